From an optimization exercise on the open Yosys and OpenROAD flow, aimed at small area, a short achievable clock period and few clock cycles; shortcuts taken in it are not production practice. Only simulation tests tie the RTL to the original design; equivalence was not proved. Runs are listed by start time; runs that overlapped did not see each other's results, and the first one shown may already differ from the original design. Some runs may be left out. An edit can pass the tests and still lose a function that they never use. No driver is modelled on the clock port, so clocking that relies on it looks cheaper here than on a real chip. Power and IR drop assume default switching activity.

**design/flow/config.mk**
```make
export PLATFORM = sky130hd
export DESIGN_NAME = axi_lite_multi_channel_stream_bridge
export DESIGN_NICKNAME = axi_lite_multi_channel_stream_bridge
export VERILOG_FILES = /design/flow/design.v
export SDC_FILE = /design/flow/constraint.sdc
export NUM_CORES = 4
export LEC_CHECK = 0
export CAP_MARGIN = 20
export CORE_MARGIN = 2
export CORE_UTILIZATION = 45
export PLACE_DENSITY = 0.6
export SLEW_MARGIN = 20
```
**design/flow/constraint.sdc**
```tcl
create_clock -name core_clock -period 5.0 [get_ports {S_AXI_ACLK}]
set_input_delay 1.0000 -clock core_clock [delete_from_list [all_inputs] [get_ports {S_AXI_ACLK}]]
set_output_delay 1.0000 -clock core_clock [all_outputs]
set_load 0.01 [all_outputs]
```
**design/flow/design.v**
```verilog
`default_nettype none
module axi_lite_multi_channel_stream_bridge #(
  parameter int NUM_CHANNELS = 4,
  parameter int WORD_WIDTH   = 32,
  parameter int FIFO_DEPTH   = 8,
  parameter int ADDR_WIDTH   = 8
) (
  input  logic                               S_AXI_ACLK,
  input  logic                               S_AXI_ARESETN,
  input  logic [ADDR_WIDTH-1:0]              s_axi_awaddr,
  input  logic [2:0]                         s_axi_awprot,
  input  logic                               s_axi_awvalid,
  output logic                               s_axi_awready,
  input  logic [31:0]                        s_axi_wdata,
  input  logic [3:0]                         s_axi_wstrb,
  input  logic                               s_axi_wvalid,
  output logic                               s_axi_wready,
  output logic [1:0]                         s_axi_bresp,
  output logic                               s_axi_bvalid,
  input  logic                               s_axi_bready,
  input  logic [ADDR_WIDTH-1:0]              s_axi_araddr,
  input  logic [2:0]                         s_axi_arprot,
  input  logic                               s_axi_arvalid,
  output logic                               s_axi_arready,
  output logic [31:0]                        s_axi_rdata,
  output logic [1:0]                         s_axi_rresp,
  output logic                               s_axi_rvalid,
  input  logic                               s_axi_rready,
  output logic [NUM_CHANNELS*WORD_WIDTH-1:0] tx_data,
  output logic [NUM_CHANNELS-1:0]            tx_valid,
  input  logic [NUM_CHANNELS-1:0]            tx_ready,
  input  logic [NUM_CHANNELS*WORD_WIDTH-1:0] rx_data,
  input  logic [NUM_CHANNELS-1:0]            rx_valid,
  output logic [NUM_CHANNELS-1:0]            rx_ready,
  output logic                               array_enable,
  input  logic                               array_halted
);
  localparam int         AW          = $clog2(FIFO_DEPTH);
  localparam int         PW          = AW + 1;
  localparam logic [1:0] RESP_OKAY   = 2'b00;
  localparam logic [1:0] RESP_SLVERR = 2'b10;
  localparam logic [1:0] RESP_DECERR = 2'b11;
  typedef enum logic [1:0] {W_IDLE, W_ACCEPT, W_RESP} wstate_e;
  typedef enum logic [1:0] {R_IDLE, R_ACCEPT, R_DATA} rstate_e;
  wstate_e wstate_q, wstate_d;
  rstate_e rstate_q, rstate_d;
  logic [1:0]  bresp_q, bresp_d, rresp_q, rresp_d;
  logic [31:0] rdata_q, rdata_d;
  logic        enable_q, flush_q, live_q;
  logic [WORD_WIDTH-1:0] tx_mem_q [NUM_CHANNELS][FIFO_DEPTH];
  logic [WORD_WIDTH-1:0] rx_mem_q [NUM_CHANNELS][FIFO_DEPTH];
  logic [PW-1:0] tx_wr_q [NUM_CHANNELS];
  logic [PW-1:0] tx_rd_q [NUM_CHANNELS];
  logic [PW-1:0] rx_wr_q [NUM_CHANNELS];
  logic [PW-1:0] rx_rd_q [NUM_CHANNELS];
  logic [NUM_CHANNELS-1:0] w_tx_empty, w_tx_full, w_rx_empty, w_rx_full;
  logic [NUM_CHANNELS-1:0] w_tx_push, w_tx_pop, w_rx_push, w_rx_pop;
  logic [NUM_CHANNELS-1:0] w_wr_sel, w_rd_sel;
  logic [5:0]  w_wr_idx, w_rd_idx;
  logic        w_wr_ch_ok, w_rd_ch_ok, w_wr_en, w_rd_en, w_ctrl_wr;
  logic [1:0]  w_wr_resp, w_rd_resp;
  logic [31:0] w_rd_data;
  logic        w_unused;
  assign w_wr_idx   = s_axi_awaddr[7:2];
  assign w_rd_idx   = s_axi_araddr[7:2];
  assign w_wr_ch_ok = int'(w_wr_idx[3:0]) < NUM_CHANNELS;
  assign w_rd_ch_ok = int'(w_rd_idx[3:0]) < NUM_CHANNELS;
  assign w_ctrl_wr  = w_wr_en && (w_wr_idx == 6'd0) && s_axi_wstrb[0];
  assign w_unused   = ^{s_axi_awprot, s_axi_arprot, s_axi_wdata, s_axi_wstrb,
                        s_axi_awaddr, s_axi_araddr};
  generate
    for (genvar c = 0; c < NUM_CHANNELS; c++) begin : g_ch
      assign w_wr_sel[c]   = (w_wr_idx[3:0] == 4'(c));
      assign w_rd_sel[c]   = (w_rd_idx[3:0] == 4'(c));
      assign w_tx_empty[c] = (tx_wr_q[c] == tx_rd_q[c]);
      assign w_tx_full[c]  = ((tx_wr_q[c] - tx_rd_q[c]) == PW'(FIFO_DEPTH));
      assign w_rx_empty[c] = (rx_wr_q[c] == rx_rd_q[c]);
      assign w_rx_full[c]  = ((rx_wr_q[c] - rx_rd_q[c]) == PW'(FIFO_DEPTH));
      assign tx_data[c*WORD_WIDTH +: WORD_WIDTH] = tx_mem_q[c][tx_rd_q[c][AW-1:0]];
      assign tx_valid[c]   = !w_tx_empty[c];
      assign rx_ready[c]   = !w_rx_full[c] && live_q;
      assign w_tx_pop[c]   = tx_valid[c] && tx_ready[c];
      assign w_rx_push[c]  = rx_valid[c] && rx_ready[c];
      assign w_tx_push[c]  = w_wr_en && (w_wr_idx[5:4] == 2'b01) && w_wr_ch_ok
                             && w_wr_sel[c] && !w_tx_full[c];
      assign w_rx_pop[c]   = w_rd_en && (w_rd_idx[5:4] == 2'b10) && w_rd_ch_ok
                             && w_rd_sel[c] && !w_rx_empty[c];
    end
  endgenerate
  always_ff @(posedge S_AXI_ACLK) begin
    for (int c = 0; c < NUM_CHANNELS; c++) begin
      if (w_tx_push[c]) tx_mem_q[c][tx_wr_q[c][AW-1:0]] <= s_axi_wdata[WORD_WIDTH-1:0];
      if (w_rx_push[c]) rx_mem_q[c][rx_wr_q[c][AW-1:0]] <= rx_data[c*WORD_WIDTH +: WORD_WIDTH];
    end
  end
  always_ff @(posedge S_AXI_ACLK) begin
    for (int c = 0; c < NUM_CHANNELS; c++) begin
      if (!S_AXI_ARESETN || flush_q) begin
        tx_wr_q[c] <= '0;
        tx_rd_q[c] <= '0;
        rx_wr_q[c] <= '0;
        rx_rd_q[c] <= '0;
      end else begin
        if (w_tx_push[c]) tx_wr_q[c] <= tx_wr_q[c] + PW'(1);
        if (w_tx_pop[c])  tx_rd_q[c] <= tx_rd_q[c] + PW'(1);
        if (w_rx_push[c]) rx_wr_q[c] <= rx_wr_q[c] + PW'(1);
        if (w_rx_pop[c])  rx_rd_q[c] <= rx_rd_q[c] + PW'(1);
      end
    end
  end
  always_ff @(posedge S_AXI_ACLK) begin
    if (!S_AXI_ARESETN) begin
      enable_q <= 1'b0;
      flush_q  <= 1'b0;
      live_q   <= 1'b0;
    end else begin
      live_q  <= 1'b1;
      flush_q <= 1'b0;
      if (w_ctrl_wr) begin
        enable_q <= s_axi_wdata[0];
        flush_q  <= s_axi_wdata[1];
      end
    end
  end
  assign array_enable = enable_q;
  always_comb begin
    w_wr_resp = RESP_DECERR;
    case (w_wr_idx[5:4])
      2'b00:   if (w_wr_idx[3:2] == 2'b00) w_wr_resp = RESP_OKAY;
      2'b01:   if (w_wr_ch_ok) w_wr_resp = |(w_tx_full & w_wr_sel) ? RESP_SLVERR : RESP_OKAY;
      2'b10:   if (w_wr_ch_ok) w_wr_resp = RESP_OKAY;
      default: begin
      end
    endcase
  end
  always_comb begin
    w_rd_resp = RESP_DECERR;
    w_rd_data = '0;
    case (w_rd_idx[5:4])
      2'b00: begin
        w_rd_resp = RESP_OKAY;
        case (w_rd_idx[3:0])
          4'd0:    w_rd_data[0] = enable_q;
          4'd1:    w_rd_data[2:0] = {|(~w_rx_empty), |tx_valid, array_halted};
          4'd2:    w_rd_data[NUM_CHANNELS-1:0] = w_tx_full;
          4'd3:    w_rd_data[NUM_CHANNELS-1:0] = w_rx_empty;
          default: w_rd_resp = RESP_DECERR;
        endcase
      end
      2'b01: if (w_rd_ch_ok) w_rd_resp = RESP_OKAY;
      2'b10: begin
        if (w_rd_ch_ok) begin
          w_rd_resp = |(w_rx_empty & w_rd_sel) ? RESP_SLVERR : RESP_OKAY;
          for (int c = 0; c < NUM_CHANNELS; c++)
            if (w_rd_sel[c] && !w_rx_empty[c])
              w_rd_data[WORD_WIDTH-1:0] = rx_mem_q[c][rx_rd_q[c][AW-1:0]];
        end
      end
      default: begin
      end
    endcase
  end
  always_ff @(posedge S_AXI_ACLK) begin
    if (!S_AXI_ARESETN) begin
      wstate_q <= W_IDLE;
      bresp_q  <= 2'b00;
      rstate_q <= R_IDLE;
      rresp_q  <= 2'b00;
      rdata_q  <= '0;
    end else begin
      wstate_q <= wstate_d;
      bresp_q  <= bresp_d;
      rstate_q <= rstate_d;
      rresp_q  <= rresp_d;
      rdata_q  <= rdata_d;
    end
  end
  always_comb begin
    wstate_d      = wstate_q;
    bresp_d       = bresp_q;
    w_wr_en       = 1'b0;
    s_axi_awready = 1'b0;
    s_axi_wready  = 1'b0;
    s_axi_bvalid  = 1'b0;
    case (wstate_q)
      W_IDLE:   if (s_axi_awvalid && s_axi_wvalid) wstate_d = W_ACCEPT;
      W_ACCEPT: begin
        s_axi_awready = 1'b1;
        s_axi_wready  = 1'b1;
        w_wr_en       = 1'b1;
        bresp_d       = w_wr_resp;
        wstate_d      = W_RESP;
      end
      W_RESP: begin
        s_axi_bvalid = 1'b1;
        if (s_axi_bready) wstate_d = W_IDLE;
      end
      default: wstate_d = W_IDLE;
    endcase
  end
  assign s_axi_bresp = bresp_q;
  always_comb begin
    rstate_d      = rstate_q;
    rresp_d       = rresp_q;
    rdata_d       = rdata_q;
    w_rd_en       = 1'b0;
    s_axi_arready = 1'b0;
    s_axi_rvalid  = 1'b0;
    case (rstate_q)
      R_IDLE:   if (s_axi_arvalid) rstate_d = R_ACCEPT;
      R_ACCEPT: begin
        s_axi_arready = 1'b1;
        w_rd_en       = 1'b1;
        rresp_d       = w_rd_resp;
        rdata_d       = w_rd_data;
        rstate_d      = R_DATA;
      end
      R_DATA: begin
        s_axi_rvalid = 1'b1;
        if (s_axi_rready) rstate_d = R_IDLE;
      end
      default: rstate_d = R_IDLE;
    endcase
  end
  assign s_axi_rresp = rresp_q;
  assign s_axi_rdata = rdata_q;
endmodule
`default_nettype wire
```
**design/flow/run.sh**
```bash
#!/bin/bash
# synth_recipe.tcl (not shown) runs the flow's synth.tcl, then flattens the netlist and writes it again
# the make line also repeats each setting of config.mk as NAME=value (left out here)
make -C /OpenROAD-flow-scripts/flow DESIGN_CONFIG=/design/flow/config.mk WORK_HOME=/design/flow/orfs CLKGATE_MAP_FILE= SYNTH_SCRIPT=/design/flow/synth_recipe.tcl finish
```
==> results of run 1 <==
[sequential cells by signal, indices dropped and copies added (netlist names), named ones only]
name      cells
rx_mem_q   1024
tx_mem_q   1024
rdata_q      32
rx_rd_q      16
rx_wr_q      16
tx_rd_q      16
tx_wr_q      16
bresp_q       2
rresp_q       2
rstate_q      2
wstate_q      2
enable_q      1
flush_q       1
live_q        1
[stage by stage]
| stage | instances | setup TNS, ps | hold slack, ps |
|---|---|---|---|
| floorplan | 4110 | -16750 | 403 |
| global placement | 6886 | 0 | 410 |
| detailed placement | 6886 | 0 | 428 |
| CTS | 7281 | 0 | 434 |
| global route | 7284 | 0 | 465 |
| finish | 7289 | 0 | 433 |
[report_power, final]
part	leakage, nW	switching (mW)	internal (mW)
registers	19.4	0.0381	19.9
logic	8.12	0.546	0.297
clock network	3.31	6.70	8.99
total	30.8	7.28	29.2
[cell families (layout without fill, tap and decap cells)]
group | Yosys count | after routing | synth area share [%]
simple gates | 751 | 751 | 3.85
xor+xnor | 47 | 47 | 0.494
mux | 627 | 627 | 15.3
other cells | 0 | 7 | 0
buf+inv | 248 | 956 | 1.19
compound gates | 216 | 216 | 1.68
fa+ha+maj | 60 | 60 | 0.901
flops | 2161 | 2161 | 76.6
[worst max-delay path, delay by kind of cell, from the launching register on]
| family | cells | cell delay [ps] |
|---|---|---|
| buffers and inverters | 2 | 1370 |
| flip-flops | 1 | 440 |
| multiplexers | 1 | 370 |
| AND/OR/NAND/NOR | 2 | 280 |
[final cells by class]
type / count / area, um^2 / area share [%]
sequential: 2161 / 63800 / 65.2
multi-input combinational: 1701 / 18800 / 19.2
inverter: 47 / 176 / 0.180
antenna: 7 / 17.5 / 0.0179
timing repair buffer: 514 / 5120 / 5.24
clock inverter: 135 / 1230 / 1.26
tap: 2464 / 3080 / 3.15
clock buffer: 260 / 5610 / 5.73
[worst max path at each step]
stage | end | cells after the start
3_3_place_gp | tx_mem_q[0][5] | 10
2_1_floorplan | rx_mem_q[16][0] | 10
4_1_cts | tx_data[60] | 5
5_1_grt | tx_data[60] | 5
3_5_place_dp | tx_mem_q[0][5] | 10
6_report | tx_data[64] | 5
[cells in the mapped netlist (17+ instances only)]
cell,number,area share (%)
sky130_fd_sc_hd__a211oi_1,32,0.29
sky130_fd_sc_hd__a21oi_1,57,0.34
sky130_fd_sc_hd__and2_1,21,0.16
sky130_fd_sc_hd__and3_1,20,0.15
sky130_fd_sc_hd__buf_1,57,0.26
sky130_fd_sc_hd__buf_2,30,0.18
sky130_fd_sc_hd__clkbuf_1,110,0.50
sky130_fd_sc_hd__dfxtp_1,113,2.7
sky130_fd_sc_hd__edfxtp_1,2048,74
sky130_fd_sc_hd__ha_1,60,0.90
sky130_fd_sc_hd__inv_1,42,0.19
sky130_fd_sc_hd__mux2_2,35,0.47
sky130_fd_sc_hd__mux2i_1,77,0.93
sky130_fd_sc_hd__mux4_2,515,14
sky130_fd_sc_hd__nand2_1,426,1.9
sky130_fd_sc_hd__nand3_1,20,0.12
sky130_fd_sc_hd__nor2_1,183,0.82
sky130_fd_sc_hd__o21ai_0,50,0.30
sky130_fd_sc_hd__o22ai_1,33,0.25
sky130_fd_sc_hd__xnor2_1,30,0.32
sky130_fd_sc_hd__xor2_1,17,0.18
[routing by layer]
metal / up-vias / global-route usage [%] / wire length [um]
met5: - / 0 / 203
met4: 34 / 6.72 / 5910
met3: 307 / 3.95 / 10500
met2: 1015 / 35.6 / 101000
met1: 21200 / 27.6 / 81200
li1: 17700 / - / -
==> impl_metrics.env, run 1 <==
export IMPL_yosys_register_bits=2161
export IMPL_post_cts_setup_buffers=0
export IMPL_skew_ps=27.4
export IMPL_top_level_pins=380
export IMPL_wire_length_of_the_first_global_routing_pass_mm=285
export IMPL_via_count=40200
export IMPL_dpl_instance_area_um2=91000
export IMPL_run_status="complete, no violations"
export IMPL_critical_path_required_ps=4000
export IMPL_cts_inserted_buffers=214
export IMPL_design_final_nets=4901
export IMPL_initial_core_util_pct=45.4
export IMPL_count_of_tritonroute_iterations_in_the_first_routing_pass=5
export IMPL_synth_edff_count=2048
export IMPL_flow_area_growth_from_synthesis_pct=17.5
export IMPL_ys_flop_type="sky130_fd_sc_hd__edfxtp_1"
export IMPL_finalWeightedCongestion=0.888
export IMPL_grt_setup_unrepaired="no"
export IMPL_dp_hpwl_mm=119
export IMPL_p_leak_nw=30.8
export IMPL_hold_buffers=0
export IMPL_grt_overflow=0
export IMPL_cts_resized=0
export IMPL_end_kind="primary output"
export IMPL_drt_iter0_drc=3221
export IMPL_clk_transition_reported_paths_ps=60
export IMPL_layout_setup_ws_ps=610
export IMPL_slowest_stage="sky130_fd_sc_hd__buf_4"
export IMPL_final_cell_mix="sky130_fd_sc_hd__edfxtp_1, sky130_fd_sc_hd__mux4_2, sky130_fd_sc_hd__nand2_1, sky130_fd_sc_hd__clkdlybuf4s50_1, sky130_fd_sc_hd__clkbuf_16"
export IMPL_largest_fanout_of_any_net_on_the_critical_path=62
export IMPL_tritoncts_clock_tree="built"
export IMPL_layout_commonest_cell="sky130_fd_sc_hd__edfxtp_1"
export IMPL_grt_start_max_net_pins=68
export IMPL_port_buffers=366
export IMPL_timing_critical_path_arrival_ps=3390
export IMPL_worst_setup_path_type="reg2out"
export IMPL_htree_levels=4
export IMPL_synth_avg_cell_area_um2=20.3
export IMPL_total_power_mw=36.5
export IMPL_whs_path_depth=1
export IMPL_netlist_area_um2=83300
export IMPL_async_reset_ff_share_pct=0
export IMPL_synthDistinctLibCells=73
export IMPL_synthesized_netlist_net_count=4372
export IMPL_drive_above_1_share_pct=22.8
export IMPL_final_fill_count=14400
export IMPL_post_place_ws_ps=361
export IMPL_worst_r2r_startpoint="tx_rd_q[3][0]"
export IMPL_die_width_um=434
export IMPL_num_rows=157
export IMPL_drc=0
export IMPL_routed_wl_mm=199
export IMPL_tightest_slew_ps=1140
export IMPL_postSynthCellCount=4110
export IMPL_path_cells="buf_4 -> mux4_2 -> nand2_1 -> nand2_1 -> clkdlybuf4s50_1"
export IMPL_cp_startpoint="tx_rd_q[2][1]"
export IMPL_detail_route_vias_per_cell=5.52
export IMPL_worst_r2r_path_depth=10
export IMPL_seq_area_frac_synth_pct=76.6
export IMPL_clock_tree_buffer_depth=3
export IMPL_core_area_um2=183000
export IMPL_reg2reg_slack_ps=1150
export IMPL_utilization_pct=53.4
export IMPL_min_period_ps=4390
export IMPL_final_max_slew_viol_count=0
export IMPL_finish_instance_area_um2=97900
export IMPL_regToRegEndpoint="tx_mem_q[3][9]"
export IMPL_average_routed_wire_per_standard_cell_um=27.3
export IMPL_clock_latency_ps=830
export IMPL_vdd_ir_drop_worst_v=0.000271
export IMPL_track_usage_pct=21.1
export IMPL_dieHeight_um=434
export IMPL_critical_path_max_stage_delay_ps=750
export IMPL_cts_num_sinks=2161
export IMPL_cts_root_buffer="sky130_fd_sc_hd__clkbuf_16"
export IMPL_cap_viol_max_count=0
export IMPL_powerDensity_nw_per_um2=373
export IMPL_max_slew_margin_rel_pct=23.7
export IMPL_min_to="rstate_q[0]"
export IMPL_timing_critical_path_mode_cell="sky130_fd_sc_hd__nand2_1"
export IMPL_worstSetupStartpointType="flip-flop"
export IMPL_die_area_um2=189000
export IMPL_first_global_vias=40700
export IMPL_timing_hold_worst_class="reg2reg"
export IMPL_timing_fmax_ghz=0.228
export IMPL_grt_antenna_before_repair=48
export IMPL_drtAntennaViolNets=0
export IMPL_final_setup_viol_count=0
export IMPL_hold_start="rstate_q[1]"
export IMPL_layout_worst_path_cycle_share_pct=87.8
export IMPL_final_hold_violation_count=0
export IMPL_yosys_warnings=5
Testbench counts, summed over its fixed seeds: cycles 7,205.
==> run 2: changes to the inputs <==
==> design/flow/design.v (replaced) <==
`default_nettype none
module axil_bridge_fifo #(
  parameter int W = 32
) (
  input  logic         clk,
  input  logic         clr,       
  input  logic         push,
  input  logic         pop,       
  input  logic [W-1:0] din,
  output logic [W-1:0] head,
  output logic         hv,        
  output logic         room       
);
  logic [W-1:0] mem_q [7];
  logic [W-1:0] head_q;
  logic [2:0]   wp_q, rp_q, mcnt_q;
  logic         hv_q, room_q;
  logic         pop_e, mem_nz, m2h, d2m, hv_d;
  logic [2:0]   mcnt_d;
  assign pop_e  = pop && hv_q;
  assign mem_nz = (mcnt_q != 3'd0);
  assign m2h    = pop_e && mem_nz;
  assign d2m    = push && hv_q && !(pop_e && !mem_nz);
  assign hv_d   = m2h || push || (hv_q && !pop_e);
  assign mcnt_d = mcnt_q + {2'b00, d2m} - {2'b00, m2h};
  always_ff @(posedge clk) begin
    if (mcnt_q != 3'd7) mem_q[wp_q] <= din;
    if (m2h)                head_q <= mem_q[rp_q];
    else if (!hv_q || pop_e) head_q <= din;
  end
  always_ff @(posedge clk) begin
    if (clr) begin
      wp_q   <= '0;
      rp_q   <= '0;
      mcnt_q <= '0;
      hv_q   <= 1'b0;
      room_q <= 1'b1;
    end else begin
      if (d2m) wp_q <= (wp_q == 3'd6) ? 3'd0 : wp_q + 3'd1;
      if (m2h) rp_q <= (rp_q == 3'd6) ? 3'd0 : rp_q + 3'd1;
      mcnt_q <= mcnt_d;
      hv_q   <= hv_d;
      room_q <= !(hv_d && mcnt_d == 3'd7);
    end
  end
  assign head = head_q;
  assign hv   = hv_q;
  assign room = room_q;
endmodule
module axi_lite_multi_channel_stream_bridge #(
  parameter int NUM_CHANNELS = 4,
  parameter int WORD_WIDTH   = 32,
  parameter int FIFO_DEPTH   = 8,
  parameter int ADDR_WIDTH   = 8
) (
  input  logic                               S_AXI_ACLK,
  input  logic                               S_AXI_ARESETN,
  input  logic [ADDR_WIDTH-1:0]              s_axi_awaddr,
  input  logic [2:0]                         s_axi_awprot,
  input  logic                               s_axi_awvalid,
  output logic                               s_axi_awready,
  input  logic [31:0]                        s_axi_wdata,
  input  logic [3:0]                         s_axi_wstrb,
  input  logic                               s_axi_wvalid,
  output logic                               s_axi_wready,
  output logic [1:0]                         s_axi_bresp,
  output logic                               s_axi_bvalid,
  input  logic                               s_axi_bready,
  input  logic [ADDR_WIDTH-1:0]              s_axi_araddr,
  input  logic [2:0]                         s_axi_arprot,
  input  logic                               s_axi_arvalid,
  output logic                               s_axi_arready,
  output logic [31:0]                        s_axi_rdata,
  output logic [1:0]                         s_axi_rresp,
  output logic                               s_axi_rvalid,
  input  logic                               s_axi_rready,
  output logic [NUM_CHANNELS*WORD_WIDTH-1:0] tx_data,
  output logic [NUM_CHANNELS-1:0]            tx_valid,
  input  logic [NUM_CHANNELS-1:0]            tx_ready,
  input  logic [NUM_CHANNELS*WORD_WIDTH-1:0] rx_data,
  input  logic [NUM_CHANNELS-1:0]            rx_valid,
  output logic [NUM_CHANNELS-1:0]            rx_ready,
  output logic                               array_enable,
  input  logic                               array_halted
);
  localparam logic [1:0] RESP_OKAY   = 2'b00;
  localparam logic [1:0] RESP_SLVERR = 2'b10;
  localparam logic [1:0] RESP_DECERR = 2'b11;
  logic rst;
  assign rst = !S_AXI_ARESETN;
  logic        awready_q, wready_q, bvalid_q;
  logic [1:0]  bresp_q;
  logic [5:0]  awidx_q;
  logic [31:0] wdata_q;
  logic        wstrb0_q, ctrl_q, enable_q, flush;
  logic [NUM_CHANNELS-1:0] txpush_q, txpush_d;
  logic        aw_hs, w_hs, complete;
  logic [5:0]  widx;
  logic [1:0]  wresp;
  logic [NUM_CHANNELS-1:0] tx_hv, tx_room, rx_hv, rx_room, rxpop_q, rxpop_d;
  logic [WORD_WIDTH-1:0]   rx_head [NUM_CHANNELS];
  assign aw_hs    = s_axi_awvalid && awready_q;
  assign w_hs     = s_axi_wvalid && wready_q;
  assign complete = (aw_hs || !awready_q) && (w_hs || !wready_q) && !bvalid_q;
  assign widx     = awready_q ? s_axi_awaddr[7:2] : awidx_q;
  always_comb begin
    wresp = RESP_DECERR;
    if (widx[3:2] == 2'b00) begin
      case (widx[5:4])
        2'b00:   wresp = RESP_OKAY;
        2'b01:   wresp = tx_room[widx[1:0]] ? RESP_OKAY : RESP_SLVERR;
        2'b10:   wresp = RESP_OKAY;
        default: wresp = RESP_DECERR;
      endcase
    end
  end
  always_comb begin
    for (int c = 0; c < NUM_CHANNELS; c++)
      txpush_d[c] = complete && (widx == (6'h10 + 6'(c))) && tx_room[c];
  end
  always_ff @(posedge S_AXI_ACLK) begin
    if (rst) begin
      awready_q <= 1'b1;
      wready_q  <= 1'b1;
      bvalid_q  <= 1'b0;
      txpush_q  <= '0;
      ctrl_q    <= 1'b0;
      enable_q  <= 1'b0;
    end else begin
      if (aw_hs) awready_q <= 1'b0;
      if (w_hs)  wready_q  <= 1'b0;
      if (complete) bvalid_q <= 1'b1;
      if (bvalid_q && s_axi_bready) begin
        bvalid_q  <= 1'b0;
        awready_q <= 1'b1;
        wready_q  <= 1'b1;
      end
      txpush_q <= txpush_d;
      ctrl_q   <= complete && (widx == 6'd0);
      if (ctrl_q && wstrb0_q) enable_q <= wdata_q[0];
    end
  end
  always_ff @(posedge S_AXI_ACLK) begin
    if (complete) bresp_q <= wresp;
    if (awready_q) awidx_q <= s_axi_awaddr[7:2];
    if (wready_q) begin
      wdata_q  <= s_axi_wdata;
      wstrb0_q <= s_axi_wstrb[0];
    end
  end
  assign flush = ctrl_q && wstrb0_q && wdata_q[1];
  assign s_axi_awready = awready_q;
  assign s_axi_wready  = wready_q;
  assign s_axi_bvalid  = bvalid_q;
  assign s_axi_bresp   = bresp_q;
  assign array_enable  = enable_q;
  generate
    for (genvar c = 0; c < NUM_CHANNELS; c++) begin : g_ch
      axil_bridge_fifo #(.W(WORD_WIDTH)) u_tx (
        .clk (S_AXI_ACLK),
        .clr (rst || flush),
        .push(txpush_q[c]),
        .pop (tx_ready[c]),
        .din (wdata_q[WORD_WIDTH-1:0]),
        .head(tx_data[c*WORD_WIDTH +: WORD_WIDTH]),
        .hv  (tx_hv[c]),
        .room(tx_room[c])
      );
      axil_bridge_fifo #(.W(WORD_WIDTH)) u_rx (
        .clk (S_AXI_ACLK),
        .clr (rst || flush),
        .push(rx_valid[c] && rx_room[c]),
        .pop (rxpop_q[c]),
        .din (rx_data[c*WORD_WIDTH +: WORD_WIDTH]),
        .head(rx_head[c]),
        .hv  (rx_hv[c]),
        .room(rx_room[c])
      );
    end
  endgenerate
  assign tx_valid = tx_hv;
  assign rx_ready = rx_room;
  logic        arready_q, rvalid_q;
  logic [1:0]  rresp_q, rresp_d;
  logic [31:0] rdata_q, rdata_d;
  logic [5:0]  ridx;
  logic        ar_hs;
  assign ar_hs = s_axi_arvalid && arready_q;
  assign ridx  = s_axi_araddr[7:2];
  always_comb begin
    rresp_d = RESP_DECERR;
    rdata_d = '0;
    rxpop_d = '0;
    if (ridx[3:2] == 2'b00) begin
      case (ridx[5:4])
        2'b00: begin
          rresp_d = RESP_OKAY;
          case (ridx[1:0])
            2'd0:    rdata_d[0] = enable_q;
            2'd1:    rdata_d[2:0] = {|rx_hv, |tx_hv, array_halted};
            2'd2:    rdata_d[NUM_CHANNELS-1:0] = ~tx_room;
            default: rdata_d[NUM_CHANNELS-1:0] = ~rx_hv;
          endcase
        end
        2'b01: rresp_d = RESP_OKAY;
        2'b10: begin
          rresp_d = rx_hv[ridx[1:0]] ? RESP_OKAY : RESP_SLVERR;
          for (int c = 0; c < NUM_CHANNELS; c++)
            if (ridx[1:0] == 2'(c) && rx_hv[c]) begin
              rdata_d    = rx_head[c];
              rxpop_d[c] = ar_hs;
            end
        end
        default: rresp_d = RESP_DECERR;
      endcase
    end
  end
  always_ff @(posedge S_AXI_ACLK) begin
    if (rst) begin
      arready_q <= 1'b1;
      rvalid_q  <= 1'b0;
      rxpop_q   <= '0;
    end else begin
      rxpop_q <= rxpop_d;
      if (ar_hs) begin
        arready_q <= 1'b0;
        rvalid_q  <= 1'b1;
      end
      if (rvalid_q && s_axi_rready) begin
        rvalid_q  <= 1'b0;
        arready_q <= 1'b1;
      end
    end
  end
  always_ff @(posedge S_AXI_ACLK) begin
    if (arready_q) begin
      rdata_q <= rdata_d;
      rresp_q <= rresp_d;
    end
  end
  assign s_axi_arready = arready_q;
  assign s_axi_rvalid  = rvalid_q;
  assign s_axi_rresp   = rresp_q;
  assign s_axi_rdata   = rdata_q;
  logic unused;
  assign unused = ^{s_axi_awprot, s_axi_arprot, s_axi_wstrb[3:1],
                    s_axi_awaddr[1:0], s_axi_araddr[1:0]};
endmodule
`default_nettype wire
--- a/design/flow/config.mk
+++ b/design/flow/config.mk
@@ -6,7 +6,9 @@
 export NUM_CORES = 4
 export LEC_CHECK = 0
+export ABC_CLOCK_PERIOD_IN_PS = 2000
 export CAP_MARGIN = 20
 export CORE_MARGIN = 2
 export CORE_UTILIZATION = 45
 export PLACE_DENSITY = 0.6
+export SETUP_SLACK_MARGIN = 3.0
 export SLEW_MARGIN = 20
==> impl_metrics.env, run 2 <==
export IMPL_run_status="complete, no violations"
export IMPL_tritoncts_clock_tree="built"
export IMPL_final_setup_viol_count=0
export IMPL_utilization_pct=53.8
export IMPL_min_period_ps=2630
export IMPL_grtUsageMet2_pct=38.7
export IMPL_seqCellArea_um2=66400
export IMPL_post_place_ws_ps=1260
export IMPL_vdd_ir_drop_worst_v=0.000389
export IMPL_core_area_um2=192000
export IMPL_num_rows=161
export IMPL_yosys_register_bits=2250
export IMPL_worst_r2r_startpoint="g_ch[1].u_tx.mcnt_q[0]"
export IMPL_first_global_vias=45100
export IMPL_synth_simple_area_share_pct=4.16
export IMPL_drc=0
export IMPL_drtAntennaViolNets=0
export IMPL_flow_area_growth_from_synthesis_pct=19.0
export IMPL_yosysTopAreaCellShare_pct=73.1
export IMPL_skew_ps=35.5
export IMPL_timing_critical_path_arrival_ps=1630
export IMPL_track_usage_pct=22.3
export IMPL_layout_commonest_cell="sky130_fd_sc_hd__edfxtp_1"
export IMPL_reg2reg_slack_ps=2790
export IMPL_global_route_peak_usage_layer="met2"
export IMPL_die_width_um=444
export IMPL_drive_above_1_share_pct=23.1
export IMPL_final_fill_count=15100
export IMPL_yosys_area_top_type="sky130_fd_sc_hd__edfxtp_1"
export IMPL_critical_path_required_ps=4000
export IMPL_path_cells="buf_6"
export IMPL_met3_usage_grt_pct=3.76
export IMPL_timing_hold_worst_class="reg2reg"
export IMPL_layout_setup_ws_ps=2370
export IMPL_setup_total_negative_slack_ps=0
export IMPL_ys_flop_type="sky130_fd_sc_hd__edfxtp_1"
export IMPL_synth_compound_area_share_pct=4.67
export IMPL_yosys_warnings=3
export IMPL_worstSetupStartpointType="flip-flop"
export IMPL_cts_num_sinks=2250
export IMPL_gr_met1_demand_resource_pct=28.3
export IMPL_regToRegEndpoint="g_ch[1].u_tx.room_q"
export IMPL_grt_setup_unrepaired="yes"
export IMPL_netlist_top_cells_count="sky130_fd_sc_hd__edfxtp_1, sky130_fd_sc_hd__nand2_1, sky130_fd_sc_hd__mux2i_1"
export IMPL_wire_length_of_the_first_global_routing_pass_mm=318
export IMPL_synth_avg_cell_area_um2=17.4
export IMPL_whs_path_depth=2
export IMPL_dieHeight_um=444
export IMPL_htree_levels=4
export IMPL_average_routed_wire_per_standard_cell_um=26.6
export IMPL_final_cell_mix="sky130_fd_sc_hd__edfxtp_1, sky130_fd_sc_hd__nand2_1, sky130_fd_sc_hd__mux2i_1, sky130_fd_sc_hd__o21ai_0, sky130_fd_sc_hd__mux4_2"
export IMPL_final_hold_violation_count=0
export IMPL_muxShareOfSynthArea_pct=12.7
export IMPL_timing_fmax_ghz=0.380
export IMPL_drt_iter0_drc=3747
export IMPL_tightest_slew_ps=982
export IMPL_critical_path_max_stage_delay_ps=550
export IMPL_design_final_nets=5829
export IMPL_main_combinational_cell_family_by_area_after_synthesis="multiplexers"
export IMPL_routed_wl_mm=222
export IMPL_finalWeightedCongestion=0.814
export IMPL_postSynthCellCount=4995
export IMPL_synthAdderAreaFrac_pct=0.299
export IMPL_p_leak_nw=33.2
export IMPL_clock_tree_buffer_depth=3
export IMPL_timing_critical_path_buf_inv=1
export IMPL_cts_inserted_buffers=227
export IMPL_synth_xor_area_share_pct=0.161
export IMPL_top_level_pins=380
export IMPL_dp_hpwl_mm=126
export IMPL_initial_core_util_pct=45.2
export IMPL_footprint_of_the_multi_input_gates_um2=20500
export IMPL_slowest_stage="sky130_fd_sc_hd__edfxtp_1"
export IMPL_powerDensity_nw_per_um2=383
export IMPL_worst_setup_path_type="reg2out"
export IMPL_cap_viol_max_count=0
export IMPL_hold_start="g_ch[2].u_rx.rp_q[2]"
export IMPL_grt_start_max_net_pins=68
export IMPL_port_buffers=366
export IMPL_seq_area_frac_synth_pct=76.1
export IMPL_cpLargestDelayFamily="flip-flops"
export IMPL_grt_overflow=0
export IMPL_hold_buffers=0
export IMPL_end_kind="primary output"
export IMPL_synth_edff_count=2117
export IMPL_final_max_slew_viol_count=0
export IMPL_synthesized_netlist_net_count=5213
export IMPL_clk_transition_reported_paths_ps=60
export IMPL_via_count=46100
export IMPL_leading_cell_type_by_number_of_instances_after_synthesis="sky130_fd_sc_hd__edfxtp_1"
export IMPL_detail_route_vias_per_cell=5.53
export IMPL_cts_root_buffer="sky130_fd_sc_hd__clkbuf_16"
export IMPL_worst_r2r_path_depth=7
export IMPL_instances_no_fill=8339
export IMPL_dp_cell_count=7740
export IMPL_largest_fanout_of_any_net_on_the_critical_path=1
export IMPL_die_area_um2=197000
export IMPL_synthDistinctLibCells=58
export IMPL_grt_antenna_before_repair=40
export IMPL_netlist_area_um2=87000
export IMPL_max_slew_margin_rel_pct=34.5
export IMPL_clock_latency_ps=900
export IMPL_netlist_top_cells_area="sky130_fd_sc_hd__edfxtp_1, sky130_fd_sc_hd__mux4_2, sky130_fd_sc_hd__mux2i_1"
export IMPL_async_reset_ff_share_pct=0
export IMPL_layout_worst_path_cycle_share_pct=52.7
export IMPL_count_of_tritonroute_iterations_in_the_first_routing_pass=5
==> run 2: changes by cell type in the layout (fill, tap and decap cells not counted), moves of 32 or more <==
| cell | before | now |
|---|---|---|
| sky130_fd_sc_hd__edfxtp_1 | 2048 | 2117 |
| sky130_fd_sc_hd__buf_4 | 120 | 233 |
| sky130_fd_sc_hd__o22ai_1 | 33 | 1 |
| sky130_fd_sc_hd__o21ai_1 | 2 | 93 |
| sky130_fd_sc_hd__buf_6 | 0 | 53 |
| sky130_fd_sc_hd__ha_1 | 60 | 0 |
| sky130_fd_sc_hd__nor2_1 | 157 | 45 |
| sky130_fd_sc_hd__buf_2 | 2 | 148 |
| sky130_fd_sc_hd__clkdlybuf4s50_1 | 363 | 181 |
| sky130_fd_sc_hd__mux4_2 | 515 | 258 |
| sky130_fd_sc_hd__nand2_1 | 426 | 585 |
| sky130_fd_sc_hd__mux2i_1 | 77 | 518 |
| sky130_fd_sc_hd__o21ai_0 | 50 | 447 |
==> run 2: final cells by class <==
| cell class | instances | area share (%) |
|---|---|---|
| tap | 2526 | 3.05 |
| inverter | 40 | 0.159 |
| sequential | 2250 | 64.1 |
| clock buffer | 296 | 5.82 |
| clock inverter | 125 | 1.24 |
| multi-input combinational | 2420 | 19.8 |
| antenna | 10 | 0.0242 |
| timing repair buffer | 672 | 5.77 |
==> run 2: how the worst max path moves through the flow <==
stage / cells after the start / endpoint / start
after floorplan: 10 / g_ch[3].u_tx.room_q / tx_ready[3]
after global placement: 6 / rresp_q[1] / s_axi_araddr[6]
after detailed placement: 6 / rresp_q[1] / s_axi_araddr[6]
after CTS: 1 / tx_data[103] / g_ch[3].u_tx.head_q[7]
after global routing: 1 / tx_data[103] / g_ch[3].u_tx.head_q[7]
final: 1 / tx_data[103] / g_ch[3].u_tx.head_q[7]
==> run 2: timing repair <==
item                       CTS  global route
cloned                       7             0
setup endpoints to repair  818           348
resized for setup          918            57
setup buffers              130            31
pin swaps                   49            19
==> run 2: power breakdown <==
part / switching, mW / leakage [nW] / internal, mW / total [mW]
combinational: 0.973 / 8.61 / 0.610 / 1.58
clock: 7.25 / 3.57 / 9.40 / 16.7
sequential: 0.244 / 21.0 / 21.2 / 21.4
total: 8.46 / 33.2 / 31.2 / 39.6
==> run 2: worst register-to-register path: cells and delay by family (launching register included) <==
family | cells | cell delay [ps]
compound gates | 1 | 250
fa+ha+maj | 2 | 710
buf+inv | 1 | 130
flops | 1 | 320
simple gates | 3 | 670
==> run 2: layer usage <==
metal / part of all wire [%] / vias up
met5: 0.085 / -
met4: 3.4 / 32
met3: 5.5 / 334
met2: 51 / 1305
met1: 40 / 23700
li1: - / 20700
==> run 2: kinds of logic (layout without fill, tap and decap cells) <==
group	count (synthesis)	in the layout
buffers and inverters	332	1133
and+or+nand+nor	852	858
adders and majority gates	16	16
xor gates and xnor gates	16	16
other	0	10
AOI/OAI and AO/OA	747	748
DFF	2250	2250
muxes	782	782
==> run 2: through the flow <==
| stage | hold slack, ps | power [mW] | cell area (um^2) |
|---|---|---|---|
| after floorplan | 446 | 22.4 | 87900 |
| after global placement | 467 | 23.4 | 94600 |
| after detailed placement | 476 | 23.4 | 94600 |
| after CTS | 504 | 40.0 | 103000 |
| after global routing | 539 | 40.8 | 104000 |
| final | 500 | 39.6 | 104000 |
Testbench counts for the RTL of run 2, summed over its fixed seeds: cycles 4,814.
==> run 3: changes to the inputs <==
--- a/design/flow/design.v
+++ b/design/flow/design.v
@@ -13,19 +13,37 @@
 );
   logic [W-1:0] mem_q [7];
-  logic [W-1:0] head_q;
-  logic [2:0]   wp_q, rp_q, mcnt_q;
+  logic [W-1:0] head_q, head_nxt;
+  logic [2:0]   wp_q, rp_q;
+  logic [6:0]   occ_q, occ_d;
   logic         hv_q, room_q;
-  logic         pop_e, mem_nz, m2h, d2m, hv_d;
-  logic [2:0]   mcnt_d;
-  assign pop_e  = pop && hv_q;
-  assign mem_nz = (mcnt_q != 3'd0);
-  assign m2h    = pop_e && mem_nz;
-  assign d2m    = push && hv_q && !(pop_e && !mem_nz);
-  assign hv_d   = m2h || push || (hv_q && !pop_e);
-  assign mcnt_d = mcnt_q + {2'b00, d2m} - {2'b00, m2h};
+  logic         pop_e, mem_nz, m2h, d2m, hv_d, head_ld;
+  assign pop_e   = pop && hv_q;
+  assign mem_nz  = occ_q[0];
+  assign m2h     = pop_e && mem_nz;
+  assign d2m     = push && hv_q && !(pop_e && !mem_nz);
+  assign hv_d    = m2h || push || (hv_q && !pop_e);
+  assign head_ld = m2h || !hv_q || pop_e;
+  always_comb begin
+    occ_d = occ_q;
+    if (d2m && !m2h) occ_d = {occ_q[5:0], 1'b1};
+    if (m2h && !d2m) occ_d = {1'b0, occ_q[6:1]};
+  end
+  logic [2:0] hsel;
+  assign hsel = m2h ? rp_q : 3'd7;
+  always_comb begin
+    case (hsel)
+      3'd0: head_nxt = mem_q[0];
+      3'd1: head_nxt = mem_q[1];
+      3'd2: head_nxt = mem_q[2];
+      3'd3: head_nxt = mem_q[3];
+      3'd4: head_nxt = mem_q[4];
+      3'd5: head_nxt = mem_q[5];
+      3'd6: head_nxt = mem_q[6];
+      default: head_nxt = din;
+    endcase
+  end
   always_ff @(posedge clk) begin
-    if (mcnt_q != 3'd7) mem_q[wp_q] <= din;
-    if (m2h)                head_q <= mem_q[rp_q];
-    else if (!hv_q || pop_e) head_q <= din;
+    if (!occ_q[6]) mem_q[wp_q] <= din;
+    if (head_ld) head_q <= head_nxt;
   end
   always_ff @(posedge clk) begin
@@ -33,5 +51,5 @@
       wp_q   <= '0;
       rp_q   <= '0;
-      mcnt_q <= '0;
+      occ_q  <= '0;
       hv_q   <= 1'b0;
       room_q <= 1'b1;
@@ -39,7 +57,7 @@
       if (d2m) wp_q <= (wp_q == 3'd6) ? 3'd0 : wp_q + 3'd1;
       if (m2h) rp_q <= (rp_q == 3'd6) ? 3'd0 : rp_q + 3'd1;
-      mcnt_q <= mcnt_d;
+      occ_q  <= occ_d;
       hv_q   <= hv_d;
-      room_q <= !(hv_d && mcnt_d == 3'd7);
+      room_q <= !(hv_d && occ_d[6]);
     end
   end
@@ -234,8 +252,6 @@
   end
   always_ff @(posedge S_AXI_ACLK) begin
-    if (arready_q) begin
-      rdata_q <= rdata_d;
-      rresp_q <= rresp_d;
-    end
+    rdata_q <= ({32{arready_q}} & rdata_d) | ({32{!arready_q}} & rdata_q);
+    rresp_q <= ({2{arready_q}} & rresp_d) | ({2{!arready_q}} & rresp_q);
   end
   assign s_axi_arready = arready_q;
--- a/design/flow/config.mk
+++ b/design/flow/config.mk
@@ -6,9 +6,10 @@
 export NUM_CORES = 4
 export LEC_CHECK = 0
-export ABC_CLOCK_PERIOD_IN_PS = 2000
 export CAP_MARGIN = 20
 export CORE_MARGIN = 2
-export CORE_UTILIZATION = 45
-export PLACE_DENSITY = 0.6
+export CORE_UTILIZATION = 70
+export CTS_CLUSTER_DIAMETER = 80
+export CTS_CLUSTER_SIZE = 25
+export PLACE_DENSITY = 0.8
 export SETUP_SLACK_MARGIN = 3.0
 export SLEW_MARGIN = 20
==> impl_metrics.env, run 3 <==
export IMPL_timing_hold_worst_class="reg2reg"
export IMPL_grt_antenna_before_repair=24
export IMPL_async_reset_ff_share_pct=0
export IMPL_synthDistinctLibCells=80
export IMPL_hold_start="awidx_q[2]"
export IMPL_skew_ps=24.6
export IMPL_dp_hpwl_mm=130
export IMPL_hold_buffers=0
export IMPL_worst_r2r_path_depth=5
export IMPL_cts_inserted_buffers=103
export IMPL_instances_no_fill=7600
export IMPL_wl_met1_mm=79.8
export IMPL_drtAntennaViolNets=0
export IMPL_netlist_top_cells_count="sky130_fd_sc_hd__edfxtp_1, sky130_fd_sc_hd__nand2_1, sky130_fd_sc_hd__nor2_1"
export IMPL_timing_critical_path_arrival_ps=1510
export IMPL_postSynthCellCount=5379
export IMPL_dieHeight_um=357
export IMPL_run_status="complete, no violations"
export IMPL_final_cell_mix="sky130_fd_sc_hd__edfxtp_1, sky130_fd_sc_hd__nand2_1, sky130_fd_sc_hd__a21oi_1, sky130_fd_sc_hd__nor2_1, sky130_fd_sc_hd__buf_4"
export IMPL_drt_iter0_drc=9059
export IMPL_netlist_top_cells_area="sky130_fd_sc_hd__edfxtp_1, sky130_fd_sc_hd__dfxtp_1, sky130_fd_sc_hd__mux2_2"
export IMPL_die_area_um2=127000
export IMPL_dp_cell_count=7154
export IMPL_num_rows=129
export IMPL_setup_total_negative_slack_ps=0
export IMPL_initial_core_util_pct=70.4
export IMPL_drc=0
export IMPL_critical_path_required_ps=4000
export IMPL_whs_path_depth=1
export IMPL_yosysTopAreaCellShare_pct=73.0
export IMPL_die_width_um=357
export IMPL_grt_overflow=0
export IMPL_vdd_ir_drop_worst_v=0.000341
export IMPL_combPwrFrac_pct=4.9
export IMPL_routed_wl_mm=238
export IMPL_yosys_area_top_type="sky130_fd_sc_hd__edfxtp_1"
export IMPL_synth_avg_cell_area_um2=16.2
export IMPL_first_global_vias=51100
export IMPL_grt_setup_unrepaired="yes"
export IMPL_final_hold_violation_count=0
export IMPL_core_area_um2=124000
export IMPL_top_level_pins=380
export IMPL_average_routed_wire_per_standard_cell_um=31.3
export IMPL_grt_start_max_net_pins=76
export IMPL_min_to="awidx_q[2]"
export IMPL_final_setup_viol_count=0
export IMPL_cap_viol_max_count=0
export IMPL_cts_root_buffer="sky130_fd_sc_hd__clkbuf_16"
export IMPL_slowest_stage="sky130_fd_sc_hd__edfxtp_1"
export IMPL_powerDensity_nw_per_um2=326
export IMPL_cpLargestDelayFamily="flip-flops"
export IMPL_top_layer_used="met5"
export IMPL_leading_cell_type_by_number_of_instances_after_synthesis="sky130_fd_sc_hd__edfxtp_1"
export IMPL_finalWeightedCongestion=0.900
export IMPL_port_buffers=366
export IMPL_worst_r2r_startpoint="g_ch[0].u_rx.hv_q"
export IMPL_design_final_nets=6096
export IMPL_via_count=53900
export IMPL_min_period_ps=2510
export IMPL_yosys_warnings=3
export IMPL_final_max_slew_viol_count=0
export IMPL_finalHoldWorstSlack_ps=517
export IMPL_layout_commonest_cell="sky130_fd_sc_hd__edfxtp_1"
export IMPL_track_usage_pct=36.2
export IMPL_worstSetupStartpointType="flip-flop"
export IMPL_yosys_register_bits=2258
export IMPL_count_of_tritonroute_iterations_in_the_first_routing_pass=10
export IMPL_netlist_area_um2=87100
export IMPL_ys_flop_type="sky130_fd_sc_hd__edfxtp_1"
export IMPL_tritoncts_clock_tree="built"
export IMPL_synth_edff_count=2117
export IMPL_swShare_pct=21.0
export IMPL_length_of_routed_met2_wiring_mm=114
export IMPL_max_slew_margin_rel_pct=28.0
export IMPL_wl_met3_mm=30.0
export IMPL_clk_transition_reported_paths_ps=90
export IMPL_timing_fmax_ghz=0.399
export IMPL_clock_latency_ps=730
export IMPL_cts_num_sinks=2258
export IMPL_worst_setup_path_type="reg2out"
export IMPL_net_switching_power_mw=6.86
export IMPL_detail_route_vias_per_cell=7.09
export IMPL_seq_area_frac_synth_pct=76.2
export IMPL_p_leak_nw=31.9
export IMPL_clock_tree_buffer_depth=3
export IMPL_drive_above_1_share_pct=21.4
export IMPL_clockPowerShare_pct=29.7
export IMPL_internal_power_mw=25.9
export IMPL_utilization_pct=81.2
export IMPL_power_share_sequential_pct=65.4
export IMPL_layout_worst_path_cycle_share_pct=50.1
export IMPL_end_kind="primary output"
export IMPL_reg2reg_slack_ps=2930
export IMPL_wire_length_of_the_first_global_routing_pass_mm=336
export IMPL_timing_critical_path_buf_inv=1
export IMPL_flow_area_growth_from_synthesis_pct=15.3
export IMPL_largest_fanout_of_any_net_on_the_critical_path=1
export IMPL_htree_levels=3
export IMPL_path_cells="buf_2"
export IMPL_tightest_slew_ps=1080
export IMPL_synthesized_netlist_net_count=5597
export IMPL_critical_path_max_stage_delay_ps=560
[run 3: repair_timing]
action | in CTS | in global routing
setup buffers | 152 | 50
gates resized for setup | 1112 | 153
setup endpoints to repair | 1191 | 904
cloned | 40 | 14
pin swaps | 64 | 30
[run 3: logic make-up after synthesis]
kind of cell             synth area share, %
adder cells (fa/ha/maj)                0.230
AND/OR/NAND/NOR                         5.79
buffers and inverters                   2.13
AO/OA/AOI/OAI                           10.3
flip-flops                              76.2
multiplexers                            5.31
[run 3: final cells by class]
class                      instances  area [um^2]
sequential                      2258        66500
clock inverter                    18          168
timing repair buffer             730         7290
multi-input combinational       2740        21200
antenna                           12         30.0
clock buffer                     160         2900
fill                            6053        23200
inverter                          45          219
tap                             1637         2050
[run 3: power groups by stage]
stage,Sequential [mW],Combinational (mW),Clock [mW]
floorplan,21.9,0.500,0
global placement,21.8,1.48,0
detailed placement,21.8,1.54,0
CTS,21.4,1.51,9.71
global route,21.4,1.66,10.4
finish,21.4,1.59,9.72
[run 3: worst max path at each step]
stage / startpoint / to / slack, ps / depth (start not counted)
final: flip-flop / s_axi_rdata[0] / 2490 / 1
after global routing: g_ch[2].u_tx.head_q[17] / tx_data[81] / 2510 / 1
after CTS: g_ch[0].u_tx.hv_q / tx_valid[0] / 2460 / 1
after detailed placement: tx_ready[0] / g_ch[0].u_tx.head_q[11] / 1030 / 5
after global placement: tx_ready[0] / g_ch[0].u_tx.head_q[11] / 1110 / 5
after floorplan: rx_valid[0] / g_ch[0].u_rx.occ_q[0] / 2770 / 8
[run 3: through the flow]
| step | area [um^2] | setup WS (ps) | power [mW] |
|---|---|---|---|
| finish | 100000 | 2490 | 32.7 |
| global route | 100000 | 2510 | 33.5 |
| CTS | 99000 | 2460 | 32.6 |
| detailed placement | 93300 | 1030 | 23.4 |
| global placement | 93200 | 1110 | 23.3 |
| floorplan | 88700 | 2770 | 22.4 |
[run 3: worst reg2reg max path, delay by kind of cell (launching register included)]
kind | cells | cell delay, ps
simple gates | 1 | 170
buf+inv | 2 | 270
flops | 1 | 380
compound gates | 2 | 990
[run 3: per-layer routing]
metal | vias to the layer above | track usage (%)
li1 | 22500 | -
met1 | 26700 | 47.8
met2 | 4074 | 57.3
met3 | 675 | 8.23
met4 | 24 | 18.8
met5 | - | 0
Testbench counts for the RTL of run 3, summed over its fixed seeds: cycles 4,814.
==> run 4: changes to the inputs <==
==> design/flow/flow/run.sh (new file) <==
#!/bin/bash
# Own layout flow: the standard ORFS flow (standard.sh, unchanged synthesis)
# with two placement/CTS options changed:
#  - ports buffered with buf_2 instead of the default delay-cell buffer.
# Every tool's output goes to logs in this folder (standard_flow.log, orfs/logs).
set -euo pipefail
cat >> config.mk <<'EOC'
export CTS_ARGS = -sink_clustering_enable -repair_clock_nets -dont_use_dummy_load -sink_clustering_size 25 -sink_clustering_max_diameter 80
export BUFFER_PORTS_ARGS = -buffer_cell sky130_fd_sc_hd__buf_2
EOC
bash standard.sh > standard_flow.log 2>&1
==> design/flow/standard.sh (new file) <==
#!/bin/bash
# synth_recipe.tcl (not shown) runs the flow's synth.tcl, then flattens the netlist and writes it again
# the make line also repeats each setting of config.mk as NAME=value (left out here)
make -C /OpenROAD-flow-scripts/flow DESIGN_CONFIG=/design/flow/config.mk WORK_HOME=/design/flow/orfs CLKGATE_MAP_FILE= SYNTH_SCRIPT=/design/flow/synth_recipe.tcl "${@:-finish}"
--- a/design/flow/config.mk
+++ b/design/flow/config.mk
@@ -14,2 +14,4 @@
 export SETUP_SLACK_MARGIN = 3.0
 export SLEW_MARGIN = 20
+export CTS_ARGS = -sink_clustering_enable -repair_clock_nets -dont_use_dummy_load -sink_clustering_size 25 -sink_clustering_max_diameter 80
+export BUFFER_PORTS_ARGS = -buffer_cell sky130_fd_sc_hd__buf_2
removed: design/flow/run.sh
==> impl_metrics.env, run 4 <==
export IMPL_p_leak_nw=31.4
export IMPL_synthesized_netlist_net_count=5597
export IMPL_worst_setup_path_type="reg2out"
export IMPL_power_share_sequential_pct=67.2
export IMPL_setup_total_negative_slack_ps=0
export IMPL_leading_cell_type_by_number_of_instances_after_synthesis="sky130_fd_sc_hd__edfxtp_1"
export IMPL_routed_wl_mm=230
export IMPL_internal_power_mw=25.3
export IMPL_design_final_nets=6086
export IMPL_seqCellArea_um2=66500
export IMPL_tritoncts_clock_tree="built"
export IMPL_drt_iter0_drc=8506
export IMPL_timing_critical_path_buf_inv=1
export IMPL_yosysTopAreaCellShare_pct=73.0
export IMPL_ys_flop_type="sky130_fd_sc_hd__edfxtp_1"
export IMPL_netlist_area_um2=87100
export IMPL_synth_avg_cell_area_um2=16.2
export IMPL_dp_hpwl_mm=129
export IMPL_cpLargestDelayFamily="flip-flops"
export IMPL_min_period_ps=2440
export IMPL_flow_area_growth_from_synthesis_pct=12.6
export IMPL_final_fill_count=6488
export IMPL_cap_viol_max_count=0
export IMPL_footprint_of_the_multi_input_gates_um2=20700
export IMPL_skew_ps=43.1
export IMPL_htree_levels=3
export IMPL_die_width_um=357
export IMPL_synth_edff_count=2117
export IMPL_grt_antenna_before_repair=45
export IMPL_clockPowerShare_pct=28.2
export IMPL_worstSetupStartpointType="flip-flop"
export IMPL_core_area_um2=124000
export IMPL_seq_area_frac_synth_pct=76.2
export IMPL_clk_transition_reported_paths_ps=100
export IMPL_drtAntennaViolNets=0
export IMPL_grt_setup_unrepaired="yes"
export IMPL_max_slew_margin_rel_pct=30.0
export IMPL_hold_buffers=0
export IMPL_reg2reg_slack_ps=2870
export IMPL_vdd_ir_drop_worst_v=0.000366
export IMPL_powerDensity_nw_per_um2=325
export IMPL_yosys_register_bits=2258
export IMPL_path_cells="buf_2"
export IMPL_final_cell_mix="sky130_fd_sc_hd__edfxtp_1, sky130_fd_sc_hd__nand2_1, sky130_fd_sc_hd__buf_2, sky130_fd_sc_hd__a21oi_1, sky130_fd_sc_hd__buf_4"
export IMPL_clock_latency_ps=730
export IMPL_synthDistinctLibCells=80
export IMPL_instances_no_fill=7531
export IMPL_layout_commonest_cell="sky130_fd_sc_hd__edfxtp_1"
export IMPL_num_rows=129
export IMPL_track_usage_pct=35.3
export IMPL_async_reset_ff_share_pct=0
export IMPL_dp_cell_count=7147
export IMPL_critical_path_max_stage_delay_ps=530
export IMPL_timing_critical_path_arrival_ps=1440
export IMPL_end_kind="primary output"
export IMPL_yosys_warnings=3
export IMPL_initial_core_util_pct=70.4
export IMPL_timing_hold_worst_class="in2reg"
export IMPL_critical_path_required_ps=4000
export IMPL_postSynthCellCount=5379
export IMPL_average_routed_wire_per_standard_cell_um=30.5
export IMPL_dieHeight_um=357
export IMPL_final_hold_violation_count=0
export IMPL_via_count=53000
export IMPL_grt_start_max_net_pins=67
export IMPL_layout_worst_path_cycle_share_pct=48.8
export IMPL_final_max_slew_viol_count=0
export IMPL_net_switching_power_mw=6.55
export IMPL_first_global_vias=50500
export IMPL_finish_instance_area_um2=98000
export IMPL_cts_inserted_buffers=102
export IMPL_finalWeightedCongestion=0.870
export IMPL_drc=0
export IMPL_tightest_slew_ps=1050
export IMPL_wire_length_of_the_first_global_routing_pass_mm=328
export IMPL_swShare_pct=20.6
export IMPL_cts_root_buffer="sky130_fd_sc_hd__clkbuf_16"
export IMPL_yosys_area_top_type="sky130_fd_sc_hd__edfxtp_1"
export IMPL_count_of_tritonroute_iterations_in_the_first_routing_pass=9
export IMPL_timing_fmax_ghz=0.410
export IMPL_netlist_top_cells_area="sky130_fd_sc_hd__edfxtp_1, sky130_fd_sc_hd__dfxtp_1, sky130_fd_sc_hd__mux2_2"
export IMPL_top_level_pins=380
export IMPL_run_status="complete, no violations"
export IMPL_combPwrFrac_pct=4.6
export IMPL_dpl_instance_area_um2=91400
export IMPL_slowest_stage="sky130_fd_sc_hd__edfxtp_1"
export IMPL_die_area_um2=127000
export IMPL_drive_above_1_share_pct=23.3
export IMPL_final_setup_viol_count=0
export IMPL_detail_route_vias_per_cell=7.03
export IMPL_grt_overflow=0
export IMPL_port_buffers=366
export IMPL_netlist_top_cells_count="sky130_fd_sc_hd__edfxtp_1, sky130_fd_sc_hd__nand2_1, sky130_fd_sc_hd__nor2_1"
export IMPL_cts_num_sinks=2258
export IMPL_largest_fanout_of_any_net_on_the_critical_path=1
export IMPL_clock_tree_buffer_depth=3
==> run 4: cell counts after synthesis <==
No cell type changed its count.
==> run 4: logic make-up (layout without fill, tap and decap cells) <==
| logic type | count (synthesis) | after routing | share of synthesized area [%] |
|---|---|---|---|
| and+or+nand+nor | 1061 | 1086 | 5.79 |
| buffers and inverters | 413 | 872 | 2.13 |
| DFF | 2258 | 2258 | 76.2 |
| adders and majority gates | 16 | 16 | 0.230 |
| muxes | 388 | 388 | 5.31 |
| AOI/OAI and AO/OA | 1243 | 1246 | 10.3 |
| other | 0 | 28 | 0 |
==> run 4: layer usage <==
layer | wire length (um) | up-vias | GRT usage (%) | part of all wire [%]
met5 | 265 | - | 0 | 0.12
met4 | 15000 | 38 | 19.6 | 6.5
met3 | 27600 | 654 | 7.01 | 12
met2 | 109000 | 3729 | 55.8 | 47
met1 | 77900 | 26200 | 46.8 | 34
li1 | - | 22400 | - | -
==> run 4: final timing paths <==
kind | to | cells after the start | startpoint
max | tx_data[123] | 1 | g_ch[3].u_tx.head_q[27]
min | wstrb0_q | 1 | s_axi_wstrb[0]
max reg2reg | g_ch[3].u_rx.head_q[3] | 6 | g_ch[3].u_rx.hv_q
min reg2reg | awidx_q[3] | 1 | awidx_q[3]
==> run 4: area by class of cell <==
cell class / count / share of cell area, %
clock buffer: 102 / 2.60
tap: 1637 / 2.09
timing repair buffer: 725 / 6.04
inverter: 45 / 0.217
multi-input combinational: 2736 / 21.1
sequential: 2258 / 67.9
antenna: 28 / 0.0715
==> run 4: what timing repair did <==
| action | CTS | global route |
|---|---|---|
| setup endpoints to repair | 1113 | 1057 |
| gates cloned | 29 | 7 |
| setup buffers | 150 | 64 |
| pin swaps | 46 | 32 |
| gates resized for setup | 261 | 115 |
==> run 4: through the flow <==
stage	total power, mW	hold slack [ps]	setup WS, ps	util, %
finish	31.9	446	2560	79.3
global route	32.6	431	2530	79.2
CTS	31.8	414	2550	78.2
detailed placement	23.2	475	1490	73.9
global placement	23.1	465	1570	73.9
floorplan	22.4	445	2770	-
==> run 4: power by group through the flow <==
stage	combinational, mW	clock [mW]	sequential (mW)
after floorplan	0.500	0	21.9
after global placement	1.27	0	21.8
after detailed placement	1.33	0	21.9
after CTS	1.40	9.01	21.4
after global routing	1.53	9.65	21.4
final	1.46	8.98	21.4
==> run 5: changes to the inputs <==
--- a/design/flow/config.mk
+++ b/design/flow/config.mk
@@ -12,5 +12,5 @@
 export CTS_CLUSTER_SIZE = 25
 export PLACE_DENSITY = 0.8
-export SETUP_SLACK_MARGIN = 3.0
+export SETUP_SLACK_MARGIN = 2.8
 export SLEW_MARGIN = 20
 export CTS_ARGS = -sink_clustering_enable -repair_clock_nets -dont_use_dummy_load -sink_clustering_size 25 -sink_clustering_max_diameter 80
==> impl_metrics.env, run 5 <==
export IMPL_run_status="complete, no violations"
export IMPL_num_rows=129
export IMPL_netlist_top_cells_count="sky130_fd_sc_hd__edfxtp_1, sky130_fd_sc_hd__nand2_1, sky130_fd_sc_hd__nor2_1"
export IMPL_finalWeightedCongestion=0.923
export IMPL_final_setup_viol_count=0
export IMPL_path_cells="buf_2"
export IMPL_powerDensity_nw_per_um2=333
export IMPL_synthDistinctLibCells=80
export IMPL_grt_overflow=0
export IMPL_netlist_area_um2=87100
export IMPL_largest_fanout_of_any_net_on_the_critical_path=1
export IMPL_synthesized_netlist_net_count=5597
export IMPL_timing_critical_path_buf_inv=1
export IMPL_cap_viol_max_count=0
export IMPL_worstSetupStartpointType="flip-flop"
export IMPL_dieHeight_um=357
export IMPL_worst_setup_path_type="reg2out"
export IMPL_final_fill_count=6770
export IMPL_routed_wl_mm=216
export IMPL_final_hold_violation_count=0
export IMPL_cts_num_sinks=2258
export IMPL_netlist_top_cells_area="sky130_fd_sc_hd__edfxtp_1, sky130_fd_sc_hd__dfxtp_1, sky130_fd_sc_hd__mux2_2"
export IMPL_layout_worst_path_cycle_share_pct=49.1
export IMPL_htree_levels=3
export IMPL_die_width_um=357
export IMPL_timing_critical_path_arrival_ps=1460
export IMPL_critical_path_required_ps=4000
export IMPL_total_power_mw=31.7
export IMPL_worst_r2r_path_depth=6
export IMPL_wire_length_of_the_first_global_routing_pass_mm=313
export IMPL_main_combinational_cell_family_by_area_after_synthesis="compound AO/OA/AOI/OAI gates"
export IMPL_flow_area_growth_from_synthesis_pct=9.53
export IMPL_whs_path_depth=1
export IMPL_tritoncts_clock_tree="built"
export IMPL_initial_core_util_pct=70.4
export IMPL_p_leak_nw=30.3
export IMPL_grtUsageMet2_pct=53.6
export IMPL_cts_inserted_buffers=102
export IMPL_synth_avg_cell_area_um2=16.2
export IMPL_gr_met1_demand_resource_pct=45.2
export IMPL_seq_area_frac_synth_pct=76.2
export IMPL_clk_transition_reported_paths_ps=100
export IMPL_clock_latency_ps=720
export IMPL_synth_xor_area_share_pct=0
export IMPL_synthAdderAreaFrac_pct=0.230
export IMPL_min_to="wdata_q[31]"
export IMPL_timing_fmax_ghz=0.407
export IMPL_worst_r2r_startpoint="g_ch[1].u_rx.rp_q[0]"
export IMPL_port_buffers=366
export IMPL_tightest_slew_ps=1130
export IMPL_skew_ps=41.1
export IMPL_count_of_tritonroute_iterations_in_the_first_routing_pass=10
export IMPL_grt_start_max_net_pins=64
export IMPL_critical_path_max_stage_delay_ps=530
export IMPL_hold_buffers=0
export IMPL_design_final_nets=5930
export IMPL_leading_cell_type_by_number_of_instances_after_synthesis="sky130_fd_sc_hd__edfxtp_1"
export IMPL_yosysTopAreaCellShare_pct=73.0
export IMPL_dp_hpwl_mm=128
export IMPL_synth_edff_count=2117
export IMPL_synth_compound_area_share_pct=10.3
export IMPL_grt_setup_unrepaired="yes"
export IMPL_first_global_vias=48800
export IMPL_min_period_ps=2460
export IMPL_max_slew_margin_rel_pct=24.3
export IMPL_average_routed_wire_per_standard_cell_um=29.3
export IMPL_core_area_um2=124000
export IMPL_top_level_pins=380
export IMPL_drtAntennaViolNets=0
export IMPL_yosys_warnings=3
export IMPL_end_kind="primary output"
export IMPL_ys_flop_type="sky130_fd_sc_hd__edfxtp_1"
export IMPL_final_cell_mix="sky130_fd_sc_hd__edfxtp_1, sky130_fd_sc_hd__nand2_1, sky130_fd_sc_hd__buf_2, sky130_fd_sc_hd__a21oi_1, sky130_fd_sc_hd__nor2_1"
export IMPL_detail_route_vias_per_cell=6.93
export IMPL_hold_start="s_axi_wdata[31]"
export IMPL_slowest_stage="sky130_fd_sc_hd__edfxtp_1"
export IMPL_drt_iter0_drc=8035
export IMPL_grt_antenna_before_repair=45
export IMPL_muxShareOfSynthArea_pct=5.31
export IMPL_die_area_um2=127000
export IMPL_layout_commonest_cell="sky130_fd_sc_hd__edfxtp_1"
export IMPL_drc=0
export IMPL_regToRegEndpoint="g_ch[1].u_rx.head_q[13]"
export IMPL_cts_root_buffer="sky130_fd_sc_hd__clkbuf_16"
export IMPL_synth_simple_area_share_pct=5.79
export IMPL_crit_cells=1
export IMPL_yosys_register_bits=2258
export IMPL_cpLargestDelayFamily="flip-flops"
export IMPL_vdd_ir_drop_worst_v=0.000446
export IMPL_postSynthCellCount=5379
export IMPL_final_max_slew_viol_count=0
export IMPL_timing_hold_worst_class="in2reg"
export IMPL_clock_tree_buffer_depth=3
export IMPL_drive_above_1_share_pct=19.8
export IMPL_setup_total_negative_slack_ps=0
export IMPL_async_reset_ff_share_pct=0
export IMPL_reg2reg_slack_ps=2830
export IMPL_global_route_peak_usage_layer="met2"
export IMPL_track_usage_pct=33.4
export IMPL_via_count=51100
export IMPL_yosys_area_top_type="sky130_fd_sc_hd__edfxtp_1"
export IMPL_met3_usage_grt_pct=6.76
run 5: cell counts after synthesis:
No cell type changed its count.
run 5: routing by layer:
layer | vias up | wire, um
met2 | 3321 | 105000
met3 | 453 | 25500
met4 | 30 | 10200
li1 | 22000 | -
met1 | 25300 | 75800
met5 | - | 191
run 5: repair_timing:
item                                    CTS  global route
endpoints found under the setup margin  732           527
resized for setup                       162            61
pin swaps                                19             5
setup buffers                            53            12
cloned                                   11             2
run 5: how the worst max path moves through the flow:
stage / from / endpoint / slack (ps)
floorplan: g_ch[1].u_rx.wp_q[2] / g_ch[1].u_rx.mem_q[5][0] / 2370
global placement: tx_ready[2] / g_ch[2].u_tx.head_q[29] / 1740
detailed placement: tx_ready[2] / g_ch[2].u_tx.head_q[8] / 1670
CTS: flip-flop / s_axi_rdata[4] / 2540
global route: flip-flop / s_axi_rdata[4] / 2510
finish: flip-flop / s_axi_rdata[27] / 2540
run 5: power breakdown:
group / leakage [nW] / switching (mW) / internal (mW)
combinational: 8.02 / 0.893 / 0.451
clock: 1.26 / 5.31 / 3.64
sequential: 21.0 / 0.268 / 21.2
total: 30.3 / 6.48 / 25.3
run 5: worst register-to-register path, stage by stage, from the launching register on:
cell	delay (ps)
sky130_fd_sc_hd__dfxtp_4	510
sky130_fd_sc_hd__buf_4	320
sky130_fd_sc_hd__nand2b_2	210
sky130_fd_sc_hd__nor3_4	280
sky130_fd_sc_hd__buf_4	200
sky130_fd_sc_hd__nand2_1	80
sky130_fd_sc_hd__a21oi_1	340
run 5: logic make-up after synthesis:
logic type      after synthesis
compound gates             1243
simple gates               1061
mux                         388
fa+ha+maj                    16
flops                      2258
buf+inv                     413
run 5: final cells by class:
class                           instances  area (um^2)  share of cell area (%)
Inverter                               45          186                   0.195
Timing Repair Buffer                  584         4040                    4.24
Timing Repair inverter                  1         7.51                 0.00787
Sequential cell                      2258        66500                    69.7
Multi-Input combinational cell       2720        20000                    20.9
Clock buffer                          102         2550                    2.68
Tap cell                             1637         2050                    2.15
Antenna cell                           24         60.1                  0.0630
run 5: per-stage QoR:
step           hold WS (ps)  area, um^2  instances  utilization [%]  worst slack, ps
6_report                460       95400       7371             77.1             2540
5_1_grt                 434       95300       7358             77.1             2510
4_1_cts                 426       94900       7332             76.8             2540
3_5_place_dp            471       91200       7166             73.8             1670
3_3_place_gp            463       91200       7163             73.7             1740
2_1_floorplan           445       87600       5379                -             2370
==> run 6: changes to the inputs <==
--- a/design/flow/design.v
+++ b/design/flow/design.v
@@ -64,4 +64,46 @@
   assign head = head_q;
   assign hv   = hv_q;
+  assign room = room_q;
+endmodule
+module axil_bridge_rxfifo #(
+  parameter int W = 32
+) (
+  input  logic         clk,
+  input  logic         clr,       
+  input  logic         push,      
+  input  logic         pop,       
+  input  logic [W-1:0] din,
+  output logic [W-1:0] head,
+  output logic         hv,        
+  output logic         room       
+);
+  logic [W-1:0] mem_q [8];
+  logic [2:0]   wp_q, rp_q;
+  logic [7:0]   occ_q, occ_d;
+  logic         pop_e, room_q;
+  assign pop_e = pop && occ_q[0];
+  always_comb begin
+    occ_d = occ_q;
+    if (push && !pop_e) occ_d = {occ_q[6:0], 1'b1};
+    if (pop_e && !push) occ_d = {1'b0, occ_q[7:1]};
+  end
+  always_ff @(posedge clk) begin
+    if (!occ_q[7]) mem_q[wp_q] <= din;
+  end
+  always_ff @(posedge clk) begin
+    if (clr) begin
+      wp_q  <= '0;
+      rp_q  <= '0;
+      occ_q  <= '0;
+      room_q <= 1'b1;
+    end else begin
+      if (push)  wp_q <= wp_q + 3'd1;
+      if (pop_e) rp_q <= rp_q + 3'd1;
+      occ_q  <= occ_d;
+      room_q <= !occ_d[7];
+    end
+  end
+  assign head = mem_q[rp_q];
+  assign hv   = occ_q[0];
   assign room = room_q;
 endmodule
@@ -185,5 +227,5 @@
         .room(tx_room[c])
       );
-      axil_bridge_fifo #(.W(WORD_WIDTH)) u_rx (
+      axil_bridge_rxfifo #(.W(WORD_WIDTH)) u_rx (
         .clk (S_AXI_ACLK),
         .clr (rst || flush),
--- a/design/flow/config.mk
+++ b/design/flow/config.mk
@@ -12,5 +12,5 @@
 export CTS_CLUSTER_SIZE = 25
 export PLACE_DENSITY = 0.8
-export SETUP_SLACK_MARGIN = 2.8
+export SETUP_SLACK_MARGIN = 2.7
 export SLEW_MARGIN = 20
 export CTS_ARGS = -sink_clustering_enable -repair_clock_nets -dont_use_dummy_load -sink_clustering_size 25 -sink_clustering_max_diameter 80
==> impl_metrics.env, run 6 <==
export IMPL_seqCellArea_um2=66700
export IMPL_grt_start_max_net_pins=77
export IMPL_netlist_top_cells_count="sky130_fd_sc_hd__edfxtp_1, sky130_fd_sc_hd__mux2i_1, sky130_fd_sc_hd__nor2_1"
export IMPL_final_max_slew_viol_count=0
export IMPL_core_area_um2=121000
export IMPL_tritoncts_clock_tree="built"
export IMPL_synth_avg_cell_area_um2=18.4
export IMPL_detail_route_vias_per_cell=6.83
export IMPL_timing_hold_worst_class="in2reg"
export IMPL_synth_edff_count=2117
export IMPL_num_rows=128
export IMPL_postSynthCellCount=4642
export IMPL_port_buffers=366
export IMPL_average_routed_wire_per_standard_cell_um=29.9
export IMPL_utilization_pct=77.7
export IMPL_timing_fmax_ghz=0.416
export IMPL_track_usage_pct=31.8
export IMPL_critical_path_required_ps=5460
export IMPL_post_place_ws_ps=1560
export IMPL_initial_core_util_pct=70.2
export IMPL_synthesized_netlist_net_count=4868
export IMPL_design_final_nets=5291
export IMPL_drtAntennaViolNets=0
export IMPL_wire_length_of_the_first_global_routing_pass_mm=290
export IMPL_cts_inserted_buffers=101
export IMPL_cap_viol_max_count=0
export IMPL_async_reset_ff_share_pct=0
export IMPL_tightest_slew_ps=1180
export IMPL_min_period_ps=2400
export IMPL_top_level_pins=380
export IMPL_hold_start="s_axi_wdata[0]"
export IMPL_largest_fanout_of_any_net_on_the_critical_path=14
export IMPL_leading_cell_type_by_number_of_instances_after_synthesis="sky130_fd_sc_hd__edfxtp_1"
export IMPL_die_width_um=353
export IMPL_yosysTopAreaCellShare_pct=74.6
export IMPL_yosys_register_bits=2270
export IMPL_cts_root_buffer="sky130_fd_sc_hd__clkbuf_16"
export IMPL_dp_cell_count=6508
export IMPL_flow_area_growth_from_synthesis_pct=10.7
export IMPL_layout_worst_path_cycle_share_pct=48.0
export IMPL_dieHeight_um=353
export IMPL_clock_tree_buffer_depth=3
export IMPL_skew_ps=59.8
export IMPL_largest_register="g_ch.u_rx.mem_q"
export IMPL_first_global_vias=44700
export IMPL_layout_setup_ws_ps=2600
export IMPL_worst_setup_path_type="in2reg"
export IMPL_total_power_mw=32.0
export IMPL_htree_levels=3
export IMPL_worstSetupStartpointType="primary input"
export IMPL_drt_iter0_drc=5999
export IMPL_cts_num_sinks=2270
export IMPL_ys_flop_type="sky130_fd_sc_hd__edfxtp_1"
export IMPL_finalWeightedCongestion=0.947
export IMPL_whs_path_depth=1
export IMPL_run_status="complete, no violations"
export IMPL_yosys_area_top_type="sky130_fd_sc_hd__edfxtp_1"
export IMPL_cp_startpoint="s_axi_araddr[3]"
export IMPL_hold_buffers=0
export IMPL_grt_antenna_before_repair=44
export IMPL_grt_overflow=0
export IMPL_dpl_instance_area_um2=90100
export IMPL_via_count=46000
export IMPL_final_cell_mix="sky130_fd_sc_hd__edfxtp_1, sky130_fd_sc_hd__buf_2, sky130_fd_sc_hd__mux2i_1, sky130_fd_sc_hd__a22oi_1, sky130_fd_sc_hd__nor2_1"
export IMPL_netlist_area_um2=85300
export IMPL_final_setup_viol_count=0
export IMPL_timing_critical_path_arrival_ps=2860
export IMPL_worst_r2r_path_depth=6
export IMPL_die_area_um2=125000
export IMPL_drive_above_1_share_pct=23.1
export IMPL_layout_commonest_cell="sky130_fd_sc_hd__edfxtp_1"
export IMPL_final_hold_violation_count=0
export IMPL_synthDistinctLibCells=68
export IMPL_routed_wl_mm=201
export IMPL_seq_area_frac_synth_pct=78.2
export IMPL_finish_instance_area_um2=94400
export IMPL_p_leak_nw=29.9
export IMPL_yosys_warnings=4
export IMPL_clock_latency_ps=730
export IMPL_end_kind="flip-flop"
export IMPL_drc=0
export IMPL_finalHoldWorstSlack_ps=450
export IMPL_instances_no_fill=6725
export IMPL_footprint_of_the_multi_input_gates_um2=18700
export IMPL_final_fill_count=6391
export IMPL_netlist_top_cells_area="sky130_fd_sc_hd__edfxtp_1, sky130_fd_sc_hd__mux4_2, sky130_fd_sc_hd__dfxtp_1"
export IMPL_grt_setup_unrepaired="yes"
export IMPL_dp_hpwl_mm=116
export IMPL_powerDensity_nw_per_um2=339
export IMPL_clk_transition_reported_paths_ps=100
export IMPL_vdd_ir_drop_worst_v=0.000360
export IMPL_setup_total_negative_slack_ps=0
export IMPL_max_slew_margin_rel_pct=21.1
export IMPL_count_of_tritonroute_iterations_in_the_first_routing_pass=7
export IMPL_max_ffs_per_register=1024
run 6: report_power, final:
part           internal [mW]  switching, mW  leakage (nW)
logic                  0.494           1.02          7.64
registers               21.4          0.232          21.0
clock network           3.61           5.27          1.24
run 6: area by class of cell:
| type | instances | share of cell area (%) |
|---|---|---|
| timing repair buffer | 585 | 4.35 |
| clock buffer | 101 | 2.68 |
| sequential | 2270 | 70.7 |
| multi-input combinational | 2070 | 19.9 |
| inverter | 37 | 0.168 |
| tap | 1625 | 2.15 |
| antenna | 37 | 0.0981 |
run 6: worst paths after layout:
path              slack (ps)    endpoint
setup reg to reg        2680   flip-flop
setup / recovery        2600   flip-flop
hold reg to reg          460   flip-flop
hold / removal           450  wdata_q[0]
run 6: critical path, cell delays in order:
cell and delay (ps):
sky130_fd_sc_hd__buf_2 310, sky130_fd_sc_hd__and3b_1 280, sky130_fd_sc_hd__nor2_2 670, sky130_fd_sc_hd__o21ai_0 300
sky130_fd_sc_hd__a41o_1 290
run 6: routing by layer:
layer  GRT usage, %  vias to the layer above  wire length [um]
met5              0                        -               152
met4           14.1                       24              9780
met3           6.20                      378             20200
met2           51.5                     2561             98600
met1           43.0                    23400             72400
li1               -                    19600                 -
run 6: kinds of logic (layout without fill, tap and decap cells):
group                    after synthesis  count (layout)  synth area share, %
other                                  0              37                    0
XOR/XNOR                              16              16                0.164
AND/OR/NAND/NOR                      715             725                 4.01
multiplexers                         459             459                 8.04
buffers and inverters                312             723                 1.76
adder cells (fa/ha/maj)               24              24                0.352
AO/OA/AOI/OAI                        846             846                 7.52
flip-flops                          2270            2270                 78.2
run 6: repair_timing:
item                       CTS  global route
pin swaps                   17             6
setup buffers               43            19
resized for setup          135            47
gates cloned                11             4
setup endpoints to repair  407           284
Testbench counts for the RTL of run 6, summed over its fixed seeds: cycles 4,814.
==> run 7: changes to the inputs <==
--- a/design/flow/config.mk
+++ b/design/flow/config.mk
@@ -12,5 +12,5 @@
 export CTS_CLUSTER_SIZE = 25
 export PLACE_DENSITY = 0.8
-export SETUP_SLACK_MARGIN = 2.7
+export SETUP_SLACK_MARGIN = 3.0
 export SLEW_MARGIN = 20
 export CTS_ARGS = -sink_clustering_enable -repair_clock_nets -dont_use_dummy_load -sink_clustering_size 25 -sink_clustering_max_diameter 80
==> impl_metrics.env, run 7 <==
export IMPL_synth_avg_cell_area_um2=18.4
export IMPL_finalWeightedCongestion=0.877
export IMPL_powerDensity_nw_per_um2=327
export IMPL_htree_levels=3
export IMPL_yosysTopAreaCellShare_pct=74.6
export IMPL_largest_register="g_ch.u_rx.mem_q"
export IMPL_path_cells="buf_2"
export IMPL_async_reset_ff_share_pct=0
export IMPL_layout_worst_path_cycle_share_pct=48.7
export IMPL_final_cell_mix="sky130_fd_sc_hd__edfxtp_1, sky130_fd_sc_hd__buf_2, sky130_fd_sc_hd__mux2i_1, sky130_fd_sc_hd__buf_4, sky130_fd_sc_hd__a22oi_1"
export IMPL_netlist_top_cells_count="sky130_fd_sc_hd__edfxtp_1, sky130_fd_sc_hd__mux2i_1, sky130_fd_sc_hd__nor2_1"
export IMPL_p_leak_nw=31.5
export IMPL_instances_no_fill=6870
export IMPL_average_routed_wire_per_standard_cell_um=31.7
export IMPL_dieHeight_um=353
export IMPL_vdd_ir_drop_worst_v=0.000317
export IMPL_setup_total_negative_slack_ps=0
export IMPL_run_status="complete, no violations"
export IMPL_timing_hold_worst_class="in2reg"
export IMPL_hold_buffers=0
export IMPL_netlist_area_um2=85300
export IMPL_dp_cell_count=6504
export IMPL_postSynthCellCount=4642
export IMPL_tritoncts_clock_tree="built"
export IMPL_max_slew_margin_rel_pct=33.7
export IMPL_cts_num_sinks=2270
export IMPL_largest_fanout_of_any_net_on_the_critical_path=1
export IMPL_track_usage_pct=33.5
export IMPL_synth_edff_count=2117
export IMPL_ys_flop_type="sky130_fd_sc_hd__edfxtp_1"
export IMPL_final_hold_violation_count=0
export IMPL_clock_tree_buffer_depth=3
export IMPL_worstSetupStartpointType="flip-flop"
export IMPL_max_ffs_per_register=1024
export IMPL_cts_inserted_buffers=101
export IMPL_clk_transition_reported_paths_ps=100
export IMPL_yosys_warnings=4
export IMPL_cap_viol_max_count=0
export IMPL_drive_above_1_share_pct=30.4
export IMPL_grt_setup_unrepaired="yes"
export IMPL_port_buffers=366
export IMPL_grt_antenna_before_repair=46
export IMPL_end_kind="primary output"
export IMPL_design_final_nets=5443
export IMPL_net_switching_power_mw=6.69
export IMPL_flow_area_growth_from_synthesis_pct=15.6
export IMPL_yosys_area_top_type="sky130_fd_sc_hd__edfxtp_1"
export IMPL_min_period_ps=2440
export IMPL_tightest_slew_ps=991
export IMPL_clock_latency_ps=720
export IMPL_wire_length_of_the_first_global_routing_pass_mm=305
export IMPL_grt_overflow=0
export IMPL_num_rows=128
export IMPL_leading_cell_type_by_number_of_instances_after_synthesis="sky130_fd_sc_hd__edfxtp_1"
export IMPL_first_global_vias=46000
export IMPL_layout_setup_ws_ps=2560
export IMPL_grt_start_max_net_pins=38
export IMPL_critical_path_required_ps=4000
export IMPL_dp_hpwl_mm=117
export IMPL_layout_commonest_cell="sky130_fd_sc_hd__edfxtp_1"
export IMPL_utilization_pct=81.2
export IMPL_clockPowerShare_pct=27.7
export IMPL_routed_wl_mm=218
export IMPL_via_count=47900
export IMPL_die_width_um=353
export IMPL_timing_critical_path_buf_inv=1
export IMPL_cts_root_buffer="sky130_fd_sc_hd__clkbuf_16"
export IMPL_critical_path_max_stage_delay_ps=540
export IMPL_power_share_sequential_pct=67.1
export IMPL_worst_setup_path_type="reg2out"
export IMPL_synthDistinctLibCells=68
export IMPL_slowest_stage="sky130_fd_sc_hd__edfxtp_1"
export IMPL_initial_core_util_pct=70.2
export IMPL_final_setup_viol_count=0
export IMPL_netlist_top_cells_area="sky130_fd_sc_hd__edfxtp_1, sky130_fd_sc_hd__mux4_2, sky130_fd_sc_hd__dfxtp_1"
export IMPL_timing_critical_path_arrival_ps=1440
export IMPL_skew_ps=38.7
export IMPL_combPwrFrac_pct=5.2
export IMPL_cpLargestDelayFamily="flip-flops"
export IMPL_yosys_register_bits=2270
export IMPL_synthesized_netlist_net_count=4868
export IMPL_top_level_pins=380
export IMPL_total_power_mw=32.2
export IMPL_count_of_tritonroute_iterations_in_the_first_routing_pass=9
export IMPL_internal_power_mw=25.5
export IMPL_core_area_um2=121000
export IMPL_drtAntennaViolNets=0
export IMPL_timing_fmax_ghz=0.410
export IMPL_drt_iter0_drc=6922
export IMPL_die_area_um2=125000
export IMPL_final_max_slew_viol_count=0
export IMPL_swShare_pct=20.7
export IMPL_seq_area_frac_synth_pct=78.2
export IMPL_post_place_ws_ps=1550
export IMPL_drc=0
export IMPL_detail_route_vias_per_cell=6.97
## run 7: cell count changes in the layout (fill, tap and decap cells not counted), sizes merged, moves of 3 or more
cell | previous run | this run
clkbuf | 103 | 108
bufbuf | 1 | 4
buf | 582 | 723
nor3 | 71 | 68
diode | 37 | 30
## run 7: logic make-up after synthesis
logic type	Yosys count	synth area share, %
adder cells (fa/ha/maj)	24	0.352
flip-flops	2270	78.2
AO/OA/AOI/OAI	846	7.52
AND/OR/NAND/NOR	715	4.01
buffers and inverters	312	1.76
multiplexers	459	8.04
XOR/XNOR	16	0.164
## run 7: final cells by class
type	count	area, um^2
fillers	5700	22900
inverters	37	214
diodes	30	75.1
multi-input cells	2073	20600
well taps	1625	2030
flip-flops and latches	2270	66800
repair buffers	734	6360
clock buffers	101	2530
## run 7: power groups by stage
stage / Combinational [mW] / Clock, mW / Sequential (mW)
after floorplan: 0.584 / 0 / 22.1
after detailed placement: 1.48 / 0 / 22.0
after global placement: 1.42 / 0 / 22.0
after global routing: 1.77 / 9.56 / 21.7
final: 1.69 / 8.93 / 21.6
after CTS: 1.61 / 8.92 / 21.6
## run 7: metrics by stage
| step | hold slack, ps | area [um^2] |
|---|---|---|
| global route | 431 | 98500 |
| floorplan | 419 | 87500 |
| CTS | 417 | 96900 |
| detailed placement | 466 | 90900 |
| finish | 456 | 98500 |
| global placement | 454 | 90800 |
## run 7: final timing paths
kind                        start         endpoint  slack (ps)  depth (start not counted)
min               s_axi_wdata[31]      wdata_q[31]         460                          1
max                     flip-flop  s_axi_rdata[30]        2560                          1
max reg2reg             flip-flop        flip-flop        2700                          7
min reg2reg  g_ch[0].u_rx.rp_q[1]        flip-flop         480                          2
## run 7: per-layer routing
layer  part of all wire, %  global-route usage [%]  up-vias
li1                      -                       -    19900
met1                    34                    45.1    24200
met2                    50                    54.6     3260
met3                    11                    6.89      479
met4                   4.6                    13.9       36
met5                  0.11                       0        -
## run 7: timing repair
| action | 4_1_cts | 5_1_grt |
|---|---|---|
| endpoints found under the setup margin | 1292 | 960 |
| resized for setup | 376 | 156 |
| cloned | 24 | 9 |
| pin swaps | 77 | 73 |
| setup buffers | 139 | 63 |
==> run 8: changes to the inputs <==
--- a/design/flow/design.v
+++ b/design/flow/design.v
@@ -64,46 +64,4 @@
   assign head = head_q;
   assign hv   = hv_q;
-  assign room = room_q;
-endmodule
-module axil_bridge_rxfifo #(
-  parameter int W = 32
-) (
-  input  logic         clk,
-  input  logic         clr,       
-  input  logic         push,      
-  input  logic         pop,       
-  input  logic [W-1:0] din,
-  output logic [W-1:0] head,
-  output logic         hv,        
-  output logic         room       
-);
-  logic [W-1:0] mem_q [8];
-  logic [2:0]   wp_q, rp_q;
-  logic [7:0]   occ_q, occ_d;
-  logic         pop_e, room_q;
-  assign pop_e = pop && occ_q[0];
-  always_comb begin
-    occ_d = occ_q;
-    if (push && !pop_e) occ_d = {occ_q[6:0], 1'b1};
-    if (pop_e && !push) occ_d = {1'b0, occ_q[7:1]};
-  end
-  always_ff @(posedge clk) begin
-    if (!occ_q[7]) mem_q[wp_q] <= din;
-  end
-  always_ff @(posedge clk) begin
-    if (clr) begin
-      wp_q  <= '0;
-      rp_q  <= '0;
-      occ_q  <= '0;
-      room_q <= 1'b1;
-    end else begin
-      if (push)  wp_q <= wp_q + 3'd1;
-      if (pop_e) rp_q <= rp_q + 3'd1;
-      occ_q  <= occ_d;
-      room_q <= !occ_d[7];
-    end
-  end
-  assign head = mem_q[rp_q];
-  assign hv   = occ_q[0];
   assign room = room_q;
 endmodule
@@ -227,5 +185,5 @@
         .room(tx_room[c])
       );
-      axil_bridge_rxfifo #(.W(WORD_WIDTH)) u_rx (
+      axil_bridge_fifo #(.W(WORD_WIDTH)) u_rx (
         .clk (S_AXI_ACLK),
         .clr (rst || flush),
==> design/flow/flow/run.sh (replaced) <==
#!/bin/bash
# Own layout flow: the standard ORFS flow (standard.sh, unchanged synthesis)
# with these placement/CTS changes:
#  - after CTS (POST_CTS hook, flow/split_root.tcl) the single root buffer is
#    replaced by four, each driven by the clock port and feeding a quarter of
#    the second-level clock buffers (shorter insertion delay for every flop);
#  - ports buffered with buf_2 instead of the default delay-cell buffer.
# Every tool's output goes to logs in this folder (standard_flow.log, orfs/logs).
set -euo pipefail
here=$(pwd)
cat >> config.mk <<EOC
export CTS_ARGS = -sink_clustering_enable -repair_clock_nets -dont_use_dummy_load -sink_clustering_size 25 -sink_clustering_max_diameter 80
export BUFFER_PORTS_ARGS = -buffer_cell sky130_fd_sc_hd__buf_2
export POST_CTS_TCL = $here/flow/split_root.tcl
EOC
bash standard.sh > standard_flow.log 2>&1
==> design/flow/flow/split_root.tcl (new file) <==
set block [ord::get_db_block]
set port_net [$block findNet S_AXI_ACLK]
set root ""
foreach it [$port_net getITerms] {
  if {[$it isInputSignal]} { lappend root [$it getInst] }
}
if {[llength $root] != 1} {
  puts "split_root: clock port drives [llength $root] cells, leaving the tree as it is"
  return
}
set root [lindex $root 0]
set master [$root getMaster]
set rnet [[$root findITerm X] getNet]
set loads {}
foreach it [$rnet getITerms] {
  if {[$it isInputSignal]} { lappend loads $it }
}
set n [llength $loads]
puts "split_root: root [$root getName] drives $n clock buffers"
if {$n < 4} { return }
# order the loads by angle around their centroid, then cut into 4 runs
set sx 0; set sy 0
foreach it $loads {
  set b [[$it getInst] getBBox]
  set sx [expr {$sx + ([$b xMin] + [$b xMax]) / 2.0}]
  set sy [expr {$sy + ([$b yMin] + [$b yMax]) / 2.0}]
}
set cx [expr {$sx / $n}]; set cy [expr {$sy / $n}]
set keyed {}
foreach it $loads {
  set b [[$it getInst] getBBox]
  set x [expr {([$b xMin] + [$b xMax]) / 2.0}]
  set y [expr {([$b yMin] + [$b yMax]) / 2.0}]
  lappend keyed [list [expr {atan2($y - $cy, $x - $cx)}] $it $x $y]
}
set keyed [lsort -real -index 0 $keyed]
set groups {{} {} {} {}}
for {set i 0} {$i < $n} {incr i} {
  set g [expr {($i * 4) / $n}]
  lset groups $g [concat [lindex $groups $g] [list [lrange [lindex $keyed $i] 1 3]]]
}
$root setPlacementStatus NONE
for {set g 0} {$g < 4} {incr g} {
  set grp [lindex $groups $g]
  set inst [odb::dbInst_create $block $master "clkroot_${g}_S_AXI_ACLK"]
  set net [odb::dbNet_create $block "clknet_root_${g}_S_AXI_ACLK"]
  $net setSigType CLOCK
  [$inst findITerm A] connect $port_net
  [$inst findITerm X] connect $net
  set gx 0; set gy 0
  foreach e $grp {
    set it [lindex $e 0]
    $it disconnect
    $it connect $net
    set gx [expr {$gx + [lindex $e 1]}]
    set gy [expr {$gy + [lindex $e 2]}]
  }
  set k [llength $grp]
  $inst setLocation [expr {int($gx / $k)}] [expr {int($gy / $k)}]
  $inst setPlacementStatus PLACED
  $inst setSourceType TIMING
  puts "split_root: clkroot_$g drives $k clock buffers"
}
odb::dbInst_destroy $root
odb::dbNet_destroy $rnet
detailed_placement
check_placement
--- a/design/flow/config.mk
+++ b/design/flow/config.mk
@@ -12,6 +12,7 @@
 export CTS_CLUSTER_SIZE = 25
 export PLACE_DENSITY = 0.8
-export SETUP_SLACK_MARGIN = 3.0
+export SETUP_SLACK_MARGIN = 2.8
 export SLEW_MARGIN = 20
 export CTS_ARGS = -sink_clustering_enable -repair_clock_nets -dont_use_dummy_load -sink_clustering_size 25 -sink_clustering_max_diameter 80
 export BUFFER_PORTS_ARGS = -buffer_cell sky130_fd_sc_hd__buf_2
+export POST_CTS_TCL = /design/flow/flow/split_root.tcl
==> impl_metrics.env, run 8 <==
export IMPL_yosys_warnings=3
export IMPL_die_width_um=357
export IMPL_initial_core_util_pct=70.4
export IMPL_main_combinational_cell_family_by_area_after_synthesis="compound AO/OA/AOI/OAI gates"
export IMPL_grt_overflow=0
export IMPL_slowest_stage="sky130_fd_sc_hd__edfxtp_1"
export IMPL_port_buffers=366
export IMPL_tritoncts_clock_tree="built"
export IMPL_grt_start_max_net_pins=64
export IMPL_critical_path_required_ps=4000
export IMPL_via_count=51000
export IMPL_vdd_ir_drop_worst_v=0.000445
export IMPL_clk_transition_reported_paths_ps=90
export IMPL_worst_setup_path_type="reg2out"
export IMPL_top_level_pins=380
export IMPL_layout_worst_path_cycle_share_pct=46.0
export IMPL_routed_wl_mm=216
export IMPL_die_area_um2=127000
export IMPL_timing_critical_path_arrival_ps=1300
export IMPL_final_hold_violation_count=0
export IMPL_yosys_area_top_type="sky130_fd_sc_hd__edfxtp_1"
export IMPL_largest_fanout_of_any_net_on_the_critical_path=1
export IMPL_leading_cell_type_by_number_of_instances_after_synthesis="sky130_fd_sc_hd__edfxtp_1"
export IMPL_final_cell_mix="sky130_fd_sc_hd__edfxtp_1, sky130_fd_sc_hd__nand2_1, sky130_fd_sc_hd__buf_2, sky130_fd_sc_hd__a21oi_1, sky130_fd_sc_hd__nor2_1"
export IMPL_end_kind="primary output"
export IMPL_async_reset_ff_share_pct=0
export IMPL_p_leak_nw=30.3
export IMPL_netlist_top_cells_count="sky130_fd_sc_hd__edfxtp_1, sky130_fd_sc_hd__nand2_1, sky130_fd_sc_hd__nor2_1"
export IMPL_layout_commonest_cell="sky130_fd_sc_hd__edfxtp_1"
export IMPL_netlist_top_cells_area="sky130_fd_sc_hd__edfxtp_1, sky130_fd_sc_hd__dfxtp_1, sky130_fd_sc_hd__mux2_2"
export IMPL_ys_flop_type="sky130_fd_sc_hd__edfxtp_1"
export IMPL_flow_area_growth_from_synthesis_pct=9.54
export IMPL_detail_route_vias_per_cell=6.92
export IMPL_layout_setup_ws_ps=2700
export IMPL_dpl_instance_area_um2=91200
export IMPL_final_setup_viol_count=0
export IMPL_tightest_slew_ps=1110
export IMPL_finalWeightedCongestion=0.923
export IMPL_postSynthCellCount=5379
export IMPL_synth_edff_count=2117
export IMPL_synth_xor_area_share_pct=0
export IMPL_num_rows=129
export IMPL_cpLargestDelayFamily="flip-flops"
export IMPL_worstSetupStartpointType="flip-flop"
export IMPL_cts_num_sinks=2258
export IMPL_track_usage_pct=33.4
export IMPL_timing_fmax_ghz=0.435
export IMPL_reg2reg_slack_ps=2840
export IMPL_drc=0
export IMPL_dieHeight_um=357
export IMPL_synthesized_netlist_net_count=5597
export IMPL_clock_latency_ps=580
export IMPL_run_status="complete, no violations"
export IMPL_path_cells="buf_2"
export IMPL_core_area_um2=124000
export IMPL_synth_compound_area_share_pct=10.3
export IMPL_first_global_vias=48800
export IMPL_count_of_tritonroute_iterations_in_the_first_routing_pass=12
export IMPL_setup_total_negative_slack_ps=0
export IMPL_synth_simple_area_share_pct=5.79
export IMPL_drtAntennaViolNets=0
export IMPL_yosysTopAreaCellShare_pct=73.0
export IMPL_dp_hpwl_mm=128
export IMPL_critical_path_max_stage_delay_ps=520
export IMPL_netlist_area_um2=87100
export IMPL_wire_length_of_the_first_global_routing_pass_mm=313
export IMPL_skew_ps=42.0
export IMPL_cap_viol_max_count=0
export IMPL_seq_area_frac_synth_pct=76.2
export IMPL_grt_antenna_before_repair=43
export IMPL_design_final_nets=5933
export IMPL_drt_iter0_drc=7981
export IMPL_min_period_ps=2300
export IMPL_max_slew_margin_rel_pct=25.7
export IMPL_finish_instance_area_um2=95400
export IMPL_post_place_ws_ps=1670
export IMPL_muxShareOfSynthArea_pct=5.31
export IMPL_drive_above_1_share_pct=19.9
export IMPL_synthAdderAreaFrac_pct=0.230
export IMPL_yosys_register_bits=2258
export IMPL_finalHoldWorstSlack_ps=484
export IMPL_final_fill_count=6777
export IMPL_final_max_slew_viol_count=0
export IMPL_average_routed_wire_per_standard_cell_um=29.3
export IMPL_grt_setup_unrepaired="yes"
export IMPL_synth_avg_cell_area_um2=16.2
export IMPL_utilization_pct=77.2
export IMPL_synthDistinctLibCells=80
export IMPL_powerDensity_nw_per_um2=334
export IMPL_timing_hold_worst_class="reg2reg"
export IMPL_timing_critical_path_buf_inv=1
==> run 8: final cells by class, clock buffers not listed <==
class / instances / area (um^2) / share of cell area (%)
diodes: 22 / 55.1 / 0.0577
inverters: 45 / 186 / 0.195
multi-input cells: 2719 / 20000 / 20.9
flip-flops and latches: 2258 / 66500 / 69.7
well taps: 1637 / 2050 / 2.15
repair buffers: 585 / 4000 / 4.20
repair inverters: 1 / 7.51 / 0.00787
==> run 8: path summary, 6_finish.rpt <==
kind	start	to	cells past startpoint
setup / recovery	flip-flop	s_axi_rdata[31]	1
hold / removal	txpush_q[2]	g_ch[2].u_tx.hv_q	2
setup reg to reg	g_ch[0].u_rx.rp_q[1]	g_ch[0].u_rx.head_q[11]	5
hold reg to reg	txpush_q[2]	g_ch[2].u_tx.hv_q	2
==> run 8: logic make-up (layout without fill, tap and decap cells) <==
logic type / count (synthesis) / after routing
buffers and inverters: 413 / 736
muxes: 388 / 388
adders and majority gates: 16 / 16
AOI/OAI and AO/OA: 1243 / 1244
other: 0 / 22
DFF: 2258 / 2258
and+or+nand+nor: 1061 / 1071
==> run 8: where the power goes <==
part	total [mW]	leakage, nW	internal (mW)	switching (mW)
Combinational	1.34	8.00	0.447	0.891
Sequential	21.4	21.0	21.2	0.267
Clock	9.04	1.29	3.75	5.28
==> run 8: worst min-delay path, cell delays in order, from the launching register on <==
cell	delay [ps]
sky130_fd_sc_hd__dfxtp_1	340
sky130_fd_sc_hd__a21oi_1	60
sky130_fd_sc_hd__nor2_1	70
==> run 8: per-layer routing <==
| layer | wire length [um] | part of all wire [%] | track usage (%) | vias up |
|---|---|---|---|---|
| li1 | - | - | - | 22000 |
| met1 | 76000 | 35 | 45.1 | 25200 |
| met2 | 105000 | 48 | 53.7 | 3266 |
| met3 | 25100 | 12 | 6.68 | 470 |
| met4 | 10400 | 4.8 | 14.4 | 26 |
| met5 | 163 | 0.075 | 0 | - |
==> run 8: stage by stage <==
stage | instances | total power, mW
after global placement | 7163 | 23.1
after detailed placement | 7166 | 23.2
final | 7372 | 31.8
after global routing | 7359 | 32.6
after floorplan | 5379 | 22.4
Testbench counts for the RTL of run 8, summed over its fixed seeds: cycles 4,814.
==> run 9: changes to the inputs <==
--- a/design/flow/design.v
+++ b/design/flow/design.v
@@ -64,4 +64,46 @@
   assign head = head_q;
   assign hv   = hv_q;
+  assign room = room_q;
+endmodule
+module axil_bridge_rxfifo #(
+  parameter int W = 32
+) (
+  input  logic         clk,
+  input  logic         clr,       
+  input  logic         push,      
+  input  logic         pop,       
+  input  logic [W-1:0] din,
+  output logic [W-1:0] head,
+  output logic         hv,        
+  output logic         room       
+);
+  logic [W-1:0] mem_q [8];
+  logic [2:0]   wp_q, rp_q;
+  logic [7:0]   occ_q, occ_d;
+  logic         pop_e, room_q;
+  assign pop_e = pop && occ_q[0];
+  always_comb begin
+    occ_d = occ_q;
+    if (push && !pop_e) occ_d = {occ_q[6:0], 1'b1};
+    if (pop_e && !push) occ_d = {1'b0, occ_q[7:1]};
+  end
+  always_ff @(posedge clk) begin
+    if (!occ_q[7]) mem_q[wp_q] <= din;
+  end
+  always_ff @(posedge clk) begin
+    if (clr) begin
+      wp_q  <= '0;
+      rp_q  <= '0;
+      occ_q  <= '0;
+      room_q <= 1'b1;
+    end else begin
+      if (push)  wp_q <= wp_q + 3'd1;
+      if (pop_e) rp_q <= rp_q + 3'd1;
+      occ_q  <= occ_d;
+      room_q <= !occ_d[7];
+    end
+  end
+  assign head = mem_q[rp_q];
+  assign hv   = occ_q[0];
   assign room = room_q;
 endmodule
@@ -185,5 +227,5 @@
         .room(tx_room[c])
       );
-      axil_bridge_fifo #(.W(WORD_WIDTH)) u_rx (
+      axil_bridge_rxfifo #(.W(WORD_WIDTH)) u_rx (
         .clk (S_AXI_ACLK),
         .clr (rst || flush),
--- a/design/flow/config.mk
+++ b/design/flow/config.mk
@@ -12,5 +12,5 @@
 export CTS_CLUSTER_SIZE = 25
 export PLACE_DENSITY = 0.8
-export SETUP_SLACK_MARGIN = 2.8
+export SETUP_SLACK_MARGIN = 2.7
 export SLEW_MARGIN = 20
 export CTS_ARGS = -sink_clustering_enable -repair_clock_nets -dont_use_dummy_load -sink_clustering_size 25 -sink_clustering_max_diameter 80
==> impl_metrics.env, run 9 <==
export IMPL_clockPowerShare_pct=27.9
export IMPL_internal_power_mw=25.6
export IMPL_final_max_slew_viol_count=0
export IMPL_layout_worst_path_cycle_share_pct=47.4
export IMPL_min_period_ps=2370
export IMPL_port_buffers=366
export IMPL_yosys_warnings=4
export IMPL_synthesized_netlist_net_count=4868
export IMPL_finalWeightedCongestion=0.947
export IMPL_worst_r2r_path_depth=7
export IMPL_layout_setup_ws_ps=2630
export IMPL_tightest_slew_ps=1200
export IMPL_final_hold_violation_count=0
export IMPL_yosys_area_top_type="sky130_fd_sc_hd__edfxtp_1"
export IMPL_synth_avg_cell_area_um2=18.4
export IMPL_design_final_nets=5294
export IMPL_detail_route_vias_per_cell=6.83
export IMPL_drive_above_1_share_pct=23.2
export IMPL_cts_num_sinks=2270
export IMPL_p_leak_nw=29.9
export IMPL_max_slew_margin_rel_pct=20.0
export IMPL_whs_path_depth=2
export IMPL_routed_wl_mm=201
export IMPL_largest_fanout_of_any_net_on_the_critical_path=7
export IMPL_postSynthCellCount=4642
export IMPL_vdd_ir_drop_worst_v=0.000359
export IMPL_timing_fmax_ghz=0.422
export IMPL_powerDensity_nw_per_um2=340
export IMPL_final_cell_mix="sky130_fd_sc_hd__edfxtp_1, sky130_fd_sc_hd__buf_2, sky130_fd_sc_hd__mux2i_1, sky130_fd_sc_hd__a22oi_1, sky130_fd_sc_hd__nor2_1"
export IMPL_hold_start="g_ch[2].u_rx.rp_q[1]"
export IMPL_critical_path_required_ps=5300
export IMPL_clk_transition_reported_paths_ps=100
export IMPL_async_reset_ff_share_pct=0
export IMPL_timing_hold_worst_class="reg2reg"
export IMPL_seq_area_frac_synth_pct=78.2
export IMPL_average_routed_wire_per_standard_cell_um=29.9
export IMPL_layout_commonest_cell="sky130_fd_sc_hd__edfxtp_1"
export IMPL_netlist_top_cells_count="sky130_fd_sc_hd__edfxtp_1, sky130_fd_sc_hd__mux2i_1, sky130_fd_sc_hd__nor2_1"
export IMPL_dpl_instance_area_um2=90100
export IMPL_wire_length_of_the_first_global_routing_pass_mm=291
export IMPL_ys_flop_type="sky130_fd_sc_hd__edfxtp_1"
export IMPL_num_rows=128
export IMPL_count_of_tritonroute_iterations_in_the_first_routing_pass=6
export IMPL_worst_setup_path_type="reg2reg"
export IMPL_end_kind="flip-flop"
export IMPL_dieHeight_um=353
export IMPL_yosys_register_bits=2270
export IMPL_drc=0
export IMPL_synthDistinctLibCells=68
export IMPL_core_area_um2=121000
export IMPL_grt_antenna_before_repair=43
export IMPL_skew_ps=62.0
export IMPL_final_fill_count=6394
export IMPL_netlist_area_um2=85300
export IMPL_run_status="complete, no violations"
export IMPL_post_place_ws_ps=1560
export IMPL_initial_core_util_pct=70.2
export IMPL_synth_edff_count=2117
export IMPL_power_share_sequential_pct=67.3
export IMPL_max_ffs_per_register=1024
export IMPL_top_level_pins=380
export IMPL_combPwrFrac_pct=4.7
export IMPL_setup_total_negative_slack_ps=0
export IMPL_drt_iter0_drc=5975
export IMPL_clock_latency_ps=590
export IMPL_die_area_um2=125000
export IMPL_cap_viol_max_count=0
export IMPL_grt_overflow=0
export IMPL_reg2reg_slack_ps=2630
export IMPL_grt_start_max_net_pins=77
export IMPL_via_count=45900
export IMPL_grt_setup_unrepaired="yes"
export IMPL_netlist_top_cells_area="sky130_fd_sc_hd__edfxtp_1, sky130_fd_sc_hd__mux4_2, sky130_fd_sc_hd__dfxtp_1"
export IMPL_die_width_um=353
export IMPL_final_setup_viol_count=0
export IMPL_flow_area_growth_from_synthesis_pct=10.7
export IMPL_finish_instance_area_um2=94400
export IMPL_track_usage_pct=31.8
export IMPL_largest_register="g_ch.u_rx.mem_q"
export IMPL_dp_hpwl_mm=116
export IMPL_yosysTopAreaCellShare_pct=74.6
export IMPL_worstSetupStartpointType="flip-flop"
export IMPL_timing_critical_path_arrival_ps=2670
export IMPL_leading_cell_type_by_number_of_instances_after_synthesis="sky130_fd_sc_hd__edfxtp_1"
export IMPL_swShare_pct=20.3
export IMPL_first_global_vias=44700
export IMPL_tritoncts_clock_tree="built"
export IMPL_net_switching_power_mw=6.50
export IMPL_drtAntennaViolNets=0
-- run 9: cell types whose count changed after synthesis, moves of 66 or more --
| cell | previous run | this run |
|---|---|---|
| sky130_fd_sc_hd__nand2_1 | 358 | 199 |
| sky130_fd_sc_hd__a222oi_1 | 106 | 40 |
| sky130_fd_sc_hd__mux4_2 | 41 | 179 |
| sky130_fd_sc_hd__o21ai_0 | 125 | 26 |
| sky130_fd_sc_hd__a21oi_1 | 268 | 186 |
| sky130_fd_sc_hd__mux2_2 | 159 | 6 |
| sky130_fd_sc_hd__mux2i_1 | 169 | 272 |
-- run 9: metrics by stage --
stage / hold WS [ps] / util (%) / power (mW) / std cells
2_1_floorplan: 419 / - / 22.7 / 4642
5_1_grt: 511 / 77.7 / 32.9 / 6707
6_report: 450 / 77.8 / 32.1 / 6723
3_3_place_gp: 455 / 74.1 / 23.4 / 6506
3_5_place_dp: 463 / 74.2 / 23.5 / 6508
-- run 9: cell families (layout without fill, tap and decap cells) --
| group | count (synthesis) | after routing | synth area share (%) |
|---|---|---|---|
| AOI/OAI and AO/OA | 846 | 846 | 7.52 |
| and+or+nand+nor | 715 | 725 | 4.01 |
| other | 0 | 32 | 0 |
| DFF | 2270 | 2270 | 78.2 |
| buffers and inverters | 312 | 726 | 1.76 |
| muxes | 459 | 459 | 8.04 |
| adders and majority gates | 24 | 24 | 0.352 |
| xor gates and xnor gates | 16 | 16 | 0.164 |
-- run 9: worst max-delay path by stage --
| stage | cells past startpoint | end |
|---|---|---|
| 6_report | 7 | flip-flop |
| 5_1_grt | 7 | flip-flop |
| 3_5_place_dp | 6 | g_ch[3].u_tx.head_q[13] |
| 3_3_place_gp | 5 | flip-flop |
| 2_1_floorplan | 3 | g_ch[0].u_tx.mem_q[3][0] |
-- run 9: final cells by class, clock buffers not listed --
type                            instances  area, um^2  share of cell area [%]
Timing Repair Buffer                  585        4080                    4.32
Antenna cell                           32        80.1                  0.0848
Inverter                               37         159                   0.168
Sequential cell                      2270       66700                    70.7
Multi-Input combinational cell       2070       18700                    19.9
Tap cell                             1625        2030                    2.15
-- run 9: power groups by stage --
stage,sequential [mW],clock [mW],combinational (mW)
after detailed placement,22.0,0,1.44
after global placement,22.0,0,1.39
after global routing,21.6,9.62,1.61
final,21.6,8.96,1.52
after floorplan,22.1,0,0.555
-- run 9: per-layer routing --
layer	routed length (um)	GRT usage [%]
met4	9830	14.2
met2	98700	51.7
met1	72700	43.2
met5	160	0
met3	20000	5.43
-- run 9: critical path: stages (launching register included) --
cell and delay (ps):
sky130_fd_sc_hd__dfxtp_4 390, sky130_fd_sc_hd__buf_12 110, sky130_fd_sc_hd__buf_16 140, sky130_fd_sc_hd__mux4_2 530
sky130_fd_sc_hd__mux2i_2 340, sky130_fd_sc_hd__o22ai_1 160, sky130_fd_sc_hd__nand2_2 270, sky130_fd_sc_hd__o221ai_1 180
Testbench counts for the RTL of run 9, summed over its fixed seeds: cycles 4,814.
==> run 10: changes to the inputs <==
--- a/design/flow/design.v
+++ b/design/flow/design.v
@@ -64,46 +64,4 @@
   assign head = head_q;
   assign hv   = hv_q;
-  assign room = room_q;
-endmodule
-module axil_bridge_rxfifo #(
-  parameter int W = 32
-) (
-  input  logic         clk,
-  input  logic         clr,       
-  input  logic         push,      
-  input  logic         pop,       
-  input  logic [W-1:0] din,
-  output logic [W-1:0] head,
-  output logic         hv,        
-  output logic         room       
-);
-  logic [W-1:0] mem_q [8];
-  logic [2:0]   wp_q, rp_q;
-  logic [7:0]   occ_q, occ_d;
-  logic         pop_e, room_q;
-  assign pop_e = pop && occ_q[0];
-  always_comb begin
-    occ_d = occ_q;
-    if (push && !pop_e) occ_d = {occ_q[6:0], 1'b1};
-    if (pop_e && !push) occ_d = {1'b0, occ_q[7:1]};
-  end
-  always_ff @(posedge clk) begin
-    if (!occ_q[7]) mem_q[wp_q] <= din;
-  end
-  always_ff @(posedge clk) begin
-    if (clr) begin
-      wp_q  <= '0;
-      rp_q  <= '0;
-      occ_q  <= '0;
-      room_q <= 1'b1;
-    end else begin
-      if (push)  wp_q <= wp_q + 3'd1;
-      if (pop_e) rp_q <= rp_q + 3'd1;
-      occ_q  <= occ_d;
-      room_q <= !occ_d[7];
-    end
-  end
-  assign head = mem_q[rp_q];
-  assign hv   = occ_q[0];
   assign room = room_q;
 endmodule
@@ -227,5 +185,5 @@
         .room(tx_room[c])
       );
-      axil_bridge_rxfifo #(.W(WORD_WIDTH)) u_rx (
+      axil_bridge_fifo #(.W(WORD_WIDTH)) u_rx (
         .clk (S_AXI_ACLK),
         .clr (rst || flush),
--- a/design/flow/config.mk
+++ b/design/flow/config.mk
@@ -12,5 +12,5 @@
 export CTS_CLUSTER_SIZE = 25
 export PLACE_DENSITY = 0.8
-export SETUP_SLACK_MARGIN = 2.7
+export SETUP_SLACK_MARGIN = 3.0
 export SLEW_MARGIN = 20
 export CTS_ARGS = -sink_clustering_enable -repair_clock_nets -dont_use_dummy_load -sink_clustering_size 25 -sink_clustering_max_diameter 80
==> impl_metrics.env, run 10 <==
export IMPL_flow_area_growth_from_synthesis_pct=12.9
export IMPL_internal_power_mw=25.4
export IMPL_timing_critical_path_buf_inv=1
export IMPL_setup_total_negative_slack_ps=0
export IMPL_yosys_area_top_type="sky130_fd_sc_hd__edfxtp_1"
export IMPL_netlist_top_cells_area="sky130_fd_sc_hd__edfxtp_1, sky130_fd_sc_hd__dfxtp_1, sky130_fd_sc_hd__mux2_2"
export IMPL_instances_no_fill=7540
export IMPL_leading_cell_type_by_number_of_instances_after_synthesis="sky130_fd_sc_hd__edfxtp_1"
export IMPL_count_of_tritonroute_iterations_in_the_first_routing_pass=9
export IMPL_core_area_um2=124000
export IMPL_vdd_ir_drop_worst_v=0.000379
export IMPL_num_rows=129
export IMPL_clk_transition_reported_paths_ps=100
export IMPL_async_reset_ff_share_pct=0
export IMPL_min_to="awidx_q[3]"
export IMPL_final_fill_count=6413
export IMPL_drc=0
export IMPL_seqCellArea_um2=66500
export IMPL_reg2reg_slack_ps=2930
export IMPL_cap_viol_max_count=0
export IMPL_tightest_slew_ps=949
export IMPL_seq_area_frac_synth_pct=76.2
export IMPL_footprint_of_the_multi_input_gates_um2=20700
export IMPL_tritoncts_clock_tree="built"
export IMPL_synth_avg_cell_area_um2=16.2
export IMPL_timing_critical_path_arrival_ps=1290
export IMPL_dp_cell_count=7147
export IMPL_layout_commonest_cell="sky130_fd_sc_hd__edfxtp_1"
export IMPL_drtAntennaViolNets=0
export IMPL_min_period_ps=2290
export IMPL_utilization_pct=79.5
export IMPL_worst_r2r_path_depth=6
export IMPL_yosysTopAreaCellShare_pct=73.0
export IMPL_cts_num_sinks=2258
export IMPL_design_final_nets=6096
export IMPL_initial_core_util_pct=70.4
export IMPL_powerDensity_nw_per_um2=325
export IMPL_synth_edff_count=2117
export IMPL_yosys_register_bits=2258
export IMPL_port_buffers=366
export IMPL_whs_path_depth=1
export IMPL_clock_latency_ps=580
export IMPL_grt_setup_unrepaired="yes"
export IMPL_end_kind="primary output"
export IMPL_dpl_instance_area_um2=91400
export IMPL_critical_path_required_ps=4000
export IMPL_finish_instance_area_um2=98300
export IMPL_top_level_pins=380
export IMPL_worst_r2r_startpoint="g_ch[2].u_rx.rp_q[2]"
export IMPL_final_cell_mix="sky130_fd_sc_hd__edfxtp_1, sky130_fd_sc_hd__nand2_1, sky130_fd_sc_hd__buf_2, sky130_fd_sc_hd__a21oi_1, sky130_fd_sc_hd__buf_4"
export IMPL_final_max_slew_viol_count=0
export IMPL_detail_route_vias_per_cell=7.04
export IMPL_p_leak_nw=31.5
export IMPL_postSynthCellCount=5379
export IMPL_wire_length_of_the_first_global_routing_pass_mm=328
export IMPL_grt_start_max_net_pins=67
export IMPL_worst_setup_path_type="reg2out"
export IMPL_timing_hold_worst_class="reg2reg"
export IMPL_final_setup_viol_count=0
export IMPL_die_area_um2=127000
export IMPL_combPwrFrac_pct=4.6
export IMPL_netlist_top_cells_count="sky130_fd_sc_hd__edfxtp_1, sky130_fd_sc_hd__nand2_1, sky130_fd_sc_hd__nor2_1"
export IMPL_final_hold_violation_count=0
export IMPL_ys_flop_type="sky130_fd_sc_hd__edfxtp_1"
export IMPL_first_global_vias=50600
export IMPL_path_cells="buf_2"
export IMPL_drive_above_1_share_pct=23.4
export IMPL_run_status="complete, no violations"
export IMPL_synthesized_netlist_net_count=5597
export IMPL_net_switching_power_mw=6.52
export IMPL_regToRegEndpoint="g_ch[2].u_rx.head_q[27]"
export IMPL_dp_hpwl_mm=129
export IMPL_slowest_stage="sky130_fd_sc_hd__edfxtp_1"
export IMPL_netlist_area_um2=87100
export IMPL_max_slew_margin_rel_pct=36.7
export IMPL_swShare_pct=20.4
export IMPL_yosys_warnings=3
export IMPL_track_usage_pct=35.3
export IMPL_critical_path_max_stage_delay_ps=520
export IMPL_power_share_sequential_pct=67.0
export IMPL_average_routed_wire_per_standard_cell_um=30.6
export IMPL_layout_worst_path_cycle_share_pct=45.9
export IMPL_cpLargestDelayFamily="flip-flops"
export IMPL_largest_fanout_of_any_net_on_the_critical_path=1
export IMPL_finalWeightedCongestion=0.870
export IMPL_timing_fmax_ghz=0.436
export IMPL_drt_iter0_drc=8751
export IMPL_grt_antenna_before_repair=43
export IMPL_hold_start="awidx_q[3]"
export IMPL_total_power_mw=31.9
export IMPL_synthDistinctLibCells=80
export IMPL_routed_wl_mm=231
export IMPL_clockPowerShare_pct=28.4
export IMPL_worstSetupStartpointType="flip-flop"
export IMPL_dieHeight_um=357
export IMPL_via_count=53100
export IMPL_grt_overflow=0
export IMPL_die_width_um=357
export IMPL_skew_ps=37.3
run 10: cell count changes after synthesis, moves of 66 or more:
cell | previous run | this run
sky130_fd_sc_hd__a21oi_1 | 186 | 268
sky130_fd_sc_hd__mux4_2 | 179 | 41
sky130_fd_sc_hd__nand2_1 | 199 | 358
sky130_fd_sc_hd__o21ai_0 | 26 | 125
sky130_fd_sc_hd__a222oi_1 | 40 | 106
sky130_fd_sc_hd__mux2i_1 | 272 | 169
sky130_fd_sc_hd__mux2_2 | 6 | 159
run 10: area by class of cell, clock buffers not listed:
type,count,area share [%]
Antenna cell,27,0.0687
Inverter,45,0.219
Multi-Input combinational cell,2737,21.1
Sequential cell,2258,67.7
Tap cell,1637,2.08
Timing Repair Buffer,731,6.20
run 10: through the flow:
stage	setup slack, ps	hold WS [ps]
6_report	2710	497
5_1_grt	2690	524
3_5_place_dp	1490	475
3_3_place_gp	1570	465
2_1_floorplan	2770	445
run 10: worst max path at each step:
stage | cells past startpoint | slack, ps | end | from
global placement | 5 | 1570 | g_ch[0].u_tx.head_q[7] | tx_ready[0]
finish | 1 | 2710 | s_axi_rdata[0] | flip-flop
global route | 1 | 2690 | s_axi_rdata[2] | flip-flop
floorplan | 8 | 2770 | g_ch[0].u_rx.occ_q[0] | rx_valid[0]
detailed placement | 5 | 1490 | g_ch[0].u_tx.head_q[7] | tx_ready[0]
run 10: cell families (layout without fill, tap and decap cells):
logic type               count (synthesis)  after routing  synth area share [%]
multiplexers                           388            388                  5.31
adder cells (fa/ha/maj)                 16             16                 0.230
AND/OR/NAND/NOR                       1061           1087                  5.79
buffers and inverters                  413            881                  2.13
flip-flops                            2258           2258                  76.2
other                                    0             27                     0
AO/OA/AOI/OAI                         1243           1246                  10.3
run 10: metal layers:
layer | vias to the layer above | routed length [um] | global-route usage (%)
li1 | 22400 | - | -
met4 | 28 | 15200 | 19.9
met5 | - | 184 | 0
met2 | 3790 | 110000 | 55.7
met1 | 26200 | 78200 | 46.9
met3 | 629 | 27500 | 6.79
run 10: power groups by stage:
| stage | clock network (mW) | registers (mW) | logic (mW) |
|---|---|---|---|
| 5_1_grt | 9.72 | 21.4 | 1.54 |
| 2_1_floorplan | 0 | 21.9 | 0.500 |
| 3_5_place_dp | 0 | 21.9 | 1.33 |
| 3_3_place_gp | 0 | 21.8 | 1.27 |
| 6_report | 9.06 | 21.4 | 1.47 |
Testbench counts for the RTL of run 10, summed over its fixed seeds: cycles 4,814.
==> run 11: changes to the inputs <==
--- a/design/flow/design.v
+++ b/design/flow/design.v
@@ -206,31 +206,26 @@
   assign ar_hs = s_axi_arvalid && arready_q;
   assign ridx  = s_axi_araddr[7:2];
-  always_comb begin
-    rresp_d = RESP_DECERR;
-    rdata_d = '0;
-    rxpop_d = '0;
-    if (ridx[3:2] == 2'b00) begin
-      case (ridx[5:4])
-        2'b00: begin
-          rresp_d = RESP_OKAY;
-          case (ridx[1:0])
-            2'd0:    rdata_d[0] = enable_q;
-            2'd1:    rdata_d[2:0] = {|rx_hv, |tx_hv, array_halted};
-            2'd2:    rdata_d[NUM_CHANNELS-1:0] = ~tx_room;
-            default: rdata_d[NUM_CHANNELS-1:0] = ~rx_hv;
-          endcase
-        end
-        2'b01: rresp_d = RESP_OKAY;
-        2'b10: begin
-          rresp_d = rx_hv[ridx[1:0]] ? RESP_OKAY : RESP_SLVERR;
-          for (int c = 0; c < NUM_CHANNELS; c++)
-            if (ridx[1:0] == 2'(c) && rx_hv[c]) begin
-              rdata_d    = rx_head[c];
-              rxpop_d[c] = ar_hs;
-            end
-        end
-        default: rresp_d = RESP_DECERR;
-      endcase
-    end
+  logic [31:0] rx_word, st_word;
+  logic        rd_rx, rd_rx_ok, rd_st;
+  assign rx_word  = rx_head[ridx[1:0]];
+  assign rd_rx    = (ridx[5:2] == 4'b1000);
+  assign rd_rx_ok = rd_rx && rx_hv[ridx[1:0]];
+  assign rd_st    = (ridx[5:2] == 4'b0000);
+  always_comb begin
+    st_word = '0;
+    case (ridx[1:0])
+      2'd0:    st_word[0] = enable_q;
+      2'd1:    st_word[2:0] = {|rx_hv, |tx_hv, array_halted};
+      2'd2:    st_word[NUM_CHANNELS-1:0] = ~tx_room;
+      default: st_word[NUM_CHANNELS-1:0] = ~rx_hv;
+    endcase
+  end
+  always_comb begin
+    rdata_d = ({32{rd_rx_ok}} & rx_word) | ({32{rd_st}} & st_word);
+    if (rd_st || ridx[5:2] == 4'b0100) rresp_d = RESP_OKAY;
+    else if (rd_rx)                    rresp_d = rd_rx_ok ? RESP_OKAY : RESP_SLVERR;
+    else                               rresp_d = RESP_DECERR;
+    for (int c = 0; c < NUM_CHANNELS; c++)
+      rxpop_d[c] = ar_hs && rd_rx_ok && (ridx[1:0] == 2'(c));
   end
   always_ff @(posedge S_AXI_ACLK) begin
@@ -252,6 +247,8 @@
   end
   always_ff @(posedge S_AXI_ACLK) begin
-    rdata_q <= ({32{arready_q}} & rdata_d) | ({32{!arready_q}} & rdata_q);
-    rresp_q <= ({2{arready_q}} & rresp_d) | ({2{!arready_q}} & rresp_q);
+    if (arready_q) begin
+      rdata_q <= rdata_d;
+      rresp_q <= rresp_d;
+    end
   end
   assign s_axi_arready = arready_q;
==> impl_metrics.env, run 11 <==
export IMPL_finalWeightedCongestion=0.865
export IMPL_grt_start_max_net_pins=91
export IMPL_end_kind="primary output"
export IMPL_postSynthCellCount=5509
export IMPL_largest_fanout_of_any_net_on_the_critical_path=1
export IMPL_async_reset_ff_share_pct=0
export IMPL_p_leak_nw=31.9
export IMPL_timing_critical_path_buf_inv=1
export IMPL_grt_setup_unrepaired="yes"
export IMPL_num_rows=130
export IMPL_grt_overflow=0
export IMPL_track_usage_pct=34.6
export IMPL_design_final_nets=6206
export IMPL_cts_num_sinks=2258
export IMPL_layout_worst_path_cycle_share_pct=46.4
export IMPL_grt_antenna_before_repair=50
export IMPL_power_share_sequential_pct=67.2
export IMPL_final_setup_viol_count=0
export IMPL_netlist_top_cells_count="sky130_fd_sc_hd__edfxtp_1, sky130_fd_sc_hd__a21oi_1, sky130_fd_sc_hd__nor2_1"
export IMPL_cap_viol_max_count=0
export IMPL_slowest_stage="sky130_fd_sc_hd__edfxtp_1"
export IMPL_average_routed_wire_per_standard_cell_um=30.3
export IMPL_layout_commonest_cell="sky130_fd_sc_hd__edfxtp_1"
export IMPL_via_count=53900
export IMPL_detail_route_vias_per_cell=7.03
export IMPL_yosys_register_bits=2258
export IMPL_top_level_pins=380
export IMPL_critical_path_max_stage_delay_ps=550
export IMPL_ys_flop_type="sky130_fd_sc_hd__edfxtp_1"
export IMPL_worst_r2r_path_depth=11
export IMPL_seq_area_frac_synth_pct=75.5
export IMPL_skew_ps=42.4
export IMPL_final_cell_mix="sky130_fd_sc_hd__edfxtp_1, sky130_fd_sc_hd__buf_2, sky130_fd_sc_hd__mux2i_1, sky130_fd_sc_hd__nor2_1, sky130_fd_sc_hd__nand2_1"
export IMPL_timing_hold_worst_class="reg2reg"
export IMPL_yosysTopAreaCellShare_pct=72.3
export IMPL_worst_r2r_startpoint="g_ch[0].u_tx.hv_q"
export IMPL_powerDensity_nw_per_um2=321
export IMPL_drtAntennaViolNets=0
export IMPL_core_area_um2=125000
export IMPL_whs_path_depth=2
export IMPL_combPwrFrac_pct=4.5
export IMPL_run_status="complete, no violations"
export IMPL_tightest_slew_ps=1090
export IMPL_clock_latency_ps=600
export IMPL_synthDistinctLibCells=71
export IMPL_synth_edff_count=2117
export IMPL_netlist_top_cells_area="sky130_fd_sc_hd__edfxtp_1, sky130_fd_sc_hd__mux2i_1, sky130_fd_sc_hd__dfxtp_1"
export IMPL_drive_above_1_share_pct=23.7
export IMPL_net_switching_power_mw=6.53
export IMPL_flow_area_growth_from_synthesis_pct=13.1
export IMPL_timing_critical_path_arrival_ps=1320
export IMPL_vdd_ir_drop_worst_v=0.000322
export IMPL_drc=0
export IMPL_die_width_um=358
export IMPL_timing_fmax_ghz=0.431
export IMPL_swShare_pct=20.5
export IMPL_internal_power_mw=25.4
export IMPL_utilization_pct=79.5
export IMPL_path_cells="buf_2"
export IMPL_routed_wl_mm=232
export IMPL_wire_length_of_the_first_global_routing_pass_mm=325
export IMPL_synth_avg_cell_area_um2=16.0
export IMPL_clk_transition_reported_paths_ps=90
export IMPL_worst_setup_path_type="reg2out"
export IMPL_die_area_um2=129000
export IMPL_cpLargestDelayFamily="flip-flops"
export IMPL_cp_startpoint="rdata_q[3]"
export IMPL_setup_total_negative_slack_ps=0
export IMPL_port_buffers=366
export IMPL_worstSetupStartpointType="flip-flop"
export IMPL_leading_cell_type_by_number_of_instances_after_synthesis="sky130_fd_sc_hd__edfxtp_1"
export IMPL_min_period_ps=2320
export IMPL_crit_cells=1
export IMPL_drt_iter0_drc=9073
export IMPL_yosys_warnings=3
export IMPL_final_hold_violation_count=0
export IMPL_yosys_area_top_type="sky130_fd_sc_hd__edfxtp_1"
export IMPL_clockPowerShare_pct=28.3
export IMPL_synthesized_netlist_net_count=5727
export IMPL_critical_path_required_ps=4000
export IMPL_tritoncts_clock_tree="built"
export IMPL_max_slew_margin_rel_pct=27.0
export IMPL_first_global_vias=49900
export IMPL_final_max_slew_viol_count=0
export IMPL_dp_hpwl_mm=129
export IMPL_netlist_area_um2=88000
export IMPL_hold_start="g_ch[2].u_tx.room_q"
export IMPL_initial_core_util_pct=70.3
export IMPL_final_fill_count=6491
export IMPL_dieHeight_um=358
export IMPL_count_of_tritonroute_iterations_in_the_first_routing_pass=9
## run 11: kinds of logic (layout without fill, tap and decap cells)
kind of cell | Yosys count | count (layout) | share of synthesized area (%)
muxes | 465 | 465 | 6.10
DFF | 2258 | 2258 | 75.5
AOI/OAI and AO/OA | 1292 | 1294 | 10.2
other | 0 | 29 | 0
adders and majority gates | 16 | 16 | 0.228
buffers and inverters | 430 | 872 | 2.13
and+or+nand+nor | 1048 | 1081 | 5.82
## run 11: area by class of cell, clock buffers not listed
| type | instances | area, um^2 | share of cell area, % |
|---|---|---|---|
| well taps | 1650 | 2060 | 2.08 |
| flip-flops and latches | 2258 | 66500 | 66.9 |
| repair inverters | 2 | 27.5 | 0.0277 |
| repair buffers | 727 | 5920 | 5.95 |
| diodes | 29 | 72.6 | 0.0729 |
| multi-input cells | 2856 | 22000 | 22.1 |
| inverters | 39 | 220 | 0.221 |
## run 11: layer usage
| metal | vias to the layer above | part of all wire [%] | GRT usage (%) |
|---|---|---|---|
| met3 | 488 | 15 | 9.73 |
| met4 | 44 | 3.3 | 10.4 |
| li1 | 22700 | - | - |
| met5 | - | 0.12 | 0 |
| met1 | 26700 | 36 | 50.6 |
| met2 | 3877 | 46 | 51.9 |
## run 11: stage by stage
step	setup WS, ps	cells	hold WS (ps)	total power, mW	instance area [um^2]
floorplan	2630	5509	429	22.4	89700
global placement	1690	7275	459	23.1	92400
detailed placement	1690	7276	471	23.2	92400
global route	2620	7650	505	32.6	99400
finish	2680	7665	486	31.9	99500
## run 11: worst paths after layout
kind                                  end  slack (ps)
setup / recovery           s_axi_rdata[3]        2680
hold reg to reg               txpush_q[2]         490
hold / removal                txpush_q[2]         490
setup reg to reg  g_ch[0].u_tx.head_q[28]        2720
## run 11: power groups by stage
| stage | clock network (mW) | logic, mW | registers, mW |
|---|---|---|---|
| 2_1_floorplan | 0 | 0.508 | 21.9 |
| 3_3_place_gp | 0 | 1.26 | 21.9 |
| 3_5_place_dp | 0 | 1.31 | 21.9 |
| 5_1_grt | 9.64 | 1.50 | 21.5 |
| 6_report | 9.04 | 1.42 | 21.4 |
Testbench counts for the RTL of run 11, summed over its fixed seeds: cycles 4,814.

[port drivers added, routing unchanged]
In the flow no input, the clock included, has a driving cell. The finished layouts below were timed again as built, in two steps. Step 1 assumes that a clkbuf_16 drives the clock port and a buf_2 every other input. Step 2 also shifts input and output timing later by t, the mid clock arrival at the registers, as if the neighbouring blocks saw the same clock. Slacks: ideal ports / drivers / drivers and shift; pairs: ideal ports / drivers.
| run | t, ns | setup slack, ns | worst setup path after step 2 |
|---|---|---|---|
| run 1 | 0.904 | 0.610 / 0.524 / 0.413 | input to register |
| run 2 | 0.961 | 2.366 / 2.280 / 1.929 | input to register |
| run 3 | 0.801 | 2.495 / 2.414 / 2.116 | input to register |
| run 4 | 0.793 | 2.560 / 2.476 / 2.046 | input to register |
| run 5 | 0.780 | 2.545 / 2.464 / 1.994 | input to register |
| run 6 | 0.775 | 2.598 / 2.523 / 1.873 | input to register |
| run 7 | 0.782 | 2.563 / 2.481 / 2.043 | input to register |
| run 8 | 0.720 | 2.702 / 2.542 / 2.148 | input to register |
| run 9 | 0.719 | 2.631 / 2.587 / 2.020 | input to register |
| run 10 | 0.730 | 2.706 / 2.544 / 2.116 | input to register |
| run 11 | 0.738 | 2.678 / 2.513 / 2.188 | input to register |
After both steps every run listed still meets setup and hold. For run 6, which loses most, drivers alone change the setup slack by -0.075 ns; drivers and shift together by -0.725 ns.
